This design comes from an exercise in tuning for a short achievable clock period and few clock cycles on the open sky130 flow, not from production work.
Where RTL was checked, it was by simulation tests only, not by an equivalence proof against the original.
Runs are listed by start time; runs that overlapped did not see each other's results, and the first one shown may already differ from the original design.
Some runs may be left out. An edit can pass the tests and still lose a function that they never use.
No functional check of the RTL was part of runs 3 to 6.
Power and IR drop assume default switching activity.

[design/flow/run.sh]
#!/bin/bash
# synth_recipe.tcl (not shown) runs the flow's synth.tcl, then flattens the netlist and writes it again
# the make line also repeats each setting of config.mk as NAME=value (left out here)
make -C /OpenROAD-flow-scripts/flow DESIGN_CONFIG=/design/flow/config.mk WORK_HOME=/design/flow/orfs CLKGATE_MAP_FILE= SYNTH_SCRIPT=/design/flow/synth_recipe.tcl finish
[design/flow/design.v]
`default_nettype none
package biquad_pkg;
    typedef enum logic [1:0] {
        ST_IDLE      = 2'd0,
        ST_FETCH     = 2'd1,
        ST_NEXT      = 2'd2,
        ST_WAIT_SWAP = 2'd3
    } loader_state_t;
    localparam int B0 = 0;
    localparam int B1 = 1;
    localparam int B2 = 2;
    localparam int A1 = 3;
    localparam int A2 = 4;
    localparam int DEFAULT_TIMEOUT = 255;
endpackage
`default_nettype wire
`default_nettype none
module biquad_coeff_bank #(
    parameter int  DATA_W = 64,
    parameter int  N_SECT = 4,
    parameter int  N_COEF = 5,
    parameter int  WR_W   = 5,
    localparam int SECT_W = (N_SECT > 1) ? $clog2(N_SECT) : 1,
    localparam int IDX_W  = (N_COEF > 1) ? $clog2(N_COEF) : 1
) (
    input  logic              clk,
    input  logic              rst,
    input  logic              i_wr_en,
    input  logic [WR_W-1:0]   i_wr_addr,
    input  logic [DATA_W-1:0] i_wr_dat,
    input  logic              i_swap,
    input  logic [SECT_W-1:0] i_rd_sect,
    input  logic [IDX_W-1:0]  i_rd_idx,
    output logic [DATA_W-1:0] o_rd_dat
);
    localparam int c_N_WORDS = N_SECT * N_COEF;
    logic [DATA_W-1:0] r_shadow [c_N_WORDS];
    logic [DATA_W-1:0] r_active [c_N_WORDS];
    logic [DATA_W-1:0] r_rd_dat;
    logic [DATA_W-1:0] w_rd_sel;
    always_comb begin
        w_rd_sel = '0;
        for (int s = 0; s < N_SECT; s++) begin
            for (int c = 0; c < N_COEF; c++) begin
                if (i_rd_sect == SECT_W'(s) && i_rd_idx == IDX_W'(c)) begin
                    w_rd_sel = i_swap ? r_shadow[s*N_COEF + c] : r_active[s*N_COEF + c];
                end
            end
        end
    end
    always_ff @(posedge clk or posedge rst) begin
        if (rst) begin
            for (int i = 0; i < c_N_WORDS; i++) begin
                r_shadow[i] <= '0;
                r_active[i] <= '0;
            end
            r_rd_dat <= '0;
        end else begin
            for (int i = 0; i < c_N_WORDS; i++) begin
                if (i_wr_en && i_wr_addr == WR_W'(i)) begin
                    r_shadow[i] <= i_wr_dat;
                end
                if (i_swap) begin
                    r_active[i] <= r_shadow[i];
                end
            end
            r_rd_dat <= w_rd_sel;
        end
    end
    assign o_rd_dat = r_rd_dat;
endmodule
`default_nettype wire
`default_nettype none
module wb_biquad_coeff_loader #(
    parameter int  DATA_W  = 64,
    parameter int  ADDR_W  = 9,
    parameter int  N_SECT  = 4,
    parameter int  N_COEF  = 5,
    parameter int  TIMEOUT = biquad_pkg::DEFAULT_TIMEOUT,
    localparam int SECT_W  = (N_SECT > 1) ? $clog2(N_SECT) : 1,
    localparam int IDX_W   = (N_COEF > 1) ? $clog2(N_COEF) : 1
) (
    input  logic              wb_clk_i,
    input  logic              wb_rst_i,
    output logic              coeff_wbm_cyc_o,
    output logic              coeff_wbm_stb_o,
    output logic [ADDR_W-1:0] coeff_wbm_adr_o,
    input  logic [DATA_W-1:0] coeff_wbm_dat_i,
    input  logic              coeff_wbm_ack_i,
    input  logic [ADDR_W-1:0] base_adr_i,
    input  logic              load_i,
    input  logic              sample_stb_i,
    input  logic [SECT_W-1:0] rd_sect_i,
    input  logic [IDX_W-1:0]  rd_idx_i,
    output logic [DATA_W-1:0] rd_dat_o,
    output logic              busy_o,
    output logic              done_o,
    output logic              err_o
);
    localparam int c_N_COEF_WORDS = N_SECT * N_COEF;
    localparam int c_N_WORDS = c_N_COEF_WORDS;
    localparam int W_W   = $clog2(c_N_WORDS + 1);
    localparam int TMO_W = (TIMEOUT > 1) ? $clog2(TIMEOUT) : 1;
    localparam logic [W_W-1:0]   c_LAST_W   = W_W'(c_N_WORDS - 1);
    localparam logic [TMO_W-1:0] c_TMO_LAST = TMO_W'(TIMEOUT - 1);
    biquad_pkg::loader_state_t     r_state;
    biquad_pkg::loader_state_t     w_state_nxt;
    logic [ADDR_W-1:0] r_base;
    logic [W_W-1:0]    r_w;
    logic [TMO_W-1:0]  r_tmo;
    logic              r_busy;
    logic              r_done;
    logic              r_err;
    logic              w_cyc;
    logic              w_start;
    logic              w_wr_en;
    logic              w_abort;
    logic              w_swap;
    always_ff @(posedge wb_clk_i or posedge wb_rst_i) begin
        if (wb_rst_i) begin
            r_state <= biquad_pkg::ST_IDLE;
        end else begin
            r_state <= w_state_nxt;
        end
    end
    always_comb begin
        w_state_nxt = r_state;
        w_cyc       = 1'b0;
        w_start     = 1'b0;
        w_wr_en     = 1'b0;
        w_abort     = 1'b0;
        w_swap      = 1'b0;
        case (r_state)
            biquad_pkg::ST_IDLE: begin
                if (load_i) begin
                    w_start     = 1'b1;
                    w_state_nxt = biquad_pkg::ST_FETCH;
                end
            end
            biquad_pkg::ST_FETCH: begin
                w_cyc = 1'b1;
                if (coeff_wbm_ack_i) begin
                    w_state_nxt = biquad_pkg::ST_NEXT;
                    w_wr_en = 1'b1;
                end else if (r_tmo == c_TMO_LAST) begin
                    w_abort     = 1'b1;
                    w_state_nxt = biquad_pkg::ST_IDLE;
                end
            end
            biquad_pkg::ST_NEXT: begin
                w_state_nxt = (r_w == c_LAST_W) ? biquad_pkg::ST_WAIT_SWAP : biquad_pkg::ST_FETCH;
            end
            biquad_pkg::ST_WAIT_SWAP: begin
                if (sample_stb_i) begin
                    w_swap      = 1'b1;
                    w_state_nxt = biquad_pkg::ST_IDLE;
                end
            end
            default: w_state_nxt = biquad_pkg::ST_IDLE;
        endcase
    end
    always_ff @(posedge wb_clk_i or posedge wb_rst_i) begin
        if (wb_rst_i) begin
            r_base <= '0;
            r_w    <= '0;
            r_tmo  <= '0;
            r_busy <= 1'b0;
            r_done <= 1'b0;
            r_err  <= 1'b0;
        end else begin
            r_done <= w_swap;
            if (w_start) begin
                r_base <= base_adr_i;
                r_w    <= '0;
                r_tmo  <= '0;
                r_err  <= 1'b0;
                r_busy <= 1'b1;
            end
            if (r_state == biquad_pkg::ST_FETCH) begin
                r_tmo <= coeff_wbm_ack_i ? '0 : r_tmo + TMO_W'(1);
            end
            if (r_state == biquad_pkg::ST_NEXT) begin
                r_w <= r_w + W_W'(1);
            end
            if (w_abort) begin
                r_err  <= 1'b1;
                r_busy <= 1'b0;
            end
            if (w_swap) begin
                r_busy <= 1'b0;
            end
        end
    end
    biquad_coeff_bank #(
        .DATA_W (DATA_W),
        .N_SECT (N_SECT),
        .N_COEF (N_COEF),
        .WR_W   (W_W)
    ) u_bank (
        .clk       (wb_clk_i),
        .rst       (wb_rst_i),
        .i_wr_en   (w_wr_en),
        .i_wr_addr (r_w),
        .i_wr_dat  (coeff_wbm_dat_i),
        .i_swap    (w_swap),
        .i_rd_sect (rd_sect_i),
        .i_rd_idx  (rd_idx_i),
        .o_rd_dat  (rd_dat_o)
    );
    assign coeff_wbm_adr_o = r_base + ADDR_W'(r_w);
    assign coeff_wbm_cyc_o = w_cyc;
    assign coeff_wbm_stb_o = w_cyc;
    assign busy_o          = r_busy;
    assign done_o          = r_done;
    assign err_o           = r_err;
endmodule
`default_nettype wire
[design/flow/config.mk]
export PLATFORM = sky130hd
export DESIGN_NAME = wb_biquad_coeff_loader
export DESIGN_NICKNAME = wb_biquad_coeff_loader
export VERILOG_FILES = /design/flow/design.v
export SDC_FILE = /design/flow/constraint.sdc
export NUM_CORES = 4
export LEC_CHECK = 0
export CAP_MARGIN = 20
export CORE_MARGIN = 2
export CORE_UTILIZATION = 45
export SLEW_MARGIN = 20
[design/flow/constraint.sdc]
create_clock -name core_clock -period 6.0 [get_ports {wb_clk_i}]
set_input_delay 1.2000 -clock core_clock [delete_from_list [all_inputs] [get_ports {wb_clk_i}]]
set_output_delay 1.2000 -clock core_clock [all_outputs]
set_load 0.01 [all_outputs]
==> flow_summary.yaml, run 1 <==
hold_path:
  whs_path_depth: 2
  hold_class: "flip-flop to flip-flop"
yosys:
  synth_enable_flop_cells: 0
  synth_compound_area_frac: 0.0563
  synth_xor_xnor_area_share: 0.000808
  synth_area_leaders: "dfrtp_1 (61%), mux2_2 (20%), nand2_1 (6.5%)"
  synth_cell_type_count: 73
  synth_top_area_share: 0.612
  yosysTopAreaCell: "dfrtp_1"
  synthesis.area_sq_mm: 0.108
  ys_seq_elements: 2651
  synthSimpleGateAreaFrac: 0.0893
  synthFlopType: "dfrtp_1"
  syn-mean-instance-area_sq_um: 12.6
  ys_warn_count: 4
  synthCells: 8598
  synth_comb_area_leader: "multiplexers"
  async_flop_share: 1.00
  synthAdderAreaFrac: 0.00157
  yosysSeqAreaShare: 0.612
  synth_nets: 8694
  synthMuxAreaShare: 0.211
layout:
  synthToLayoutAreaGrowth_pct: 14.0
  nNetsFinal: 8724
  final_common_cell: "dfrtp_1"
  mostFrequentLayoutCells: "dfrtp_1 (2651), mux2_2 (1966), nand2_1 (1859), clkbuf_16 (306), nor2_1 (193)"
  final_layout_size_suffix_gt1_frac: 0.304
  fin_cells: 12000
floorplanning:
  die_x_um: 495
  initial_utilization: 0.452
  coreArea_sq_mm: 0.240
  pin_count: 161
  die_y_um: 495
  rows: 180
  dieArea_sq_mm: 0.245
route:
  dr.pass1.iters: 5
  drt-total-wl_um: 298000
  routed-wl-met2_um: 146000
  wl_per_cell_um: 24.7
  dr_wl_met3_um: 12000
  wl_met1_um: 132000
  postRouteAntennaNets: 0
  vias: 68200
  drc: 0
  drt_iter0_drc: 5318
  highest_layer: "met5"
  drt-vias-per-instance: 5.67
critical_path:
  end_kind: "primary output"
  crit_buf_inv: 3
  arrival_ns: 3.43
  crit_family: "buffers and inverters"
  worstSetupPathType: "flip-flop to primary output"
  slowest_stage: "clkdlybuf4s50_1"
  cpPeakStageDelay_ns: 0.56
  r2r-end: "u_bank.r_rd_dat[6]"
  cp-start-kind: "flip-flop"
  cp_data_required_time_ns: 4.80
  rr_startpoint: "r_state[1]"
  worstSetupStartpoint: "r_w[0]"
  path_depth: 10
  crit_path_frequent_cell: "inv_1"
  rr_worst_depth: 9
  critPathCapture: "coeff_wbm_adr_o[8]"
  path_max_fanout: 7
  worstPathCellList: "ha_1, inv_1, fa_1, inv_1, a21oi_1, o21bai_1, a21o_1, nand4_1, xnor2_1, clkdlybuf4s50_1"
  ff2ff_setup_slack_ns: 2.12
placed_design:
  numPortBuffers: 160
  globalplace.congestion: 0.796
  hpwl_um: 172000
  dpl.cell_count: 11500
job:
  max_cap_violations: 0
grt:
  antenna_found_initial: 14
  track_usage: 0.244
  grt_pass1_wl_um: 454000
  grt_overflow: 0
  grt_max_degree: 153
  grt_pass1_vias: 70900
timing:
  max_freq_ghz: 0.216
  period_share: 0.772
  rsz0062_at_grt: "false"
  report.final.slew_viol_count: 0
  post-route-min-period_ns: 4.63
  finClkSkew_ns: 0.0528
  hold_violations: 0
  worst_pin_slew_ns: 1.18
  finalSetupViolCount: 0
  fin_setup_tns_ns: 0
  max_slew_margin: 0.213
clocking:
  cts-root-buf: "clkbuf_16"
  cts.sinks: 2651
  cts_resized: 0
  cts_tree: "built"
  cts.reportedPaths.clkPinSlew_ns: 0.06
  clk_path_buf_depth: 4
  clk_latency_ns: 0.94
  post_cts_buffers: 0
  h-tree-depth: 5
  cts_buffers: 300
  hold_buffers: 0
pwr:
  cellPowerDensity_mw_per_mm2: 447
  power.leakage_nw: 62.6
  ir_drop_mv: 0.228
run_status:
  outcome: "finished clean"
## how the worst min path moves through the flow
stage                            start                       to  slack (ns)
2_1_floorplan  u_bank.r_active[15][63]  u_bank.r_active[15][63]        0.44
3_3_place_gp   u_bank.r_active[11][41]  u_bank.r_active[11][41]        0.45
3_5_place_dp    u_bank.r_active[5][12]   u_bank.r_active[5][12]        0.45
4_1_cts        u_bank.r_shadow[12][26]  u_bank.r_active[12][26]        0.46
5_1_grt         u_bank.r_active[2][54]   u_bank.r_active[2][54]        0.48
6_report       u_bank.r_shadow[11][10]  u_bank.r_active[11][10]        0.46
## cell type report
type                    count  area [sq um]
fillers                 20700        117000
inverters                  73           285
clock buffers             445          8860
multi-input cells        5219         39300
clock inverters            60           666
well taps                3185          3990
flip-flops and latches   2651         66300
diodes                     11          27.5
repair buffers            383          4100
## where the power goes
part / internal (mW) / total [mW] / switching, mW
sequential: 23.8 / 26.0 / 2.24
combinational: 5.70 / 11.4 / 5.71
clock: 10.6 / 17.8 / 7.18
## synthesized netlist by cell type, types with 7 or more instances
library cell	instances
a221oi_1	13
o21ai_0	88
and4_1	13
nand2_1	1878
a22oi_1	177
a221o_1	58
mux2_2	1966
inv_1	72
and3_1	54
o22ai_1	118
a22o_1	17
buf_6	7
buf_1	19
mux2i_1	58
clkbuf_1	406
nor2_1	203
a21oi_1	93
mux2_4	8
o2111a_1	52
nor4bb_1	41
dfrtp_1	2651
buf_4	22
buf_2	201
nand3_1	16
a21o_1	62
a32o_1	49
ha_1	12
or4_1	53
a211oi_1	60
nand2b_1	11
## tightest hold or removal path: stages, from the launching register on
cell and delay [ns]:
dfrtp_1 0.34, nand2_1 0.06, nand2_1 0.07
## routing by layer
metal	vias up	global-route usage
li1	29900	-
met1	36400	0.332
met2	1450	0.408
met3	483	0.0319
met4	2	0.0697
met5	-	0
## logic make-up (layout without fill, tap and decap cells)
family,count (synthesis),in the layout
AO/OA/AOI/OAI,826,826
XOR/XNOR,10,10
adder cells (fa/ha/maj),13,13
buffers and inverters,728,961
flip-flops,2651,2651
multiplexers,2038,2038
other,0,11
AND/OR/NAND/NOR,2332,2332
## registers in the layout, summed over array words and instances (netlist names)
register / cells
r_w: 5
r_tmo: 8
r_state: 2
u_bank.r_rd_dat: 64
r_done: 1
u_bank.r_active: 1280
u_bank.r_shadow: 1280
r_base: 9
r_busy: 1
r_err: 1
## stage by stage
step | area (sq um) | hold WS, ns | total power [mW] | utilization | worst slack (ns)
finish | 124000 | 0.459 | 55.2 | 0.515 | 1.37
global route | 124000 | 0.481 | 58.1 | 0.515 | 1.09
CTS | 124000 | 0.458 | 55.7 | 0.515 | 1.27
detailed placement | 114000 | 0.454 | 37.8 | 0.475 | 1.10
global placement | 114000 | 0.448 | 37.0 | 0.475 | 1.17
floorplan | 108000 | 0.436 | 35.1 | - | -32.07
Testbench counts, summed over its fixed seeds: cycles 6,799.
==> inputs of run 2 (changes only) <==
==> design/flow/design.v (replaced) <==
`default_nettype none
package biquad_pkg;
    typedef enum logic [1:0] {
        ST_IDLE      = 2'd0,
        ST_FETCH     = 2'd1,
        ST_NEXT      = 2'd2,
        ST_WAIT_SWAP = 2'd3
    } loader_state_t;
    localparam int B0 = 0;
    localparam int B1 = 1;
    localparam int B2 = 2;
    localparam int A1 = 3;
    localparam int A2 = 4;
    localparam int DEFAULT_TIMEOUT = 255;
endpackage
`default_nettype wire
`default_nettype none
module biquad_coeff_bank #(
    parameter int  DATA_W = 64,
    parameter int  N_SECT = 4,
    parameter int  N_COEF = 5,
    localparam int N_WORDS = N_SECT * N_COEF,
    localparam int SECT_W = (N_SECT > 1) ? $clog2(N_SECT) : 1,
    localparam int IDX_W  = (N_COEF > 1) ? $clog2(N_COEF) : 1
) (
    input  logic               clk,
    input  logic               rst,
    input  logic [N_WORDS-1:0] i_wr_sel,     
    input  logic [DATA_W-1:0]  i_wr_dat,
    input  logic               i_swap,       
    input  logic               i_swap_fwd,   
    input  logic [SECT_W-1:0]  i_rd_sect,
    input  logic [IDX_W-1:0]   i_rd_idx,
    output logic [DATA_W-1:0]  o_rd_dat
);
    logic [DATA_W-1:0] r_bank0 [N_WORDS];
    logic [DATA_W-1:0] r_bank1 [N_WORDS];
    logic              r_sel;     
    logic              r_zero;    
    logic [DATA_W-1:0] r_rd_dat;
    logic [N_WORDS-1:0] w_hit;
    logic [DATA_W-1:0]  w_m0, w_m1, w_rd_nxt;
    logic               w_sel_nxt;
    always_comb begin
        for (int s = 0; s < N_SECT; s++)
            for (int c = 0; c < N_COEF; c++)
                w_hit[s*N_COEF + c] = (i_rd_sect == SECT_W'(s)) && (i_rd_idx == IDX_W'(c));
        w_m0 = '0;
        w_m1 = '0;
        for (int i = 0; i < N_WORDS; i++) begin
            w_m0 = w_m0 | ({DATA_W{w_hit[i]}} & r_bank0[i]);
            w_m1 = w_m1 | ({DATA_W{w_hit[i]}} & r_bank1[i]);
        end
        w_sel_nxt = r_sel ^ i_swap;
        if (r_zero && !i_swap)
            w_rd_nxt = '0;
        else if (i_swap_fwd && w_hit[N_WORDS-1])
            w_rd_nxt = i_wr_dat;
        else
            w_rd_nxt = w_sel_nxt ? w_m1 : w_m0;
    end
    always_ff @(posedge clk) begin
        for (int i = 0; i < N_WORDS; i++) begin
            if (i_wr_sel[i] && r_sel)  r_bank0[i] <= i_wr_dat;
            if (i_wr_sel[i] && !r_sel) r_bank1[i] <= i_wr_dat;
        end
    end
    always_ff @(posedge clk or posedge rst) begin
        if (rst) begin
            r_sel    <= 1'b0;
            r_zero   <= 1'b1;
            r_rd_dat <= '0;
        end else begin
            r_sel    <= w_sel_nxt;
            if (i_swap) r_zero <= 1'b0;
            r_rd_dat <= w_rd_nxt;
        end
    end
    assign o_rd_dat = r_rd_dat;
endmodule
`default_nettype wire
`default_nettype none
module wb_biquad_coeff_loader #(
    parameter int  DATA_W  = 64,
    parameter int  ADDR_W  = 9,
    parameter int  N_SECT  = 4,
    parameter int  N_COEF  = 5,
    parameter int  TIMEOUT = biquad_pkg::DEFAULT_TIMEOUT,
    localparam int SECT_W  = (N_SECT > 1) ? $clog2(N_SECT) : 1,
    localparam int IDX_W   = (N_COEF > 1) ? $clog2(N_COEF) : 1
) (
    input  logic              wb_clk_i,
    input  logic              wb_rst_i,
    output logic              coeff_wbm_cyc_o,
    output logic              coeff_wbm_stb_o,
    output logic [ADDR_W-1:0] coeff_wbm_adr_o,
    input  logic [DATA_W-1:0] coeff_wbm_dat_i,
    input  logic              coeff_wbm_ack_i,
    input  logic [ADDR_W-1:0] base_adr_i,
    input  logic              load_i,
    input  logic              sample_stb_i,
    input  logic [SECT_W-1:0] rd_sect_i,
    input  logic [IDX_W-1:0]  rd_idx_i,
    output logic [DATA_W-1:0] rd_dat_o,
    output logic              busy_o,
    output logic              done_o,
    output logic              err_o
);
    localparam int c_N_WORDS = N_SECT * N_COEF;
    localparam int TMO_W     = (TIMEOUT > 1) ? $clog2(TIMEOUT) : 1;
    localparam logic [TMO_W-1:0] c_TMO_LAST = TMO_W'(TIMEOUT - 1);
    logic                 r_busy;
    logic                 r_stb;      
    logic                 r_wait;     
    logic                 r_done;
    logic                 r_err;
    logic [ADDR_W-1:0]    r_adr;
    logic [c_N_WORDS-1:0] r_ptr;      
    logic [TMO_W-1:0]     r_tmo;      
    logic w_start, w_ack, w_last, w_last_ack, w_abort, w_swap, w_swap_fwd;
    assign w_start    = load_i && !r_busy;
    assign w_ack      = r_stb && coeff_wbm_ack_i;
    assign w_last     = r_stb && r_ptr[c_N_WORDS-1];
    assign w_last_ack = w_last && coeff_wbm_ack_i;
    assign w_abort    = r_stb && !coeff_wbm_ack_i && (r_tmo == c_TMO_LAST);
    assign w_swap_fwd = w_last_ack && sample_stb_i;
    assign w_swap     = (w_last_ack || r_wait) && sample_stb_i;
    always_ff @(posedge wb_clk_i or posedge wb_rst_i) begin
        if (wb_rst_i) begin
            r_busy <= 1'b0;
            r_stb  <= 1'b0;
            r_wait <= 1'b0;
            r_done <= 1'b0;
            r_err  <= 1'b0;
            r_adr  <= '0;
            r_ptr  <= '0;
            r_tmo  <= '0;
        end else begin
            r_done <= w_swap;
            if (w_start) begin
                r_busy <= 1'b1;
                r_stb  <= 1'b1;
                r_err  <= 1'b0;
                r_adr  <= base_adr_i;
                r_ptr  <= c_N_WORDS'(1);
                r_tmo  <= '0;
            end else if (r_stb) begin
                if (coeff_wbm_ack_i) begin
                    r_tmo <= '0;
                    if (r_ptr[c_N_WORDS-1]) begin
                        r_stb <= 1'b0;
                        if (sample_stb_i) r_busy <= 1'b0;
                        else              r_wait <= 1'b1;
                    end else begin
                        r_adr <= r_adr + ADDR_W'(1);
                        r_ptr <= r_ptr << 1;
                    end
                end else if (r_tmo == c_TMO_LAST) begin
                    r_stb  <= 1'b0;
                    r_busy <= 1'b0;
                    r_err  <= 1'b1;
                end else begin
                    r_tmo <= r_tmo + TMO_W'(1);
                end
            end else if (r_wait && sample_stb_i) begin
                r_wait <= 1'b0;
                r_busy <= 1'b0;
            end
        end
    end
    biquad_coeff_bank #(
        .DATA_W (DATA_W),
        .N_SECT (N_SECT),
        .N_COEF (N_COEF)
    ) u_bank (
        .clk        (wb_clk_i),
        .rst        (wb_rst_i),
        .i_wr_sel   (r_stb ? r_ptr : '0),
        .i_wr_dat   (coeff_wbm_dat_i),
        .i_swap     (w_swap),
        .i_swap_fwd (w_swap_fwd),
        .i_rd_sect  (rd_sect_i),
        .i_rd_idx   (rd_idx_i),
        .o_rd_dat   (rd_dat_o)
    );
    assign coeff_wbm_adr_o = r_adr;
    assign coeff_wbm_cyc_o = r_stb;
    assign coeff_wbm_stb_o = r_stb;
    assign busy_o          = r_busy;
    assign done_o          = r_done;
    assign err_o           = r_err;
endmodule
`default_nettype wire
--- a/design/flow/config.mk
+++ b/design/flow/config.mk
@@ -5,7 +5,9 @@
 export SDC_FILE = /design/flow/constraint.sdc
 export NUM_CORES = 4
 export LEC_CHECK = 0
+export ABC_CLOCK_PERIOD_IN_PS = 2000
 export CAP_MARGIN = 20
 export CORE_MARGIN = 2
 export CORE_UTILIZATION = 45
+export SETUP_SLACK_MARGIN = 4
 export SLEW_MARGIN = 20
==> flow_summary.yaml, run 2 <==
yosys:
  synth_common_cells: "edfxtp_1 (2560), a22oi_1 (946), nand2_1 (223)"
  synth_enable_flop_cells: 2560
  synth_cell_type_count: 69
  synth_nets: 5517
  ys_seq_elements: 2668
  async_flop_share: 0.0405
  synth_top_area_share: 0.787
  synthCells: 5431
  ys_warn_count: 4
  synthesis.area_sq_mm: 0.0976
  synthFlopType: "edfxtp_1"
  yosysSeqAreaShare: 0.815
  yosysTopAreaCell: "edfxtp_1"
  syn-mean-instance-area_sq_um: 18.0
  synth_area_leaders: "edfxtp_1 (79%), a22oi_1 (7.3%), dfrtp_1 (2.7%)"
  yosysMostFrequentCell: "edfxtp_1"
floorplanning:
  rows: 170
  initial_utilization: 0.454
  die_x_um: 470
  die_y_um: 470
  dieArea_sq_mm: 0.221
  coreArea_sq_mm: 0.215
  pin_count: 161
route:
  postRouteAntennaNets: 0
  dr.pass1.iters: 10
  drt-total-wl_um: 480000
  wl_per_cell_um: 49.1
  drt_iter0_drc: 18000
  drt-vias-per-instance: 7.43
  drc: 0
  vias: 72600
timing:
  finClkSkew_ns: 0.0719
  max_slew_margin: 0.201
  finalSetupViolCount: 0
  worst_pin_slew_ns: 1.20
  fin_setup_tns_ns: 0
  max_freq_ghz: 0.325
  period_share: 0.513
  report.final.slew_viol_count: 0
  hold_violations: 0
  setup_ws_ns: 2.92
  holdWs_ns: 0.567
  post-route-min-period_ns: 3.08
  rsz0062_at_grt: "true"
placed_design:
  place_area_sq_mm: 0.104
  globalplace.congestion: 0.810
  dpl.cell_count: 8349
  numPortBuffers: 160
  hpwl_um: 177000
  dp_slack_ns: 1.25
critical_path:
  crit_family: "compound AO/OA/AOI/OAI gates"
  rr_worst_depth: 12
  cp-start-kind: "flip-flop"
  r2r-end: "u_bank.r_rd_dat[3]"
  arrival_ns: 3.87
  cpPeakStageDelay_ns: 0.44
  worstPathCellList: "buf_4, buf_6, buf_12, and4_4, buf_12, and3_4, buf_16, buf_4, a222oi_1, o21ai_1, o41ai_2, a21oi_1"
  rr_startpoint: "r_stb"
  end_kind: "flip-flop"
  cp_data_required_time_ns: 6.79
  slowest_stage: "a222oi_1"
  path_depth: 12
  worstSetupStartpoint: "r_stb"
  path_max_fanout: 7
  ff2ff_setup_slack_ns: 2.92
  worstSetupPathType: "flip-flop to flip-flop"
  critPathCapture: "u_bank.r_rd_dat[3]"
  crit_buf_inv: 6
grt:
  grt_pass1_vias: 63300
  grt_overflow: 0
  grt_max_degree: 54
  grt_pass1_wl_um: 583000
  track_usage: 0.395
  antenna_found_initial: 49
layout:
  nNetsFinal: 6782
  n_fill_cell: 14400
  design_area_sq_mm: 0.132
  final_common_cell: "edfxtp_1"
  final_layout_size_suffix_gt1_frac: 0.301
  synthToLayoutAreaGrowth_pct: 35.3
  seq_area_sq_mm: 0.0796
  final_util: 0.614
  multiInputGateArea_sq_mm: 0.0194
  fin_cells: 9775
  top_regs: "u_bank.r_bank0: 1280 flops, u_bank.r_bank1: 1280 flops, u_bank.r_rd_dat: 64 flops"
  mostFrequentLayoutCells: "edfxtp_1 (2560), a22oi_1 (893), clkbuf_16 (372), buf_4 (313), buf_12 (277)"
job:
  max_cap_violations: 0
run_status:
  outcome: "finished clean"
clocking:
  clk_latency_ns: 0.97
  cts-root-buf: "clkbuf_16"
  cts.reportedPaths.clkPinSlew_ns: 0.07
  cts_buffers: 288
  h-tree-depth: 5
  hold_buffers: 0
  clk_path_buf_depth: 4
  cts.sinks: 2668
  cts_tree: "built"
pwr:
  p_total_mw: 41.6
  ir_drop_mv: 0.332
  cellPowerDensity_mw_per_mm2: 315
  power.leakage_nw: 45.1
hold_path:
  hold_class: "flip-flop to flip-flop"
## run 2: cell types whose count changed after synthesis, sizes merged, moves of 136 or more
| cell | delta |
|---|---|
| dfrtp | -2544 |
| clkbuf | -301 |
| mux2 | -1957 |
| edfxtp | +2560 |
| nand4 | +136 |
| nand2 | -1653 |
| and3 | +147 |
| a22oi | +769 |
## run 2: layout make-up
cell class,instances,share of cell area
clock inverter,66,0.00415
clock buffer,431,0.0623
multi-input combinational,2448,0.147
sequential,2668,0.603
antenna,34,0.000644
inverter,8,0.000379
tap,2838,0.0269
timing repair buffer,1282,0.156
## run 2: worst min-delay path by stage
stage / startpoint / to / cells after the start
2_1_floorplan: r_tmo[1] / r_tmo[1] / 2
3_3_place_gp: r_tmo[1] / r_tmo[1] / 2
3_5_place_dp: r_err / r_err / 2
4_1_cts: r_err / r_err / 2
5_1_grt: r_tmo[1] / r_tmo[1] / 2
6_report: r_tmo[7] / r_tmo[7] / 2
## run 2: power by group
part | total (mW) | internal [mW] | switching [mW]
Clock | 17.2 | 9.83 | 7.40
Sequential | 21.3 | 21.0 | 0.339
Combinational | 3.01 | 1.01 | 2.00
Total | 41.6 | 31.8 | 9.74
## run 2: timing repair
item	in CTS	in global routing
setup buffers	474	135
gates cloned	197	89
pin swaps	159	123
endpoints found under the setup margin	2695	1919
gates resized for setup	1273	469
## run 2: worst min-delay path, cell delays in order (launching register included)
cell and delay, ns:
dfrtp_1 0.37, xor2_1 0.07, nor2_1 0.09
## run 2: cells by family (layout without fill, tap and decap cells)
group / after synthesis / count (layout) / share of synthesized area
compound gates: 1353 / 1353 / 0.104
other cells: 0 / 34 / 0
xor+xnor: 13 / 13 / 0.00117
simple gates: 975 / 1014 / 0.0542
flops: 2668 / 2668 / 0.815
mux: 65 / 65 / 0.00721
fa+ha+maj: 3 / 3 / 0.000384
buf+inv: 354 / 1787 / 0.0176
## run 2: per-layer routing
metal  vias up  part of all wire  track usage
met5         -           0.00098            0
met4        40              0.11        0.299
met3      2615              0.19        0.180
met2      8873              0.39        0.542
met1     35800              0.30        0.487
li1      25300                 -            -
Testbench counts for the RTL of run 2, summed over its fixed seeds: cycles 4,111.
==> inputs of run 3 (changes only) <==
--- a/design/flow/design.v
+++ b/design/flow/design.v
@@ -28,7 +28,7 @@
     input  logic [N_WORDS-1:0] i_wr_sel,     
     input  logic [DATA_W-1:0]  i_wr_dat,
     input  logic               i_swap,       
-    input  logic               i_swap_fwd,   
+    input  logic               i_last_pend,  
     input  logic [SECT_W-1:0]  i_rd_sect,
     input  logic [IDX_W-1:0]   i_rd_idx,
     output logic [DATA_W-1:0]  o_rd_dat
@@ -39,8 +39,7 @@
     logic              r_zero;    
     logic [DATA_W-1:0] r_rd_dat;
     logic [N_WORDS-1:0] w_hit;
-    logic [DATA_W-1:0]  w_m0, w_m1, w_rd_nxt;
-    logic               w_sel_nxt;
+    logic [DATA_W-1:0]  w_m0, w_m1, w_rd_act, w_rd_new, w_rd_nxt;
     always_comb begin
         for (int s = 0; s < N_SECT; s++)
             for (int c = 0; c < N_COEF; c++)
@@ -51,13 +50,12 @@
             w_m0 = w_m0 | ({DATA_W{w_hit[i]}} & r_bank0[i]);
             w_m1 = w_m1 | ({DATA_W{w_hit[i]}} & r_bank1[i]);
         end
-        w_sel_nxt = r_sel ^ i_swap;
-        if (r_zero && !i_swap)
-            w_rd_nxt = '0;
-        else if (i_swap_fwd && w_hit[N_WORDS-1])
-            w_rd_nxt = i_wr_dat;
+        w_rd_act = r_zero ? '0 : (r_sel ? w_m1 : w_m0);
+        if (i_last_pend && w_hit[N_WORDS-1])
+            w_rd_new = i_wr_dat;
         else
-            w_rd_nxt = w_sel_nxt ? w_m1 : w_m0;
+            w_rd_new = r_sel ? w_m0 : w_m1;
+        w_rd_nxt = i_swap ? w_rd_new : w_rd_act;
     end
     always_ff @(posedge clk) begin
         for (int i = 0; i < N_WORDS; i++) begin
@@ -71,7 +69,7 @@
             r_zero   <= 1'b1;
             r_rd_dat <= '0;
         end else begin
-            r_sel    <= w_sel_nxt;
+            r_sel    <= r_sel ^ i_swap;
             if (i_swap) r_zero <= 1'b0;
             r_rd_dat <= w_rd_nxt;
         end
@@ -117,13 +115,12 @@
     logic [ADDR_W-1:0]    r_adr;
     logic [c_N_WORDS-1:0] r_ptr;      
     logic [TMO_W-1:0]     r_tmo;      
-    logic w_start, w_ack, w_last, w_last_ack, w_abort, w_swap, w_swap_fwd;
+    logic w_start, w_ack, w_last, w_last_ack, w_abort, w_swap;
     assign w_start    = load_i && !r_busy;
     assign w_ack      = r_stb && coeff_wbm_ack_i;
     assign w_last     = r_stb && r_ptr[c_N_WORDS-1];
     assign w_last_ack = w_last && coeff_wbm_ack_i;
     assign w_abort    = r_stb && !coeff_wbm_ack_i && (r_tmo == c_TMO_LAST);
-    assign w_swap_fwd = w_last_ack && sample_stb_i;
     assign w_swap     = (w_last_ack || r_wait) && sample_stb_i;
     always_ff @(posedge wb_clk_i or posedge wb_rst_i) begin
         if (wb_rst_i) begin
@@ -178,7 +175,7 @@
         .i_wr_sel   (r_stb ? r_ptr : '0),
         .i_wr_dat   (coeff_wbm_dat_i),
         .i_swap     (w_swap),
-        .i_swap_fwd (w_swap_fwd),
+        .i_last_pend(w_last),
         .i_rd_sect  (rd_sect_i),
         .i_rd_idx   (rd_idx_i),
         .o_rd_dat   (rd_dat_o)
--- a/design/flow/config.mk
+++ b/design/flow/config.mk
@@ -8,6 +8,9 @@
 export ABC_CLOCK_PERIOD_IN_PS = 2000
 export CAP_MARGIN = 20
 export CORE_MARGIN = 2
-export CORE_UTILIZATION = 45
-export SETUP_SLACK_MARGIN = 4
+export CORE_UTILIZATION = 55
+export CTS_BUF_LIST = sky130_fd_sc_hd__clkbuf_16 sky130_fd_sc_hd__clkbuf_8
+export CTS_CLUSTER_DIAMETER = 60
+export CTS_CLUSTER_SIZE = 28
+export SETUP_SLACK_MARGIN = 3.5
 export SLEW_MARGIN = 20
==> flow_summary.yaml, run 3 <==
clocking:
  clk_latency_ns: 0.92
  clk_path_buf_depth: 3
  hold_buffers: 0
  cts.reportedPaths.clkPinSlew_ns: 0.09
  cts_tree: "built"
  cts_buffers: 166
  cts.sinks: 2668
  h-tree-depth: 4
  cts-root-buf: "clkbuf_16"
job:
  max_cap_violations: 0
placed_design:
  hpwl_um: 213000
  numPortBuffers: 160
  globalplace.congestion: 0.886
floorplanning:
  rows: 158
  initial_utilization: 0.553
  die_y_um: 435
  die_x_um: 435
  dieArea_sq_mm: 0.190
  coreArea_sq_mm: 0.185
  pin_count: 161
layout:
  final_common_cell: "edfxtp_1"
  synthToLayoutAreaGrowth_pct: 26.2
  final_layout_size_suffix_gt1_frac: 0.295
  n_fill_cell: 11900
  nNetsFinal: 7182
  mostFrequentLayoutCells: "edfxtp_1 (2560), buf_4 (527), nand3_1 (401), a22oi_1 (358), mux2i_1 (231)"
  top_regs: "u_bank.r_bank0: 1280 flops, u_bank.r_bank1: 1280 flops, u_bank.r_rd_dat: 64 flops"
pwr:
  cellPowerDensity_mw_per_mm2: 295
  ir_drop_mv: 0.292
  power.leakage_nw: 43.9
yosys:
  ys_warn_count: 4
  ys_seq_elements: 2668
  synth_nets: 6198
  synth_top_area_share: 0.751
  synthesis.area_sq_mm: 0.102
  yosysMostFrequentCell: "edfxtp_1"
  synth_enable_flop_cells: 2560
  yosysTopAreaCell: "edfxtp_1"
  synth_area_leaders: "edfxtp_1 (75%), a22oi_1 (3.1%), dfrtp_1 (2.6%)"
  synth_cell_type_count: 92
  async_flop_share: 0.0405
  yosysSeqAreaShare: 0.777
  syn-mean-instance-area_sq_um: 16.7
  synthCells: 6112
  synth_common_cells: "edfxtp_1 (2560), a22oi_1 (424), nand3_1 (409)"
  synthFlopType: "edfxtp_1"
route:
  wl_per_cell_um: 48.8
  dr.pass1.iters: 9
  postRouteAntennaNets: 0
  drt_iter0_drc: 16500
  drt-vias-per-instance: 7.70
  drc: 0
  vias: 75100
  drt-total-wl_um: 476000
timing:
  worst_pin_slew_ns: 1.40
  post-route-min-period_ns: 2.94
  period_share: 0.490
  max_freq_ghz: 0.340
  hold_violations: 0
  fin_setup_tns_ns: 0
  finClkSkew_ns: 0.0425
  max_slew_margin: 0.0680
  finalSetupViolCount: 0
  report.final.slew_viol_count: 0
  holdWs_ns: 0.557
  rsz0062_at_grt: "true"
critical_path:
  rr_startpoint: "r_stb"
  cp_data_required_time_ns: 6.74
  crit_buf_inv: 5
  cp-start-kind: "primary input"
  rr_worst_depth: 11
  end_kind: "flip-flop"
  path_max_fanout: 9
  ff2ff_setup_slack_ns: 3.27
  worstSetupPathType: "primary input to flip-flop"
  crit_path_frequent_cell: "buf_12"
  cpPeakStageDelay_ns: 0.32
  slowest_stage: "or2_4"
  worstSetupStartpoint: "rd_sect_i[0]"
  path_depth: 12
  arrival_ns: 3.68
  crit_family: "simple AND/OR/NAND/NOR gates"
  worstPathCellList: "buf_16, buf_4, or2_4, buf_12, nor2_4, buf_12, buf_6, a22oi_1, and4_1, a21oi_1, o21ai_1, o211ai_1"
grt:
  met1_usage: 0.614
  grt_util_met3: 0.191
  track_usage: 0.484
  grt_max_degree: 109
  met2_usage: 0.673
  grt_overflow: 0
  grt_pass1_vias: 66400
  grt_pass1_wl_um: 610000
  grt_busiest_layer: "met2"
  antenna_found_initial: 42
hold_path:
  hold_class: "flip-flop to flip-flop"
  hp-start: "r_tmo[7]"
  whs_path_depth: 2
run_status:
  outcome: "finished clean"
run 3: cell types whose count changed in the layout (fill, tap and decap cells not counted), sizes merged, moves of 73 or more:
cell and change:
a22oi -522, clkbuf -326, nand3 +291, mux2i +197, a21oi +104, o21ai +97
o22ai +82, inv +73
run 3: kinds of logic (layout without fill, tap and decap cells):
logic type,after synthesis,after routing,synth area share
other,0,33,0
and+or+nand+nor,1370,1402,0.0742
DFF,2668,2668,0.777
AOI/OAI and AO/OA,1281,1281,0.0909
xor gates and xnor gates,14,14,0.00120
buffers and inverters,439,1535,0.0205
adders and majority gates,3,3,0.000367
muxes,337,337,0.0353
run 3: tightest hold or removal path: cells and delay by family, from the launching register on:
family,cells,cell delay (ns)
flops,1,0.37
simple gates,1,0.08
xor+xnor,1,0.08
run 3: where the power goes:
part           internal (mW)  leakage (nW)  switching, mW
Combinational           1.34          16.6           2.66
Sequential              21.0          24.4          0.296
Clock                   5.72          2.82           7.06
run 3: path summary, 6_finish.rpt:
| kind | endpoint |
|---|---|
| max | u_bank.r_rd_dat[26] |
| max reg2reg | u_bank.r_rd_dat[50] |
| min | r_tmo[7] |
| max in group asynchronous | u_bank.r_rd_dat[63] |
| min in group asynchronous | u_bank.r_rd_dat[52] |
| min reg2reg | r_tmo[7] |
run 3: per-layer routing:
metal / vias to the layer above / routed length (um)
met4: 38 / 46300
met1: 37400 / 150000
met3: 2156 / 85000
li1: 27100 / -
met2: 8477 / 194000
met5: - / 283
run 3: what timing repair did:
item	in CTS	in global routing
pin swaps	327	237
setup buffers	532	117
gates resized for setup	1210	336
endpoints found under the setup margin	2361	710
cloned	113	13
hold endpoints to repair	0	0
run 3: area by class of cell:
cell class              count  area, sq um  area share
flip-flops and latches   2668        79600       0.616
well taps                2480         3100      0.0240
clock buffers             170         4230      0.0328
repair buffers           1216        15900       0.123
inverters                   7         31.3    0.000242
multi-input cells        3037        24700       0.191
clock inverters           142         1500      0.0116
diodes                     33         82.6    0.000639
run 3: per-stage QoR:
step                 util  area (sq um)  total power, mW  setup WS [ns]  cells
floorplan               -        104000             22.8           2.94   6112
global placement    0.588        109000             24.5           1.21   8633
detailed placement  0.588        109000             24.5           1.15   8633
CTS                 0.681        126000             37.6           3.12   9590
global route        0.697        129000             38.6           3.13   9724
finish              0.697        129000             38.1           3.06   9753
==> inputs of run 4 (changes only) <==
--- a/design/flow/design.v
+++ b/design/flow/design.v
@@ -118,7 +118,7 @@
     logic w_start, w_ack, w_last, w_last_ack, w_abort, w_swap;
     assign w_start    = load_i && !r_busy;
     assign w_ack      = r_stb && coeff_wbm_ack_i;
-    assign w_last     = r_stb && r_ptr[c_N_WORDS-1];
+    assign w_last     = r_ptr[c_N_WORDS-1];
     assign w_last_ack = w_last && coeff_wbm_ack_i;
     assign w_abort    = r_stb && !coeff_wbm_ack_i && (r_tmo == c_TMO_LAST);
     assign w_swap     = (w_last_ack || r_wait) && sample_stb_i;
@@ -146,6 +146,7 @@
                     r_tmo <= '0;
                     if (r_ptr[c_N_WORDS-1]) begin
                         r_stb <= 1'b0;
+                        r_ptr <= '0;
                         if (sample_stb_i) r_busy <= 1'b0;
                         else              r_wait <= 1'b1;
                     end else begin
@@ -154,6 +155,7 @@
                     end
                 end else if (r_tmo == c_TMO_LAST) begin
                     r_stb  <= 1'b0;
+                    r_ptr  <= '0;
                     r_busy <= 1'b0;
                     r_err  <= 1'b1;
                 end else begin
@@ -172,7 +174,7 @@
     ) u_bank (
         .clk        (wb_clk_i),
         .rst        (wb_rst_i),
-        .i_wr_sel   (r_stb ? r_ptr : '0),
+        .i_wr_sel   (r_ptr),
         .i_wr_dat   (coeff_wbm_dat_i),
         .i_swap     (w_swap),
         .i_last_pend(w_last),
--- a/design/flow/config.mk
+++ b/design/flow/config.mk
@@ -10,7 +10,7 @@
 export CORE_MARGIN = 2
 export CORE_UTILIZATION = 55
 export CTS_BUF_LIST = sky130_fd_sc_hd__clkbuf_16 sky130_fd_sc_hd__clkbuf_8
-export CTS_CLUSTER_DIAMETER = 60
-export CTS_CLUSTER_SIZE = 28
-export SETUP_SLACK_MARGIN = 3.5
+export CTS_CLUSTER_DIAMETER = 50
+export CTS_CLUSTER_SIZE = 36
+export SETUP_SLACK_MARGIN = 3.3
 export SLEW_MARGIN = 20
==> flow_summary.yaml, run 4 <==
layout:
  mostFrequentLayoutCells: "edfxtp_1 (2560), a22oi_1 (605), buf_4 (280), and3_1 (227), clkbuf_16 (224)"
  final_util: 0.650
  final_layout_size_suffix_gt1_frac: 0.196
  final_common_cell: "edfxtp_1"
  synthToLayoutAreaGrowth_pct: 17.8
  top_regs: "u_bank.r_bank0: 1280 flops, u_bank.r_bank1: 1280 flops, u_bank.r_rd_dat: 64 flops"
  nNetsFinal: 6440
pwr:
  cellPowerDensity_mw_per_mm2: 316
  ir_drop_mv: 0.326
  seqPwrFrac: 0.546
  swShare: 0.238
  p_sw_mw: 8.94
  pwr-share-comb: 0.047
  clkPwrFrac: 0.407
  power.leakage_nw: 39.0
  intPower_mw: 28.6
route:
  postRouteAntennaNets: 0
  drt-total-wl_um: 406000
  drt-vias-per-instance: 7.48
  drc: 0
  wl_per_cell_um: 45.4
  drt_iter0_drc: 13300
  dr.pass1.iters: 6
  vias: 66900
grt:
  antenna_found_initial: 22
  grt_max_degree: 88
  grt_pass1_wl_um: 536000
  grt_overflow: 0
  track_usage: 0.428
  grt_pass1_vias: 61300
yosys:
  synth_top_area_share: 0.762
  ys_seq_elements: 2668
  syn-mean-instance-area_sq_um: 17.2
  synthFlopType: "edfxtp_1"
  synth_area_leaders: "edfxtp_1 (76%), a22oi_1 (4.6%), dfrtp_1 (2.7%)"
  yosysTopAreaCell: "edfxtp_1"
  synthesis.area_sq_mm: 0.101
  synthCells: 5871
  synth_common_cells: "edfxtp_1 (2560), a22oi_1 (623), and3_1 (229)"
  ys_warn_count: 4
  synth_enable_flop_cells: 2560
  synth_nets: 5957
  yosysMostFrequentCell: "edfxtp_1"
  async_flop_share: 0.0405
  synth_cell_type_count: 88
  yosysSeqAreaShare: 0.789
floorplanning:
  rows: 157
  initial_utilization: 0.552
  pin_count: 161
  die_y_um: 432
  die_x_um: 432
  dieArea_sq_mm: 0.187
  coreArea_sq_mm: 0.183
critical_path:
  rr_worst_depth: 2
  worstSetupPathType: "primary input to flip-flop"
  r2r-end: "u_bank.r_bank0[15][60]"
  cp-start-kind: "primary input"
  end_kind: "flip-flop"
  crit_family: "simple AND/OR/NAND/NOR gates"
  slowest_stage: "or3b_4"
  arrival_ns: 3.52
  worstSetupStartpoint: "rd_idx_i[2]"
  rr_startpoint: "u_bank.r_sel"
  path_max_fanout: 16
  critPathCapture: "u_bank.r_rd_dat[11]"
  crit_buf_inv: 4
  ff2ff_setup_slack_ns: 3.24
  crit_path_frequent_cell: "buf_12"
  worstPathCellList: "buf_16, or3b_4, buf_12, nor2_4, buf_12, buf_8, a22oi_1, and4_1, a21oi_1, o21ai_1, o211ai_1"
  cp_data_required_time_ns: 6.74
  cpPeakStageDelay_ns: 0.47
  path_depth: 11
clocking:
  cts.sinks: 2668
  cts.reportedPaths.clkPinSlew_ns: 0.06
  h-tree-depth: 4
  hold_buffers: 0
  cts_buffers: 215
  clk_latency_ns: 0.91
  clk_path_buf_depth: 3
  cts_tree: "built"
  cts-root-buf: "clkbuf_16"
timing:
  holdWs_ns: 0.512
  worst_pin_slew_ns: 1.17
  finalSetupViolCount: 0
  max_freq_ghz: 0.360
  hold_violations: 0
  rsz0062_at_grt: "true"
  fin_setup_tns_ns: 0
  period_share: 0.464
  report.final.slew_viol_count: 0
  max_slew_margin: 0.218
  finClkSkew_ns: 0.0545
  post-route-min-period_ns: 2.78
hold_path:
  hold_class: "flip-flop to flip-flop"
  hp-start: "r_err"
run_status:
  outcome: "finished clean"
placed_design:
  numPortBuffers: 160
  globalplace.congestion: 0.845
  hpwl_um: 196000
job:
  max_cap_violations: 0
-- run 4: cell count changes in the layout (fill, tap and decap cells not counted), sizes merged, moves of 45 or more --
cell,delta
nand4,-45
a22oi,+199
clkbuf,+50
nand3,-269
mux2,-59
buf,-557
-- run 4: cells by family (layout without fill, tap and decap cells) --
logic type,after synthesis,in the layout,synth area share
xor gates and xnor gates,11,11,0.000955
AOI/OAI and AO/OA,1490,1490,0.106
and+or+nand+nor,1066,1076,0.0600
muxes,236,236,0.0244
DFF,2668,2668,0.789
adders and majority gates,3,3,0.000372
other,0,14,0
buffers and inverters,397,1062,0.0193
-- run 4: how the worst min path moves through the flow --
| stage | endpoint | depth (start not counted) |
|---|---|---|
| 6_report | r_err | 2 |
| 5_1_grt | r_err | 2 |
| 4_1_cts | r_err | 2 |
| 3_5_place_dp | r_err | 2 |
| 3_3_place_gp | r_err | 2 |
| 2_1_floorplan | r_tmo[5] | 1 |
-- run 4: area by class of cell --
class / count / area, sq um
timing repair buffer: 643 / 7500
clock inverter: 191 / 2220
multi-input combinational: 2816 / 21000
inverter: 10 / 56.3
antenna: 14 / 35.0
tap: 2385 / 2980
fill: 12700 / 63900
sequential: 2668 / 79600
clock buffer: 218 / 5420
-- run 4: layer usage --
| metal | track usage | vias up | part of all wire |
|---|---|---|---|
| met5 | 0 | - | 0.00068 |
| met4 | 0.234 | 24 | 0.064 |
| met3 | 0.111 | 1246 | 0.15 |
| met2 | 0.630 | 6369 | 0.44 |
| met1 | 0.588 | 34100 | 0.35 |
| li1 | - | 25200 | - |
-- run 4: what timing repair did --
item	CTS	global route
pin swaps	44	39
gates cloned	33	10
gates resized for setup	541	131
endpoints found under the setup margin	844	183
setup buffers	134	35
-- run 4: power groups by stage --
stage,Clock [mW],Combinational (mW),Sequential [mW]
6_report,15.3,1.78,20.5
3_3_place_gp,0,1.51,20.9
5_1_grt,15.9,1.80,20.5
2_1_floorplan,0,0.657,20.9
3_5_place_dp,0,1.53,20.9
4_1_cts,15.2,1.67,20.5
-- run 4: tightest hold or removal path, delay by kind of cell (launching register included) --
kind          cells  cell delay [ns]
simple gates      2             0.13
flops             1             0.34
-- run 4: through the flow --
step | total power [mW] | instances | instance area [sq um] | setup WS [ns]
final | 37.5 | 8945 | 119000 | 3.22
after global routing | 38.2 | 8932 | 119000 | 3.23
after CTS | 37.4 | 8886 | 118000 | 3.18
after detailed placement | 22.4 | 8310 | 107000 | 1.07
after global placement | 22.4 | 8309 | 107000 | 1.12
after floorplan | 21.5 | 5871 | 102000 | 1.99
==> inputs of run 5 (changes only) <==
--- a/design/flow/config.mk
+++ b/design/flow/config.mk
@@ -8,9 +8,9 @@
 export ABC_CLOCK_PERIOD_IN_PS = 2000
 export CAP_MARGIN = 20
 export CORE_MARGIN = 2
-export CORE_UTILIZATION = 55
-export CTS_BUF_LIST = sky130_fd_sc_hd__clkbuf_16 sky130_fd_sc_hd__clkbuf_8
-export CTS_CLUSTER_DIAMETER = 50
-export CTS_CLUSTER_SIZE = 36
+export CORE_UTILIZATION = 60
+export CTS_BUF_LIST = sky130_fd_sc_hd__clkbuf_16
+export CTS_CLUSTER_DIAMETER = 55
+export CTS_CLUSTER_SIZE = 40
 export SETUP_SLACK_MARGIN = 3.3
 export SLEW_MARGIN = 20
==> flow_summary.yaml, run 5 <==
pwr:
  seqPwrFrac: 0.573
  clkPwrFrac: 0.374
  ir_drop_mv: 0.337
  power.leakage_nw: 39.2
  intPower_mw: 27.4
  swShare: 0.234
  p_sw_mw: 8.38
  pwr-share-comb: 0.054
  cellPowerDensity_mw_per_mm2: 300
grt:
  grt_max_degree: 84
  grt_pass1_wl_um: 542000
  track_usage: 0.471
  antenna_found_initial: 26
  grt_pass1_vias: 61800
  grt_overflow: 0
layout:
  seq_area_sq_mm: 0.0796
  n_fill_cell: 10600
  top_regs: "u_bank.r_bank0: 1280 flops, u_bank.r_bank1: 1280 flops, u_bank.r_rd_dat: 64 flops"
  nNetsFinal: 6522
  design_area_sq_mm: 0.119
  final_util: 0.713
  synthToLayoutAreaGrowth_pct: 18.1
  mostFrequentLayoutCells: "edfxtp_1 (2560), a22oi_1 (598), buf_4 (342), and3_1 (227), clkbuf_16 (210)"
  fin_cells: 8811
  final_layout_size_suffix_gt1_frac: 0.207
  multiInputGateArea_sq_mm: 0.0211
  final_common_cell: "edfxtp_1"
critical_path:
  end_kind: "flip-flop"
  cp-start-kind: "primary input"
  arrival_ns: 3.64
  path_max_fanout: 52
  worstSetupPathType: "primary input to flip-flop"
  cp_data_required_time_ns: 6.72
hold_path:
  hold_class: "flip-flop to flip-flop"
clocking:
  h-tree-depth: 4
  clk_path_buf_depth: 3
  cts_buffers: 173
  cts_tree: "built"
  cts-root-buf: "clkbuf_16"
  cts.reportedPaths.clkPinSlew_ns: 0.10
  clk_latency_ns: 0.86
  cts.sinks: 2668
floorplanning:
  dieArea_sq_mm: 0.171
  initial_utilization: 0.604
  die_x_um: 414
  die_y_um: 414
  pin_count: 161
  rows: 150
  coreArea_sq_mm: 0.167
route:
  drt-vias-per-instance: 7.83
  wl_per_cell_um: 47.9
  vias: 69000
  dr.pass1.iters: 9
  drt-total-wl_um: 422000
  postRouteAntennaNets: 0
  drt_iter0_drc: 16100
  drc: 0
timing:
  finClkSkew_ns: 0.0283
  fin_setup_tns_ns: 0
  max_freq_ghz: 0.343
  rsz0062_at_grt: "true"
  report.final.slew_viol_count: 0
  post-route-min-period_ns: 2.92
  worst_pin_slew_ns: 1.18
  setup_ws_ns: 3.08
  hold_violations: 0
  period_share: 0.486
  finalSetupViolCount: 0
  max_slew_margin: 0.214
placed_design:
  place_area_sq_mm: 0.107
  hpwl_um: 195000
  dp_slack_ns: 1.27
  globalplace.congestion: 0.869
  numPortBuffers: 160
  dpl.cell_count: 8131
run_status:
  outcome: "finished clean"
yosys:
  synthAdderAreaFrac: 0.000372
  ys_seq_elements: 2668
  synthCells: 5871
  yosysMostFrequentCell: "edfxtp_1"
  synth_comb_area_leader: "compound AO/OA/AOI/OAI gates"
  syn-mean-instance-area_sq_um: 17.2
  async_flop_share: 0.0405
  synthesis.area_sq_mm: 0.101
  synth_enable_flop_cells: 2560
  synthSimpleGateAreaFrac: 0.0600
  synth_top_area_share: 0.762
  synth_nets: 5957
  synthFlopType: "edfxtp_1"
  synth_area_leaders: "edfxtp_1 (76%), a22oi_1 (4.6%), dfrtp_1 (2.7%)"
  yosysSeqAreaShare: 0.789
  synth_cell_type_count: 88
  synth_compound_area_frac: 0.106
  synthMuxAreaShare: 0.0244
  yosysTopAreaCell: "edfxtp_1"
  ys_warn_count: 4
  synth_xor_xnor_area_share: 0.000955
  synth_common_cells: "edfxtp_1 (2560), a22oi_1 (623), and3_1 (229)"
job:
  max_cap_violations: 0
-- run 5: critical path: stages --
cell	delay [ns]
buf_16	0.15
buf_16	0.18
nor3b_4	0.07
buf_12	0.17
and3_1	0.28
or4_4	0.54
a2111oi_4	0.41
a21oi_1	0.13
o21ai_1	0.18
o211ai_1	0.11
-- run 5: through the flow --
stage	hold WS (ns)	total power [mW]
final	0.507	35.8
after global routing	0.543	36.3
after CTS	0.517	35.5
after detailed placement	0.507	22.4
after global placement	0.480	22.4
after floorplan	0.460	21.5
-- run 5: logic make-up after synthesis --
family / Yosys count
xor+xnor: 11
fa+ha+maj: 3
simple gates: 1066
flops: 2668
compound gates: 1490
buf+inv: 397
mux: 236
-- run 5: cell type report --
| cell class | instances | share of cell area |
|---|---|---|
| Sequential cell | 2668 | 0.669 |
| Multi-Input combinational cell | 2819 | 0.177 |
| Timing Repair Buffer | 764 | 0.0780 |
| Clock buffer | 181 | 0.0380 |
| Tap cell | 2204 | 0.0232 |
| Clock inverter | 146 | 0.0141 |
| Antenna cell | 19 | 0.000399 |
| Inverter | 10 | 0.000389 |
-- run 5: power by group through the flow --
stage,registers [mW],clock network (mW),logic [mW]
finish,20.5,13.4,1.92
global route,20.5,13.9,1.92
CTS,20.5,13.3,1.70
detailed placement,20.9,0,1.53
global placement,20.9,0,1.51
floorplan,20.9,0,0.657
-- run 5: layer usage --
metal | global-route usage | part of all wire | up-vias | wire [um]
met1 | 0.636 | 0.33 | 34400 | 137000
met4 | 0.272 | 0.075 | 16 | 31700
li1 | - | - | 25300 | -
met2 | 0.684 | 0.43 | 7627 | 180000
met3 | 0.144 | 0.17 | 1627 | 72900
met5 | 0.00389 | 0.00042 | - | 179
-- run 5: worst paths after layout --
check                             from               endpoint  slack [ns]  cells after the start
max in group asynchronous     wb_rst_i    u_bank.r_rd_dat[25]        4.40                      3
max reg2reg                   r_ptr[7]  u_bank.r_bank1[7][24]        3.18                      2
max                        rd_idx_i[1]    u_bank.r_rd_dat[42]        3.08                     10
min reg2reg                   r_tmo[5]               r_tmo[5]        0.51                      1
min                           r_tmo[5]               r_tmo[5]        0.51                      1
min in group asynchronous     wb_rst_i               r_adr[1]        0.80                      3
-- run 5: what timing repair did --
action | 4_1_cts | 5_1_grt
setup buffers | 158 | 101
gates resized for setup | 593 | 209
pin swaps | 55 | 75
endpoints found under the setup margin | 873 | 68
hold buffers | 0 | 0
cloned | 43 | 31
==> inputs of run 6 (changes only) <==
--- a/design/flow/config.mk
+++ b/design/flow/config.mk
@@ -8,9 +8,9 @@
 export ABC_CLOCK_PERIOD_IN_PS = 2000
 export CAP_MARGIN = 20
 export CORE_MARGIN = 2
-export CORE_UTILIZATION = 60
+export CORE_UTILIZATION = 55
 export CTS_BUF_LIST = sky130_fd_sc_hd__clkbuf_16
-export CTS_CLUSTER_DIAMETER = 55
-export CTS_CLUSTER_SIZE = 40
+export CTS_CLUSTER_DIAMETER = 70
+export CTS_CLUSTER_SIZE = 34
 export SETUP_SLACK_MARGIN = 3.3
 export SLEW_MARGIN = 20
==> flow_summary.yaml, run 6 <==
run_status:
  outcome: "failed layout checks"
  so_faults: "slew limit"
timing:
  holdWs_ns: 0.519
  period_share: 0.473
  worst_pin_slew_ns: 1.51
  fin_setup_tns_ns: 0
  max_slew_margin: -0.00455
  report.final.slew_viol_count: 10
  max_freq_ghz: 0.353
  post-route-min-period_ns: 2.84
  setup_ws_ns: 3.16
  finalSetupViolCount: 0
  rsz0062_at_grt: "true"
  finClkSkew_ns: 0.0635
  hold_violations: 0
route:
  routed-wl-met2_um: 179000
  vias: 67400
  dr_wl_met3_um: 62300
  drt-vias-per-instance: 7.60
  drc: 0
  dr.pass1.iters: 6
  postRouteAntennaNets: 0
  wl_met1_um: 143000
  drt-total-wl_um: 415000
  highest_layer: "met5"
  drt_iter0_drc: 15000
  wl_per_cell_um: 46.7
floorplanning:
  rows: 157
  die_y_um: 432
  die_x_um: 432
  coreArea_sq_mm: 0.183
  dieArea_sq_mm: 0.187
  pin_count: 161
  initial_utilization: 0.552
clocking:
  clk_path_buf_depth: 3
  cts-root-buf: "clkbuf_16"
  clk_latency_ns: 0.86
  h-tree-depth: 4
  hold_buffers: 0
  cts.reportedPaths.clkPinSlew_ns: 0.09
  cts_buffers: 140
  cts_tree: "built"
  cts.sinks: 2668
yosys:
  synthesis.area_sq_mm: 0.101
  ys_warn_count: 4
  synth_xor_xnor_area_share: 0.000955
  synth_cell_type_count: 88
  synthAdderAreaFrac: 0.000372
  synth_top_area_share: 0.762
  synthMuxAreaShare: 0.0244
  yosysTopAreaCell: "edfxtp_1"
  synthSimpleGateAreaFrac: 0.0600
  yosysSeqAreaShare: 0.789
  synthFlopType: "edfxtp_1"
  syn-mean-instance-area_sq_um: 17.2
  synth_nets: 5957
  synth_enable_flop_cells: 2560
  synthCells: 5871
  synth_area_leaders: "edfxtp_1 (76%), a22oi_1 (4.6%), dfrtp_1 (2.7%)"
  yosysMostFrequentCell: "edfxtp_1"
  async_flop_share: 0.0405
  synth_common_cells: "edfxtp_1 (2560), a22oi_1 (623), and3_1 (229)"
  synth_comb_area_leader: "compound AO/OA/AOI/OAI gates"
  ys_seq_elements: 2668
  synth_compound_area_frac: 0.106
layout:
  n_fill_cell: 12800
  synthToLayoutAreaGrowth_pct: 16.6
  mostFrequentLayoutCells: "edfxtp_1 (2560), a22oi_1 (591), buf_4 (313), and3_1 (227), mux2i_1 (200)"
  nNetsFinal: 6450
  top_regs: "u_bank.r_bank0: 1280 flops, u_bank.r_bank1: 1280 flops, u_bank.r_rd_dat: 64 flops"
  final_common_cell: "edfxtp_1"
  final_util: 0.644
  final_layout_size_suffix_gt1_frac: 0.192
hold_path:
  hold_class: "flip-flop to flip-flop"
placed_design:
  dp_slack_ns: 1.07
  numPortBuffers: 160
  globalplace.congestion: 0.845
  hpwl_um: 196000
critical_path:
  worstSetupPathType: "primary input to flip-flop"
  cp-start-kind: "primary input"
  crit_family: "buffers and inverters"
  slowest_stage: "or3b_4"
  worstPathCellList: "buf_16, or3b_4, buf_12, buf_12, nor2_4, buf_8, buf_6, a22oi_1, and3_1, a21oi_2, o21ai_1, o211ai_1"
  crit_buf_inv: 5
  crit_path_frequent_cell: "buf_12"
  end_kind: "flip-flop"
  cp_data_required_time_ns: 6.71
  cpPeakStageDelay_ns: 0.44
  arrival_ns: 3.54
  path_max_fanout: 11
pwr:
  power.leakage_nw: 38.2
  cellPowerDensity_mw_per_mm2: 287
  ir_drop_mv: 0.294
grt:
  grt_max_degree: 88
  grt_pass1_vias: 60600
  grt_pass1_wl_um: 539000
  grt_overflow: 0
  track_usage: 0.432
  antenna_found_initial: 31
job:
  max_cap_violations: 0
-- run 6: changes by cell type in the layout (fill, tap and decap cells not counted), sizes merged, moves of 2 or more --
cell	change
buf	-54
bufbuf	+11
diode	-2
clkdlybuf4s15	+17
clkinvlp	+7
clkbuf	-49
and2	-4
inv	-33
bufinv	-7
clkinv	-5
-- run 6: where the power goes --
part	total, mW	leakage [nW]	switching (mW)	internal, mW
clock	11.4	2.31	6.55	4.81
combinational	1.88	11.5	1.24	0.643
sequential	20.5	24.4	0.0557	20.4
total	33.7	38.2	7.85	25.9
-- run 6: cell families (layout without fill, tap and decap cells) --
group | Yosys count | after routing
and+or+nand+nor | 1066 | 1077
adders and majority gates | 3 | 3
DFF | 2668 | 2668
buffers and inverters | 397 | 988
xor gates and xnor gates | 11 | 11
muxes | 236 | 236
other | 0 | 17
AOI/OAI and AO/OA | 1490 | 1490
-- run 6: metrics by stage --
step                power [mW]  std cells  cell area, sq um
floorplan                 21.5       5871            102000
global placement          22.4       8309            107000
detailed placement        22.4       8310            107000
CTS                       33.5       8773            116000
global route              34.3       8858            118000
finish                    33.7       8875            118000
-- run 6: what timing repair did --
| action | in CTS | in global routing |
|---|---|---|
| pin swaps | 58 | 70 |
| setup buffers | 170 | 67 |
| setup endpoints to repair | 824 | 236 |
| cloned | 42 | 18 |
| gates resized for setup | 548 | 184 |
-- run 6: path summary, 6_finish.rpt --
check	from	endpoint	slack (ns)	cells after the start
worst max-delay path	rd_idx_i[0]	u_bank.r_rd_dat[11]	3.16	12
worst min-delay path	r_err	r_err	0.52	2
worst max register to register	u_bank.r_sel	u_bank.r_rd_dat[49]	3.20	4
worst min register to register	r_err	r_err	0.52	2
max in group asynchronous	wb_rst_i	u_bank.r_rd_dat[45]	3.90	3
min in group asynchronous	wb_rst_i	r_adr[3]	0.80	2
-- run 6: area by class of cell --
cell class / instances / area (sq um) / share of cell area
Multi-Input combinational cell: 2817 / 21200 / 0.180
Clock buffer: 143 / 3580 / 0.0304
Antenna cell: 17 / 42.5 / 0.000362
Sequential cell: 2668 / 79600 / 0.677
Inverter: 10 / 56.3 / 0.000479
Clock inverter: 108 / 1150 / 0.00976
Timing Repair Buffer: 727 / 8970 / 0.0763
Tap cell: 2385 / 2980 / 0.0254
-- run 6: worst reg2reg max path, delay by kind of cell, from the launching register on --
family,cells,cell delay [ns]
AOI/OAI and AO/OA,2,0.62
buffers and inverters,2,1.43
DFF,1,0.68
-- run 6: layer usage --
| metal | GRT usage | vias up |
|---|---|---|
| met1 | 0.595 | 34400 |
| li1 | - | 25100 |
| met4 | 0.243 | 30 |
| met2 | 0.635 | 6548 |
| met3 | 0.108 | 1399 |
| met5 | 0 | - |
==> inputs of run 7 (changes only) <==
--- a/design/flow/design.v
+++ b/design/flow/design.v
@@ -38,20 +38,32 @@
     logic              r_sel;     
     logic              r_zero;    
     logic [DATA_W-1:0] r_rd_dat;
-    logic [N_WORDS-1:0] w_hit;
-    logic [DATA_W-1:0]  w_m0, w_m1, w_rd_act, w_rd_new, w_rd_nxt;
+    logic [DATA_W-1:0] w_s0 [N_COEF];    
+    logic [DATA_W-1:0] w_s1 [N_COEF];    
+    logic [DATA_W-1:0] w_m0, w_m1, w_rd_act, w_rd_new, w_rd_nxt;
+    logic              w_hit_last;
     always_comb begin
-        for (int s = 0; s < N_SECT; s++)
-            for (int c = 0; c < N_COEF; c++)
-                w_hit[s*N_COEF + c] = (i_rd_sect == SECT_W'(s)) && (i_rd_idx == IDX_W'(c));
+        for (int c = 0; c < N_COEF; c++) begin
+            w_s0[c] = r_bank0[c];
+            w_s1[c] = r_bank1[c];
+            for (int s = 1; s < N_SECT; s++) begin
+                if (i_rd_sect == SECT_W'(s)) begin
+                    w_s0[c] = r_bank0[s*N_COEF + c];
+                    w_s1[c] = r_bank1[s*N_COEF + c];
+                end
+            end
+        end
         w_m0 = '0;
         w_m1 = '0;
-        for (int i = 0; i < N_WORDS; i++) begin
-            w_m0 = w_m0 | ({DATA_W{w_hit[i]}} & r_bank0[i]);
-            w_m1 = w_m1 | ({DATA_W{w_hit[i]}} & r_bank1[i]);
-        end
+        for (int c = 0; c < N_COEF; c++) begin
+            if (i_rd_idx == IDX_W'(c)) begin
+                w_m0 = w_s0[c];
+                w_m1 = w_s1[c];
+            end
+        end
+        w_hit_last = (i_rd_sect == SECT_W'(N_SECT-1)) && (i_rd_idx == IDX_W'(N_COEF-1));
         w_rd_act = r_zero ? '0 : (r_sel ? w_m1 : w_m0);
-        if (i_last_pend && w_hit[N_WORDS-1])
+        if (i_last_pend && w_hit_last)
             w_rd_new = i_wr_dat;
         else
             w_rd_new = r_sel ? w_m0 : w_m1;
==> flow_summary.yaml, run 7 <==
pwr:
  power.leakage_nw: 38.7
  cellPowerDensity_mw_per_mm2: 289
  clkPwrFrac: 0.335
  p_sw_mw: 8.11
  intPower_mw: 26.1
  ir_drop_mv: 0.250
  swShare: 0.237
  pwr-share-comb: 0.064
  seqPwrFrac: 0.601
  p_total_mw: 34.2
route:
  highest_layer: "met5"
  wl_met1_um: 134000
  drc: 0
  drt-vias-per-instance: 7.01
  dr_wl_met3_um: 35900
  drt_iter0_drc: 9194
  drt-total-wl_um: 336000
  routed-wl-met2_um: 154000
  wl_per_cell_um: 38.5
  dr.pass1.iters: 7
  vias: 61200
  postRouteAntennaNets: 0
placed_design:
  hpwl_um: 169000
  dp_slack_ns: 1.14
  numPortBuffers: 160
  globalplace.congestion: 0.813
timing:
  worst_pin_slew_ns: 1.16
  finClkSkew_ns: 0.0415
  report.final.slew_viol_count: 0
  setup_ws_ns: 3.21
  max_slew_margin: 0.228
  hold_violations: 0
  post-route-min-period_ns: 2.79
  rsz0062_at_grt: "true"
  period_share: 0.465
  finalSetupViolCount: 0
  fin_setup_tns_ns: 0
  max_freq_ghz: 0.358
critical_path:
  cpPeakStageDelay_ns: 0.58
  cp_data_required_time_ns: 4.80
  crit_family: "flip-flops"
  cp-start-kind: "flip-flop"
  end_kind: "primary output"
  path_max_fanout: 1
  ff2ff_setup_slack_ns: 3.32
  slowest_stage: "dfrtp_2"
  crit_buf_inv: 1
  arrival_ns: 1.59
  worstSetupPathType: "flip-flop to primary output"
  worstPathCellList: "buf_6"
yosys:
  synthFlopType: "edfxtp_1"
  synth_enable_flop_cells: 2560
  synth_nets: 5977
  yosysSeqAreaShare: 0.758
  synth_cell_type_count: 66
  synth_common_cells: "edfxtp_1 (2560), mux2i_1 (587), o21ai_0 (259)"
  ys_warn_count: 6
  synth_top_area_share: 0.732
  synth_area_leaders: "edfxtp_1 (73%), mux2i_1 (5.6%), mux4_2 (3.6%)"
  synthCells: 5891
  async_flop_share: 0.0405
  yosysTopAreaCell: "edfxtp_1"
  synthesis.area_sq_mm: 0.105
  ys_seq_elements: 2668
  yosysMostFrequentCell: "edfxtp_1"
  syn-mean-instance-area_sq_um: 17.8
clocking:
  hold_buffers: 0
  clk_path_buf_depth: 3
  cts-root-buf: "clkbuf_16"
  cts.sinks: 2668
  clk_latency_ns: 0.86
  cts_buffers: 140
  cts_tree: "built"
  h-tree-depth: 4
  cts.reportedPaths.clkPinSlew_ns: 0.10
grt:
  antenna_found_initial: 8
  grt_max_degree: 95
  track_usage: 0.341
  grt_pass1_vias: 58400
  grt_pass1_wl_um: 460000
  grt_overflow: 0
floorplanning:
  dieArea_sq_mm: 0.194
  pin_count: 161
  die_y_um: 441
  initial_utilization: 0.553
  rows: 160
  coreArea_sq_mm: 0.190
  die_x_um: 441
layout:
  final_layout_size_suffix_gt1_frac: 0.200
  nNetsFinal: 6186
  top_regs: "u_bank.r_bank0: 1280 flops, u_bank.r_bank1: 1280 flops, u_bank.r_rd_dat: 64 flops"
  mostFrequentLayoutCells: "edfxtp_1 (2560), mux2i_1 (587), o21ai_0 (239), buf_4 (201), nand3_1 (191)"
  synthToLayoutAreaGrowth_pct: 12.6
  final_common_cell: "edfxtp_1"
run_status:
  outcome: "finished clean"
hold_path:
  hold_class: "flip-flop to flip-flop"
job:
  max_cap_violations: 0
[run 7: cell count changes in the layout (fill, tap and decap cells not counted), sizes merged, moves of 163 or more]
cell    change
a22oi     -503
mux2i     +387
and3      -227
buf       -203
a221oi    +190
mux4      +163
[run 7: final timing paths]
kind	startpoint	end	cells after the start
setup reg to reg	u_bank.r_sel	u_bank.r_bank1[8][21]	3
setup / recovery	u_bank.r_rd_dat[22]	rd_dat_o[22]	1
hold reg to reg	r_ptr[10]	r_ptr[10]	2
hold / removal	r_ptr[10]	r_ptr[10]	2
min in group asynchronous	wb_rst_i	u_bank.r_rd_dat[59]	2
max in group asynchronous	wb_rst_i	u_bank.r_rd_dat[49]	3
[run 7: power by group through the flow]
| stage | Clock, mW | Combinational (mW) | Sequential (mW) |
|---|---|---|---|
| 5_1_grt | 12.2 | 2.28 | 20.5 |
| 3_5_place_dp | 0 | 1.96 | 21.0 |
| 3_3_place_gp | 0 | 1.93 | 21.0 |
| 2_1_floorplan | 0 | 1.06 | 20.9 |
| 6_report | 11.5 | 2.18 | 20.5 |
| 4_1_cts | 11.6 | 2.10 | 20.5 |
[run 7: metrics by stage]
stage | util | std cells | cell area, sq um | hold WS, ns
floorplan | - | 5891 | 106000 | 0.467
global placement | 0.585 | 8372 | 111000 | 0.483
detailed placement | 0.585 | 8374 | 111000 | 0.516
CTS | 0.619 | 8694 | 118000 | 0.537
global route | 0.622 | 8721 | 118000 | 0.553
finish | 0.622 | 8724 | 118000 | 0.539
[run 7: cell type report]
class / count / area, sq um
tap: 2511 / 3140
clock buffer: 143 / 3580
fill: 13500 / 71800
sequential: 2668 / 79600
timing repair buffer: 490 / 5770
antenna: 5 / 12.5
multi-input combinational: 2794 / 24800
inverter: 6 / 57.6
clock inverter: 107 / 1270
[run 7: logic make-up after synthesis]
kind of cell,count (synthesis),share of synthesized area
flops,2668,0.758
compound gates,1205,0.0802
mux,877,0.105
simple gates,689,0.0361
buf+inv,437,0.0197
xor+xnor,12,0.00100
fa+ha+maj,3,0.000357
[run 7: routing by layer]
layer  vias up  track usage
li1      24600            -
met2      3836        0.521
met4         4        0.120
met5         -      0.00273
met1     32200        0.496
met3       595       0.0653
[run 7: repair_timing]
action                                  in CTS  in global routing
endpoints found under the setup margin     672                159
pin swaps                                   11                  4
resized for setup                          523                 52
setup buffers                               41                 16
cloned                                      29                  9
Testbench counts for the RTL of run 7, summed over its fixed seeds: cycles 4,111.
==> inputs of run 8 (changes only) <==
--- a/design/flow/design.v
+++ b/design/flow/design.v
@@ -40,8 +40,8 @@
     logic [DATA_W-1:0] r_rd_dat;
     logic [DATA_W-1:0] w_s0 [N_COEF];    
     logic [DATA_W-1:0] w_s1 [N_COEF];    
-    logic [DATA_W-1:0] w_m0, w_m1, w_rd_act, w_rd_new, w_rd_nxt;
-    logic              w_hit_last;
+    logic [DATA_W-1:0] w_m0, w_m1, w_rd_nxt;
+    logic              w_hit_last, w_use1, w_mask, w_fwd;
     always_comb begin
         for (int c = 0; c < N_COEF; c++) begin
             w_s0[c] = r_bank0[c];
@@ -62,12 +62,15 @@
             end
         end
         w_hit_last = (i_rd_sect == SECT_W'(N_SECT-1)) && (i_rd_idx == IDX_W'(N_COEF-1));
-        w_rd_act = r_zero ? '0 : (r_sel ? w_m1 : w_m0);
-        if (i_last_pend && w_hit_last)
-            w_rd_new = i_wr_dat;
+        w_use1 = r_sel ^ i_swap;
+        w_mask = r_zero && !i_swap;
+        w_fwd  = i_swap && i_last_pend && w_hit_last;
+        if (w_fwd)
+            w_rd_nxt = i_wr_dat;
+        else if (w_mask)
+            w_rd_nxt = '0;
         else
-            w_rd_new = r_sel ? w_m0 : w_m1;
-        w_rd_nxt = i_swap ? w_rd_new : w_rd_act;
+            w_rd_nxt = w_use1 ? w_m1 : w_m0;
     end
     always_ff @(posedge clk) begin
         for (int i = 0; i < N_WORDS; i++) begin
==> design/flow/config.mk (replaced) <==
export PLATFORM = sky130hd
export DESIGN_NAME = wb_biquad_coeff_loader
export DESIGN_NICKNAME = wb_biquad_coeff_loader
export VERILOG_FILES = /design/flow/design.v
export SDC_FILE = /design/flow/constraint.sdc
export NUM_CORES = 4
export LEC_CHECK = 0
export ABC_CLOCK_PERIOD_IN_PS = 1200
export CAP_MARGIN = 20
export CORE_MARGIN = 2
export CORE_UTILIZATION = 55
export CTS_BUF_LIST = sky130_fd_sc_hd__clkbuf_16
export CTS_CLUSTER_DIAMETER = 60
export CTS_CLUSTER_SIZE = 34
export SETUP_SLACK_MARGIN = 3.3
export SLEW_MARGIN = 30
==> flow_summary.yaml, run 8 <==
pwr:
  intPower_mw: 27.5
  clkPwrFrac: 0.356
  p_total_mw: 36.0
  pwr-share-comb: 0.067
  p_sw_mw: 8.49
  power.leakage_nw: 37.4
  swShare: 0.236
  seqPwrFrac: 0.578
  cellPowerDensity_mw_per_mm2: 309
  ir_drop_mv: 0.260
critical_path:
  worstSetupPathType: "primary input to flip-flop"
  path_max_fanout: 27
  cp_data_required_time_ns: 6.78
  crit_path_frequent_cell: "buf_12"
  cpPeakStageDelay_ns: 0.32
  arrival_ns: 3.54
  cp-start-kind: "primary input"
  end_kind: "flip-flop"
  worstPathCellList: "buf_12, buf_12, nor3b_4, nand3_4, nand2_1, buf_6, o22ai_1, o21ai_0, o22a_1"
  slowest_stage: "nor3b_4"
timing:
  finClkSkew_ns: 0.0365
  holdWs_ns: 0.542
  report.final.slew_viol_count: 0
  finalSetupViolCount: 0
  period_share: 0.460
  max_slew_margin: 0.237
  post-route-min-period_ns: 2.76
  rsz0062_at_grt: "true"
  hold_violations: 0
  max_freq_ghz: 0.362
  fin_setup_tns_ns: 0
  worst_pin_slew_ns: 1.14
yosys:
  synthCells: 5344
  yosysMostFrequentCell: "edfxtp_1"
  ys_seq_elements: 2668
  synth_area_leaders: "edfxtp_1 (74%), mux4_2 (9.0%), mux2i_1 (2.9%)"
  yosysTopAreaCell: "edfxtp_1"
  synthFlopType: "edfxtp_1"
  ys_warn_count: 6
  syn-mean-instance-area_sq_um: 19.4
  async_flop_share: 0.0405
  synth_common_cells: "edfxtp_1 (2560), mux4_2 (413), mux2i_1 (303)"
  synth_cell_type_count: 70
  yosysSeqAreaShare: 0.767
  synth_enable_flop_cells: 2560
  synth_top_area_share: 0.741
  synthesis.area_sq_mm: 0.104
  synth_nets: 5430
floorplanning:
  pin_count: 161
  dieArea_sq_mm: 0.192
  initial_utilization: 0.553
  rows: 159
  die_x_um: 438
  coreArea_sq_mm: 0.188
  die_y_um: 438
grt:
  track_usage: 0.317
  antenna_found_initial: 4
  grt_overflow: 0
  grt_pass1_vias: 55000
  grt_max_degree: 89
  grt_pass1_wl_um: 425000
route:
  dr.pass1.iters: 5
  drt-vias-per-instance: 6.91
  wl_per_cell_um: 37.6
  drt_iter0_drc: 8140
  drc: 0
  postRouteAntennaNets: 0
  vias: 57000
  drt-total-wl_um: 310000
layout:
  multiInputGateArea_sq_mm: 0.0231
  top_regs: "u_bank.r_bank0: 1280 flops, u_bank.r_bank1: 1280 flops, u_bank.r_rd_dat: 64 flops"
  synthToLayoutAreaGrowth_pct: 12.3
  n_fill_cell: 13100
  nNetsFinal: 5695
  seq_area_sq_mm: 0.0796
  final_common_cell: "edfxtp_1"
  final_layout_size_suffix_gt1_frac: 0.222
  mostFrequentLayoutCells: "edfxtp_1 (2560), mux4_2 (413), mux2i_1 (303), a21oi_1 (207), buf_4 (202)"
clocking:
  hold_buffers: 0
  h-tree-depth: 4
  cts_tree: "built"
  cts-root-buf: "clkbuf_16"
  cts.reportedPaths.clkPinSlew_ns: 0.09
  cts_buffers: 164
  clk_latency_ns: 0.85
  cts.sinks: 2668
  clk_path_buf_depth: 3
placed_design:
  numPortBuffers: 160
  hpwl_um: 160000
  globalplace.congestion: 0.816
hold_path:
  hold_class: "flip-flop to flip-flop"
run_status:
  outcome: "finished clean"
job:
  max_cap_violations: 0
==> run 8: changes by cell type after synthesis, moves of 60 or more <==
cell      change
mux2i_1     -284
mux4_2      +245
a221oi_1    -157
o211ai_1    +151
nand3_1     -114
a31oi_1     -109
a21oi_1     +104
mux2_2       -83
o21ai_0      -73
o22ai_1      -60
==> run 8: kinds of logic after synthesis <==
logic type	synth area share
flops	0.767
simple gates	0.0244
fa+ha+maj	0.000362
xor+xnor	0.00101
compound gates	0.0673
buf+inv	0.0173
mux	0.122
==> run 8: area by class of cell <==
type                    instances  share of cell area
repair buffers                447              0.0405
well taps                    2495              0.0268
clock inverters               133              0.0135
inverters                       9            0.000441
flip-flops and latches       2668               0.684
multi-input cells            2319               0.198
diodes                          2           0.0000430
clock buffers                 171              0.0368
==> run 8: final timing paths <==
check                        startpoint                    end  slack [ns]  depth (start not counted)
setup / recovery            rd_idx_i[2]    u_bank.r_rd_dat[20]        3.24                          9
hold / removal                 r_tmo[3]               r_tmo[3]        0.54                          1
setup reg to reg           u_bank.r_sel  u_bank.r_bank0[5][15]        3.31                          3
hold reg to reg                r_tmo[3]               r_tmo[3]        0.54                          1
max in group asynchronous      wb_rst_i    u_bank.r_rd_dat[31]        3.93                          3
min in group asynchronous      wb_rst_i                 r_wait        0.79                          2
==> run 8: timing repair <==
action	CTS	global route
endpoints found under the setup margin	585	103
pin swaps	14	6
gates resized for setup	458	45
endpoints found under the hold margin	0	0
setup buffers	41	6
gates cloned	19	7
==> run 8: stage by stage <==
stage	util	setup WS (ns)	cell area, sq um	instances
2_1_floorplan	-	2.87	104000	5344
3_3_place_gp	0.581	1.30	109000	7853
3_5_place_dp	0.582	1.25	109000	7864
4_1_cts	0.619	3.23	116000	8228
5_1_grt	0.621	3.23	116000	8242
6_report	0.621	3.24	116000	8244
==> run 8: routing by layer <==
metal  vias up  part of all wire  GRT usage
li1      22800                 -          -
met1     30500              0.40      0.464
met2      3252              0.47      0.503
met3       484             0.091     0.0465
met4         0             0.030     0.0919
met5         -                 0          0
==> run 8: power by group through the flow <==
stage | Combinational (mW) | Sequential, mW | Clock (mW)
after floorplan | 1.17 | 21.2 | 0
after global placement | 2.23 | 21.2 | 0
after detailed placement | 2.25 | 21.2 | 0
after CTS | 2.37 | 20.8 | 12.9
after global routing | 2.52 | 20.8 | 13.6
final | 2.40 | 20.8 | 12.8
==> run 8: critical path, delay by kind of cell <==
family | cells | cell delay [ns]
compound gates | 3 | 0.60
buf+inv | 3 | 0.78
simple gates | 3 | 0.81
Testbench counts for the RTL of run 8, summed over its fixed seeds: cycles 4,111.
==> inputs of run 9 (changes only) <==
--- a/design/flow/config.mk
+++ b/design/flow/config.mk
@@ -5,12 +5,12 @@
 export SDC_FILE = /design/flow/constraint.sdc
 export NUM_CORES = 4
 export LEC_CHECK = 0
-export ABC_CLOCK_PERIOD_IN_PS = 1200
+export ABC_CLOCK_PERIOD_IN_PS = 1000
 export CAP_MARGIN = 20
 export CORE_MARGIN = 2
 export CORE_UTILIZATION = 55
 export CTS_BUF_LIST = sky130_fd_sc_hd__clkbuf_16
 export CTS_CLUSTER_DIAMETER = 60
 export CTS_CLUSTER_SIZE = 34
-export SETUP_SLACK_MARGIN = 3.3
+export SETUP_SLACK_MARGIN = 3.6
 export SLEW_MARGIN = 30
==> flow_summary.yaml, run 9 <==
run_status:
  outcome: "finished clean"
floorplanning:
  rows: 159
  dieArea_sq_mm: 0.192
  die_x_um: 438
  initial_utilization: 0.553
  coreArea_sq_mm: 0.188
  pin_count: 161
  die_y_um: 438
clocking:
  clk_latency_ns: 0.86
  cts_tree: "built"
  h-tree-depth: 4
  clk_path_buf_depth: 3
  cts_buffers: 167
  cts-root-buf: "clkbuf_16"
  cts.reportedPaths.clkPinSlew_ns: 0.09
  cts.sinks: 2668
yosys:
  synth_common_cells: "edfxtp_1 (2560), mux4_2 (413), mux2i_1 (303)"
  synth_top_area_share: 0.741
  syn-mean-instance-area_sq_um: 19.4
  synth_cell_type_count: 70
  ys_seq_elements: 2668
  synth_xor_xnor_area_share: 0.00101
  async_flop_share: 0.0405
  ys_warn_count: 6
  yosysTopAreaCell: "edfxtp_1"
  synth_compound_area_frac: 0.0673
  synthMuxAreaShare: 0.122
  yosysMostFrequentCell: "edfxtp_1"
  synth_area_leaders: "edfxtp_1 (74%), mux4_2 (9.0%), mux2i_1 (2.9%)"
  synthesis.area_sq_mm: 0.104
  synth_comb_area_leader: "multiplexers"
  synth_enable_flop_cells: 2560
  synthAdderAreaFrac: 0.000362
  synthFlopType: "edfxtp_1"
  synthSimpleGateAreaFrac: 0.0244
  synth_nets: 5430
  synthCells: 5344
  yosysSeqAreaShare: 0.767
critical_path:
  cp_data_required_time_ns: 4.80
  worstSetupPathType: "flip-flop to primary output"
  worstPathCellList: "buf_6"
  cp-start-kind: "flip-flop"
  cpPeakStageDelay_ns: 0.51
  path_max_fanout: 1
  crit_buf_inv: 1
  end_kind: "primary output"
  arrival_ns: 1.53
  crit_family: "flip-flops"
  slowest_stage: "dfrtp_2"
timing:
  post-route-min-period_ns: 2.73
  max_slew_margin: 0.268
  report.final.slew_viol_count: 0
  finClkSkew_ns: 0.0358
  fin_setup_tns_ns: 0
  finalSetupViolCount: 0
  holdWs_ns: 0.535
  max_freq_ghz: 0.366
  setup_ws_ns: 3.27
  worst_pin_slew_ns: 1.10
  period_share: 0.455
  rsz0062_at_grt: "true"
  hold_violations: 0
grt:
  met2_usage: 0.520
  grt_max_degree: 109
  grt_busiest_layer: "met2"
  grt_pass1_vias: 56100
  grt_overflow: 0
  grt_pass1_wl_um: 445000
  track_usage: 0.335
  grt_util_met3: 0.0649
  met1_usage: 0.477
  antenna_found_initial: 14
layout:
  top_regs: "u_bank.r_bank0: 1280 flops, u_bank.r_bank1: 1280 flops, u_bank.r_rd_dat: 64 flops"
  design_area_sq_mm: 0.119
  mostFrequentLayoutCells: "edfxtp_1 (2560), mux4_2 (413), mux2i_1 (303), buf_4 (247), a21oi_1 (205)"
  synthToLayoutAreaGrowth_pct: 14.9
  final_layout_size_suffix_gt1_frac: 0.251
  fin_cells: 8390
  nNetsFinal: 5830
  final_common_cell: "edfxtp_1"
placed_design:
  numPortBuffers: 160
  place_area_sq_mm: 0.109
  dpl.cell_count: 7871
  dp_slack_ns: 1.48
  globalplace.congestion: 0.793
  hpwl_um: 158000
route:
  drt-total-wl_um: 327000
  wl_per_cell_um: 38.9
  drt_iter0_drc: 8573
  dr.pass1.iters: 6
  drc: 0
  drt-vias-per-instance: 6.98
  postRouteAntennaNets: 0
  vias: 58500
pwr:
  cellPowerDensity_mw_per_mm2: 304
  ir_drop_mv: 0.320
  power.leakage_nw: 38.7
hold_path:
  hold_class: "flip-flop to flip-flop"
job:
  max_cap_violations: 0
## run 9: cell count changes in the layout (fill, tap and decap cells not counted), sizes merged, moves of 2 or more
cell | before | now
and2 | 62 | 71
buf | 366 | 467
bufbuf | 9 | 23
bufinv | 9 | 13
clkbuf | 176 | 184
clkdlybuf4s50 | 66 | 68
clkinv | 38 | 48
clkinvlp | 11 | 18
diode | 2 | 5
inv | 84 | 73
## run 9: area by class of cell
cell class              instances  area (sq um)
repair buffers                571          6850
fillers                     13000         68400
flip-flops and latches       2668         79600
inverters                       9          55.1
well taps                    2495          3120
diodes                          5          12.5
multi-input cells            2327         23600
clock inverters               143          1630
clock buffers                 172          4300
## run 9: repair_timing
item,in CTS,in global routing
gates resized for setup,562,120
setup endpoints to repair,1530,247
pin swaps,21,22
endpoints found under the hold margin,0,0
hold buffers,0,0
setup buffers,102,33
gates cloned,52,12
## run 9: path summary, 6_finish.rpt
| path | end | from | cells past startpoint | slack, ns |
|---|---|---|---|---|
| max in group asynchronous | u_bank.r_sel | wb_rst_i | 3 | 4.21 |
| max | rd_dat_o[62] | u_bank.r_rd_dat[62] | 1 | 3.27 |
| min reg2reg | r_tmo[3] | r_tmo[3] | 1 | 0.53 |
| max reg2reg | u_bank.r_bank0[7][44] | u_bank.r_sel | 4 | 3.53 |
| min in group asynchronous | u_bank.r_rd_dat[18] | wb_rst_i | 3 | 0.99 |
| min | r_tmo[3] | r_tmo[3] | 1 | 0.53 |
## run 9: metrics by stage
step | power, mW | util
3_5_place_dp | 23.5 | 0.583
5_1_grt | 37.2 | 0.635
6_report | 36.3 | 0.635
3_3_place_gp | 23.4 | 0.582
2_1_floorplan | 22.4 | -
4_1_cts | 36.3 | 0.630
## run 9: cell families after synthesis
| kind of cell | count (synthesis) |
|---|---|
| buf+inv | 368 |
| simple gates | 518 |
| flops | 2668 |
| mux | 748 |
| fa+ha+maj | 3 |
| compound gates | 1027 |
| xor+xnor | 12 |
## run 9: power breakdown
part           switching (mW)  leakage, nW  internal (mW)
clock network            6.79         2.90           6.12
registers               0.124         24.4           20.7
logic                    1.59         11.5          0.987
total                    8.50         38.7           27.8
## run 9: routing by layer
| layer | vias up | routed length, um |
|---|---|---|
| li1 | 23100 | - |
| met3 | 646 | 33900 |
| met5 | - | 25 |
| met2 | 3628 | 152000 |
| met1 | 31200 | 126000 |
| met4 | 4 | 14100 |
==> inputs of run 10 (changes only) <==
==> design/flow/config.mk (replaced) <==
export PLATFORM = sky130hd
export DESIGN_NAME = wb_biquad_coeff_loader
export DESIGN_NICKNAME = wb_biquad_coeff_loader
export VERILOG_FILES = /design/flow/design.v
export SDC_FILE = /design/flow/constraint.sdc
export NUM_CORES = 4
export LEC_CHECK = 0
export ABC_CLOCK_PERIOD_IN_PS = 1200
export CAP_MARGIN = 20
export CORE_MARGIN = 2
export CORE_UTILIZATION = 63
export CTS_BUF_LIST = sky130_fd_sc_hd__clkbuf_16
export CTS_CLUSTER_DIAMETER = 60
export CTS_CLUSTER_SIZE = 34
export SETUP_SLACK_MARGIN = 3.5
export SLEW_MARGIN = 30
==> flow_summary.yaml, run 10 <==
yosys:
  yosysMostFrequentCell: "edfxtp_1"
  synthCells: 5344
  ys_warn_count: 6
  synth_enable_flop_cells: 2560
  synth_cell_type_count: 70
  synthesis.area_sq_mm: 0.104
  yosysTopAreaCell: "edfxtp_1"
  synthFlopType: "edfxtp_1"
  synth_area_leaders: "edfxtp_1 (74%), mux4_2 (9.0%), mux2i_1 (2.9%)"
  synth_top_area_share: 0.741
  syn-mean-instance-area_sq_um: 19.4
  synth_common_cells: "edfxtp_1 (2560), mux4_2 (413), mux2i_1 (303)"
  async_flop_share: 0.0405
  yosysSeqAreaShare: 0.767
  ys_seq_elements: 2668
  synth_nets: 5430
critical_path:
  worstPathCellList: "buf_6"
  cpPeakStageDelay_ns: 0.51
  crit_family: "flip-flops"
  arrival_ns: 1.49
  cp_data_required_time_ns: 4.80
  path_max_fanout: 1
  worstSetupStartpoint: "u_bank.r_rd_dat[62]"
  slowest_stage: "dfrtp_2"
  worstSetupPathType: "flip-flop to primary output"
  rr_startpoint: "r_ptr[19]"
  ff2ff_setup_slack_ns: 3.49
  end_kind: "primary output"
  crit_buf_inv: 1
  cp-start-kind: "flip-flop"
clocking:
  cts_tree: "built"
  clk_latency_ns: 0.84
  cts-root-buf: "clkbuf_16"
  clk_path_buf_depth: 3
  cts.sinks: 2668
  cts_buffers: 154
  h-tree-depth: 4
  cts.reportedPaths.clkPinSlew_ns: 0.09
  hold_buffers: 0
placed_design:
  place_area_sq_mm: 0.109
  numPortBuffers: 160
  hpwl_um: 152000
  globalplace.congestion: 0.802
floorplanning:
  die_y_um: 410
  initial_utilization: 0.636
  die_x_um: 410
  coreArea_sq_mm: 0.163
  pin_count: 161
  dieArea_sq_mm: 0.168
  rows: 148
layout:
  mostFrequentLayoutCells: "edfxtp_1 (2560), mux4_2 (413), mux2i_1 (303), a21oi_1 (206)"
  nNetsFinal: 5723
  design_area_sq_mm: 0.117
  final_util: 0.717
  top_regs: "u_bank.r_bank0: 1280 flops, u_bank.r_bank1: 1280 flops, u_bank.r_rd_dat: 64 flops"
  synthToLayoutAreaGrowth_pct: 12.7
  final_layout_size_suffix_gt1_frac: 0.230
  final_common_cell: "edfxtp_1"
route:
  postRouteAntennaNets: 0
  vias: 58100
  drc: 0
  drt-vias-per-instance: 7.30
  drt_iter0_drc: 9433
  drt-total-wl_um: 307000
  dr.pass1.iters: 6
  wl_per_cell_um: 38.6
timing:
  max_slew_margin: 0.195
  period_share: 0.448
  report.final.slew_viol_count: 0
  rsz0062_at_grt: "true"
  post-route-min-period_ns: 2.69
  fin_setup_tns_ns: 0
  max_freq_ghz: 0.372
  finClkSkew_ns: 0.0400
  worst_pin_slew_ns: 1.21
  hold_violations: 0
  finalSetupViolCount: 0
pwr:
  power.leakage_nw: 37.8
  ir_drop_mv: 0.304
  cellPowerDensity_mw_per_mm2: 303
grt:
  grt_pass1_wl_um: 424000
  grt_max_degree: 73
  antenna_found_initial: 9
  track_usage: 0.363
  grt_overflow: 0
  grt_pass1_vias: 56200
hold_path:
  hp-start: "r_tmo[3]"
  hold_class: "flip-flop to flip-flop"
run_status:
  outcome: "finished clean"
job:
  max_cap_violations: 0
run 10: cell types whose count changed in the layout (fill, tap and decap cells not counted), sizes merged, moves of 2 or more:
cell and change:
buf -91, clkbuf -19, bufinv -8, clkinvlp -7, clkinv +6, inv -2
run 10: worst paths after layout:
path	to	depth (start not counted)
max	rd_dat_o[62]	1
min	r_tmo[3]	1
max reg2reg	u_bank.r_rd_dat[18]	9
min reg2reg	r_tmo[3]	1
max in group asynchronous	u_bank.r_rd_dat[54]	3
min in group asynchronous	r_err	2
run 10: report_power, final:
group	internal (mW)	switching, mW	total (mW)
sequential	20.7	0.130	20.8
clock	5.42	6.68	12.1
combinational	0.950	1.56	2.51
run 10: layer usage:
| metal | vias to the layer above | share of wire | GRT usage |
|---|---|---|---|
| met4 | 4 | 0.046 | 0.145 |
| li1 | 22800 | - | - |
| met1 | 30400 | 0.37 | 0.521 |
| met5 | - | 0.00020 | 0 |
| met2 | 4069 | 0.46 | 0.554 |
| met3 | 716 | 0.12 | 0.0792 |
run 10: area by class of cell:
class | instances | area, sq um
inverters | 9 | 51.3
multi-input cells | 2328 | 23400
fillers | 9826 | 46200
diodes | 6 | 15.0
clock inverters | 132 | 1560
flip-flops and latches | 2668 | 79600
repair buffers | 476 | 5650
clock buffers | 157 | 3930
well taps | 2175 | 2720
run 10: cell families after synthesis:
kind of cell    synth area share
simple gates              0.0244
fa+ha+maj               0.000362
mux                        0.122
xor+xnor                 0.00101
compound gates            0.0673
flops                      0.767
buf+inv                   0.0173
run 10: metrics by stage:
step / hold slack (ns) / std cells / power [mW] / setup slack (ns)
floorplan: 0.468 / 5344 / 22.4 / 2.90
global placement: 0.493 / 7511 / 23.4 / 1.35
detailed placement: 0.503 / 7523 / 23.5 / 1.24
CTS: 0.522 / 7915 / 35.4 / 3.29
global route: 0.547 / 7946 / 36.2 / 3.29
finish: 0.521 / 7951 / 35.4 / 3.31
run 10: repair_timing:
item	CTS	global route
pin swaps	23	12
gates resized for setup	503	59
cloned	43	9
setup buffers	60	21
endpoints found under the setup margin	1422	351
==> inputs of run 11 (changes only) <==
==> design/flow/config.mk (replaced) <==
export PLATFORM = sky130hd
export DESIGN_NAME = wb_biquad_coeff_loader
export DESIGN_NICKNAME = wb_biquad_coeff_loader
export VERILOG_FILES = /design/flow/design.v
export SDC_FILE = /design/flow/constraint.sdc
export NUM_CORES = 4
export LEC_CHECK = 0
export ABC_CLOCK_PERIOD_IN_PS = 1000
export CAP_MARGIN = 20
export CORE_MARGIN = 2
export CORE_UTILIZATION = 68
export CTS_BUF_LIST = sky130_fd_sc_hd__clkbuf_16
export CTS_CLUSTER_DIAMETER = 60
export CTS_CLUSTER_SIZE = 34
export SETUP_SLACK_MARGIN = 3.6
export SLEW_MARGIN = 30
==> flow_summary.yaml, run 11 <==
placed_design:
  globalplace.congestion: 0.821
  numPortBuffers: 160
  dp_slack_ns: 1.26
  hpwl_um: 152000
  place_area_sq_mm: 0.109
yosys:
  synth_enable_flop_cells: 2560
  yosysMostFrequentCell: "edfxtp_1"
  synth_area_leaders: "edfxtp_1 (74%), mux4_2 (9.0%), mux2i_1 (2.9%)"
  synth_top_area_share: 0.741
  async_flop_share: 0.0405
  syn-mean-instance-area_sq_um: 19.4
  yosysTopAreaCell: "edfxtp_1"
  synthesis.area_sq_mm: 0.104
  synth_nets: 5430
  synth_common_cells: "edfxtp_1 (2560), mux4_2 (413), mux2i_1 (303)"
  synthFlopType: "edfxtp_1"
  synth_cell_type_count: 70
  ys_seq_elements: 2668
  ys_warn_count: 6
  synthCells: 5344
  yosysSeqAreaShare: 0.767
layout:
  design_area_sq_mm: 0.118
  n_fill_cell: 8200
  synthToLayoutAreaGrowth_pct: 13.4
  top_regs: "u_bank.r_bank0: 1280 flops, u_bank.r_bank1: 1280 flops, u_bank.r_rd_dat: 64 flops"
  mostFrequentLayoutCells: "edfxtp_1 (2560), mux4_2 (413), mux2i_1 (303), buf_4 (218), a21oi_1 (205)"
  nNetsFinal: 5780
  final_common_cell: "edfxtp_1"
  final_layout_size_suffix_gt1_frac: 0.240
critical_path:
  rr_worst_depth: 3
  crit_family: "flip-flops"
  slowest_stage: "dfrtp_2"
  path_depth: 1
  cp_data_required_time_ns: 4.80
  worstPathCellList: "buf_6"
  arrival_ns: 1.49
  worstSetupPathType: "flip-flop to primary output"
  path_max_fanout: 1
  crit_buf_inv: 1
  cpPeakStageDelay_ns: 0.50
  cp-start-kind: "flip-flop"
  end_kind: "primary output"
floorplanning:
  coreArea_sq_mm: 0.152
  pin_count: 161
  die_x_um: 395
  rows: 143
  initial_utilization: 0.684
  dieArea_sq_mm: 0.156
  die_y_um: 395
clocking:
  cts.sinks: 2668
  clk_latency_ns: 0.84
  cts_buffers: 146
  h-tree-depth: 4
  clk_path_buf_depth: 3
  cts.reportedPaths.clkPinSlew_ns: 0.09
  cts-root-buf: "clkbuf_16"
  cts_tree: "built"
route:
  drt-total-wl_um: 310000
  vias: 59300
  wl_per_cell_um: 39.5
  drc: 0
  drt-vias-per-instance: 7.55
  dr.pass1.iters: 9
  postRouteAntennaNets: 0
  drt_iter0_drc: 10600
pwr:
  pwr-share-comb: 0.074
  intPower_mw: 27.0
  seqPwrFrac: 0.593
  p_sw_mw: 8.09
  clkPwrFrac: 0.334
  p_total_mw: 35.1
  cellPowerDensity_mw_per_mm2: 298
  power.leakage_nw: 38.2
  swShare: 0.230
  ir_drop_mv: 0.311
grt:
  grt_overflow: 0
  grt_pass1_wl_um: 423000
  antenna_found_initial: 10
  grt_pass1_vias: 56700
  track_usage: 0.390
  grt_max_degree: 109
timing:
  hold_violations: 0
  period_share: 0.448
  max_slew_margin: 0.303
  report.final.slew_viol_count: 0
  worst_pin_slew_ns: 1.04
  rsz0062_at_grt: "true"
  setup_ws_ns: 3.31
  max_freq_ghz: 0.372
  finalSetupViolCount: 0
  fin_setup_tns_ns: 0
  post-route-min-period_ns: 2.69
  finClkSkew_ns: 0.0331
run_status:
  outcome: "finished clean"
hold_path:
  hold_class: "flip-flop to flip-flop"
  whs_path_depth: 1
job:
  max_cap_violations: 0
## run 11: cell count changes in the layout (fill, tap and decap cells not counted), moves of 6 or more
| cell | before | now |
|---|---|---|
| buf_12 | 47 | 56 |
| buf_16 | 26 | 45 |
| buf_4 | 190 | 218 |
| buf_6 | 53 | 62 |
| clkbuf_16 | 163 | 172 |
| clkinv_8 | 26 | 11 |
| nand2_1 | 190 | 196 |
| nand2_2 | 14 | 7 |
| o21ai_0 | 164 | 158 |
| o221ai_1 | 52 | 42 |
| o221ai_2 | 2 | 12 |
## run 11: through the flow
| stage | util | hold WS [ns] | std cells |
|---|---|---|---|
| final | 0.775 | 0.491 | 7853 |
| after CTS | 0.767 | 0.496 | 7795 |
| after floorplan | - | 0.468 | 5344 |
| after detailed placement | 0.717 | 0.480 | 7400 |
| after global placement | 0.715 | 0.479 | 7388 |
| after global routing | 0.775 | 0.520 | 7846 |
## run 11: layer usage
metal	global-route usage	share of wire
met5	0	0.00012
met4	0.173	0.053
met3	0.100	0.14
met2	0.584	0.46
met1	0.555	0.35
## run 11: final cells by class
cell class	instances	area (sq um)	share of cell area
flip-flops and latches	2668	79600	0.677
multi-input cells	2325	23500	0.200
repair buffers	544	6790	0.0577
clock buffers	155	3880	0.0330
well taps	2030	2540	0.0216
clock inverters	115	1260	0.0107
inverters	9	60.1	0.000511
diodes	7	17.5	0.000149
## run 11: power groups by stage
stage	sequential (mW)	combinational, mW	clock (mW)
final	20.8	2.58	11.7
after global routing	20.8	2.68	12.3
after floorplan	21.2	1.19	0
after global placement	21.2	2.16	0
after detailed placement	21.2	2.21	0
after CTS	20.8	2.44	11.7
## run 11: timing repair
action	CTS	global route
gates resized for setup	554	103
cloned	46	19
endpoints found under the setup margin	1458	352
hold buffers	0	0
pin swaps	31	26
setup buffers	79	31
## run 11: worst paths after layout
path / to / startpoint / slack [ns]
worst max-delay path: rd_dat_o[62] / u_bank.r_rd_dat[62] / 3.31
min in group asynchronous: r_adr[8] / wb_rst_i / 0.87
worst min register to register: r_err / r_err / 0.49
worst max register to register: u_bank.r_bank1[8][23] / u_bank.r_sel / 3.56
worst min-delay path: r_err / r_err / 0.49
max in group asynchronous: u_bank.r_rd_dat[62] / wb_rst_i / 4.19
## run 11: logic make-up after synthesis
group / after synthesis / share of synthesized area
mux: 748 / 0.122
buf+inv: 368 / 0.0173
compound gates: 1027 / 0.0673
fa+ha+maj: 3 / 0.000362
flops: 2668 / 0.767
simple gates: 518 / 0.0244
xor+xnor: 12 / 0.00101

## afterwards: timing with drivers on the ports
No port has a modelled driver above. Below, the same layouts with a new extraction and two added sets of constraints. Step 1, drivers: a clkbuf_16 drives wb_clk_i and a buf_2 each remaining input, both assumed. Step 2, shift: input delay + t, output delay - t, t = (earliest + latest rising clock arrival at the registers) / 2. This alone moves slack from input paths to output paths. a / b / c = ideal / step 1 / step 2; a / b = the first two.
run	t, ns	setup WS [ns]	pins driven straight from the clock port
run 1	1.009	1.365 / 1.274 / 1.052	1
run 2	1.048	2.920 / 2.920 / 2.048	1
run 3	0.982	3.062 / 2.852 / 1.869	1
run 4	0.978	3.219 / 3.006 / 2.028	1
run 5	0.947	3.084 / 2.947 / 2.000	1
run 6	0.923	3.165 / 2.939 / 2.015	1
run 7	0.944	3.210 / 3.022 / 2.078	1
run 8	0.932	3.240 / 3.043 / 2.111	1
run 9	0.943	3.270 / 3.178 / 2.358	1
run 10	0.905	3.310 / 3.219 / 2.353	1
run 11	0.906	3.315 / 3.231 / 2.368	1
The setup slack of run 3, which loses most, moves by -0.210 ns with the drivers and by -1.193 ns with both steps.
